Context: an optimization exercise on an open-source flow, tuned for a short achievable clock period and few clock cycles. The choices shown serve that exercise and are no tape-out recipe.
RTL that was checked went through simulation tests only; none was proved equivalent to the original.
Runs are listed by start time; runs that overlapped did not see each other's results, and the first one shown may already differ from the original design.
The series may have gaps, and a smaller design here may also do less where the tests do not look.
Function not checked in runs 2 and 5: the RTL went through the layout flow alone.
Power figures rest on the tool's default switching activity, not on a simulated workload.

==> design/flow/config.mk <==
export PLATFORM = sky130hd
export DESIGN_NAME = core_top
export DESIGN_NICKNAME = core_top
export VERILOG_FILES = /design/flow/design.v
export SDC_FILE = /design/flow/constraint.sdc
export NUM_CORES = 4
export LEC_CHECK = 0
export CAP_MARGIN = 20
export CORE_MARGIN = 2
export CORE_UTILIZATION = 40
export SLEW_MARGIN = 20
==> design/flow/constraint.sdc <==
create_clock -name core_clock -period 4.5 [get_ports {clock}]
set_input_delay 0.9000 -clock core_clock [delete_from_list [all_inputs] [get_ports {clock}]]
set_output_delay 0.9000 -clock core_clock [all_outputs]
set_load 0.01 [all_outputs]
==> design/flow/design.v <==
package core_pkg;
    typedef logic [16-1:0]  word_t;      
    typedef logic [3-1:0] reg_addr_t;  
    typedef enum logic [1:0] {
        CLASS_LOAD = 2'b00, CLASS_STORE = 2'b01, CLASS_LOADI = 2'b10, CLASS_REGOP = 2'b11
    } inst_class_e;
    typedef enum logic [3:0] {
        ALU_ADD = 4'd0, ALU_SUB = 4'd1, ALU_AND = 4'd2, ALU_OR = 4'd3,
        ALU_XOR = 4'd4, ALU_SLL = 4'd8, ALU_SRL = 4'd9,
        ALU_PASS_IMM = 4'd15  
    } alu_op_e;
    typedef enum logic [1:0] {WB_ALU = 2'd0, WB_MEM = 2'd1, WB_IMM = 2'd2} wb_src_e;
    typedef enum logic [1:0] {FWD_REG = 2'd0, FWD_EXMEM = 2'd1, FWD_WB = 2'd2} fwd_sel_e;
    typedef struct packed {
        word_t inst;
    } if_id_t;
    typedef struct packed {
        reg_addr_t                ra;
        reg_addr_t                rb;
        word_t                    a_val;        
        word_t                    b_val;        
        word_t                    imm;          
        logic [4-1:0] shamt;
        alu_op_e                  alu_op;
        logic                     alu_src_imm;  
        reg_addr_t                dest;
        logic                     reg_write;
        logic                     mem_write;
        logic                     mem_read;
        wb_src_e                  wb_src;
    } id_ex_t;
    typedef struct packed {
        word_t     result;      
        word_t     store_data;
        reg_addr_t dest;
        logic      reg_write;
        logic      mem_write;
        logic      mem_read;
        wb_src_e   wb_src;
    } ex_mem_t;
    typedef struct packed {
        word_t     result;
        word_t     mem_data;
        word_t     imm;
        reg_addr_t dest;
        logic      reg_write;
        wb_src_e   wb_src;
    } mem_wb_t;
endpackage
module fetch_stage (
    input  logic   clock,
    input  logic   reset_ALUop_2_3,
    input  logic   load_stall,
    input  core_pkg::word_t  inst,
    output core_pkg::word_t  pc_addr,
    output core_pkg::if_id_t if_id
);
    core_pkg::word_t pc;
    assign pc_addr = pc;  
    always_ff @(posedge clock or posedge reset_ALUop_2_3) begin
        if (reset_ALUop_2_3) begin
            pc <= core_pkg::word_t'(0);
        end else if (!load_stall) begin
            pc <= pc + 1'b1;
        end
    end
    always_ff @(posedge clock or posedge reset_ALUop_2_3) begin
        if (reset_ALUop_2_3) begin
            if_id <= '0;  
        end else if (!load_stall) begin
            if_id.inst <= inst;
        end
    end
endmodule
module decode_stage (
    input  logic      clock,
    input  logic      reset_ALUop_2_3,
    input  core_pkg::if_id_t    if_id,
    output core_pkg::reg_addr_t rd_addr_a,
    output core_pkg::reg_addr_t rd_addr_b,
    input  core_pkg::word_t     rd_data_a,
    input  core_pkg::word_t     rd_data_b,
    output logic      load_stall,
    output core_pkg::id_ex_t    id_ex
);
    core_pkg::inst_class_e cls;
    core_pkg::reg_addr_t   ra;
    core_pkg::reg_addr_t   rb;
    logic [3:0]  funct;
    logic        reads_a;
    logic        reads_b;
    core_pkg::id_ex_t      dec;
    assign cls   = core_pkg::inst_class_e'(if_id.inst[15:14]);
    assign ra    = if_id.inst[13:11];
    assign rb    = if_id.inst[10:8];
    assign funct = if_id.inst[7:4];
    assign rd_addr_a = ra;
    assign rd_addr_b = rb;
    always_comb begin
        dec       = '0;
        dec.ra    = ra;
        dec.rb    = rb;
        dec.a_val = rd_data_a;
        dec.b_val = rd_data_b;
        dec.imm   = {{(16-8){if_id.inst[8-1]}},
                     if_id.inst[8-1:0]};
        dec.shamt = if_id.inst[4-1:0];
        dec.dest  = rb;
        case (cls)
            core_pkg::CLASS_LOAD: begin
                dec.alu_op      = core_pkg::ALU_ADD;  
                dec.alu_src_imm = 1'b1;
                dec.dest        = ra;
                dec.reg_write   = 1'b1;
                dec.mem_read    = 1'b1;
                dec.wb_src      = core_pkg::WB_MEM;
            end
            core_pkg::CLASS_STORE: begin
                dec.alu_op      = core_pkg::ALU_ADD;
                dec.alu_src_imm = 1'b1;
                dec.mem_write   = 1'b1;
            end
            core_pkg::CLASS_LOADI: begin
                dec.alu_op    = core_pkg::ALU_PASS_IMM;
                dec.reg_write = 1'b1;
                dec.wb_src    = core_pkg::WB_IMM;
            end
            core_pkg::CLASS_REGOP: begin
                dec.wb_src = core_pkg::WB_ALU;
                case (funct)
                    4'd0, 4'd1, 4'd2, 4'd3, 4'd4, 4'd8, 4'd9: begin
                        dec.alu_op    = core_pkg::alu_op_e'(funct);
                        dec.reg_write = 1'b1;
                    end
                    default: dec.alu_op = core_pkg::ALU_ADD;  
                endcase
            end
        endcase
    end
    assign reads_a = (cls == core_pkg::CLASS_STORE) || (cls == core_pkg::CLASS_REGOP);
    assign reads_b = (cls != core_pkg::CLASS_LOADI);
    assign load_stall = id_ex.mem_read && (id_ex.dest != '0) &&
                        ((reads_a && (ra == id_ex.dest)) || (reads_b && (rb == id_ex.dest)));
    always_ff @(posedge clock or posedge reset_ALUop_2_3) begin
        if (reset_ALUop_2_3) begin
            id_ex <= '0;
        end else if (load_stall) begin
            id_ex <= '0;  
        end else begin
            id_ex <= dec;
        end
    end
endmodule
module register_file (
    input  logic      clock,
    input  logic      reset_ALUop_2_3,
    input  core_pkg::reg_addr_t rd_addr_a,
    input  core_pkg::reg_addr_t rd_addr_b,
    output core_pkg::word_t     rd_data_a,
    output core_pkg::word_t     rd_data_b,
    input  logic      wr_en,
    input  core_pkg::reg_addr_t wr_addr,
    input  core_pkg::word_t     wr_data
);
    core_pkg::word_t regs [1:7];  
    function automatic core_pkg::word_t read_port(input core_pkg::reg_addr_t addr);
        core_pkg::word_t value;
        if (addr == '0) begin
            value = '0;
        end else if (wr_en && (wr_addr == addr)) begin
            value = wr_data;
        end else begin
            value = regs[addr];
        end
        read_port = value;
    endfunction
    always_comb begin
        rd_data_a = read_port(rd_addr_a);
        rd_data_b = read_port(rd_addr_b);
    end
    always_ff @(posedge clock or posedge reset_ALUop_2_3) begin
        if (reset_ALUop_2_3) begin
            for (int i = 1; i < 8; i++) begin
                regs[i] <= '0;
            end
        end else if (wr_en && (wr_addr != '0)) begin
            regs[wr_addr] <= wr_data;  
        end
    end
endmodule
module execute_stage (
    input  logic      clock,
    input  logic      reset_ALUop_2_3,
    input  core_pkg::id_ex_t    id_ex,
    input  logic      wb_en,
    input  core_pkg::reg_addr_t wb_addr,
    input  core_pkg::word_t     wb_data,
    output core_pkg::ex_mem_t   ex_mem,
    output core_pkg::word_t     mem_addr,
    output core_pkg::word_t     mem_write_data,
    output logic      mem_write
);
    core_pkg::fwd_sel_e sel_a;
    core_pkg::fwd_sel_e sel_b;
    core_pkg::word_t    op_a;      
    core_pkg::word_t    op_b;      
    core_pkg::word_t    alu_src;
    core_pkg::word_t    result;
    function automatic core_pkg::fwd_sel_e fwd_select(input core_pkg::reg_addr_t src_reg);
        core_pkg::fwd_sel_e sel;
        if (ex_mem.reg_write && !ex_mem.mem_read && (ex_mem.dest != '0) &&
            (ex_mem.dest == src_reg)) begin
            sel = core_pkg::FWD_EXMEM;
        end else if (wb_en && (wb_addr != '0) && (wb_addr == src_reg)) begin
            sel = core_pkg::FWD_WB;
        end else begin
            sel = core_pkg::FWD_REG;
        end
        fwd_select = sel;
    endfunction
    function automatic core_pkg::word_t fwd_value(input core_pkg::fwd_sel_e sel, input core_pkg::word_t reg_val);
        core_pkg::word_t value;
        case (sel)
            core_pkg::FWD_EXMEM: value = ex_mem.result;
            core_pkg::FWD_WB:    value = wb_data;
            default:   value = reg_val;
        endcase
        fwd_value = value;
    endfunction
    always_comb begin
        sel_a = fwd_select(id_ex.ra);
        sel_b = fwd_select(id_ex.rb);
        op_a  = fwd_value(sel_a, id_ex.a_val);
        op_b  = fwd_value(sel_b, id_ex.b_val);
    end
    assign alu_src = id_ex.alu_src_imm ? id_ex.imm : op_a;
    always_comb begin
        case (id_ex.alu_op)
            core_pkg::ALU_ADD:      result = op_b + alu_src;
            core_pkg::ALU_SUB:      result = op_b - alu_src;
            core_pkg::ALU_AND:      result = op_b & alu_src;
            core_pkg::ALU_OR:       result = op_b | alu_src;
            core_pkg::ALU_XOR:      result = op_b ^ alu_src;
            core_pkg::ALU_SLL:      result = op_b << id_ex.shamt;
            core_pkg::ALU_SRL:      result = op_b >> id_ex.shamt;
            core_pkg::ALU_PASS_IMM: result = id_ex.imm;
            default:      result = '0;
        endcase
    end
    always_ff @(posedge clock or posedge reset_ALUop_2_3) begin
        if (reset_ALUop_2_3) begin
            ex_mem <= '0;
        end else begin
            ex_mem.result     <= result;
            ex_mem.store_data <= op_a;  
            ex_mem.dest       <= id_ex.dest;
            ex_mem.reg_write  <= id_ex.reg_write;
            ex_mem.mem_write  <= id_ex.mem_write;
            ex_mem.mem_read   <= id_ex.mem_read;
            ex_mem.wb_src     <= id_ex.wb_src;
        end
    end
    assign mem_addr       = ex_mem.result;
    assign mem_write_data = ex_mem.store_data;
    assign mem_write      = ex_mem.mem_write;
endmodule
module writeback_stage (
    input  logic      clock,
    input  logic      reset_ALUop_2_3,
    input  core_pkg::ex_mem_t   ex_mem,
    input  core_pkg::word_t     mem_read_data,
    output logic      wb_en,
    output core_pkg::reg_addr_t wb_addr,
    output core_pkg::word_t     wb_data
);
    core_pkg::mem_wb_t mem_wb;
    always_ff @(posedge clock or posedge reset_ALUop_2_3) begin
        if (reset_ALUop_2_3) begin
            mem_wb <= '0;
        end else begin
            mem_wb.result    <= ex_mem.result;
            mem_wb.mem_data  <= mem_read_data;
            mem_wb.dest      <= ex_mem.dest;
            mem_wb.reg_write <= ex_mem.reg_write;
            mem_wb.wb_src    <= ex_mem.wb_src;
        end
    end
    always_comb begin
        case (mem_wb.wb_src)
            core_pkg::WB_MEM:  wb_data = mem_wb.mem_data;
            default: wb_data = mem_wb.result;  
        endcase
    end
    assign wb_en   = mem_wb.reg_write;
    assign wb_addr = mem_wb.dest;
endmodule
module core_top (
    input  logic  clock,
    input  logic  reset_ALUop_2_3,
    output core_pkg::word_t pc_addr,
    input  core_pkg::word_t inst,
    output core_pkg::word_t mem_addr,
    output core_pkg::word_t mem_write_data,
    output logic  mem_write,
    input  core_pkg::word_t mem_read_data
);
    core_pkg::if_id_t    if_id;
    core_pkg::id_ex_t    id_ex;
    core_pkg::ex_mem_t   ex_mem;
    logic      load_stall;
    core_pkg::reg_addr_t rd_addr_a;
    core_pkg::reg_addr_t rd_addr_b;
    core_pkg::word_t     rd_data_a;
    core_pkg::word_t     rd_data_b;
    logic      wb_en;      
    core_pkg::reg_addr_t wb_addr;
    core_pkg::word_t     wb_data;
    fetch_stage u_fetch (
        .clock           (clock),
        .reset_ALUop_2_3 (reset_ALUop_2_3),
        .load_stall      (load_stall),
        .inst            (inst),
        .pc_addr         (pc_addr),
        .if_id           (if_id)
    );
    decode_stage u_decode (
        .clock           (clock),
        .reset_ALUop_2_3 (reset_ALUop_2_3),
        .if_id           (if_id),
        .rd_addr_a       (rd_addr_a),
        .rd_addr_b       (rd_addr_b),
        .rd_data_a       (rd_data_a),
        .rd_data_b       (rd_data_b),
        .load_stall      (load_stall),
        .id_ex           (id_ex)
    );
    register_file u_regs (
        .clock           (clock),
        .reset_ALUop_2_3 (reset_ALUop_2_3),
        .rd_addr_a       (rd_addr_a),
        .rd_addr_b       (rd_addr_b),
        .rd_data_a       (rd_data_a),
        .rd_data_b       (rd_data_b),
        .wr_en           (wb_en),
        .wr_addr         (wb_addr),
        .wr_data         (wb_data)
    );
    execute_stage u_execute (
        .clock           (clock),
        .reset_ALUop_2_3 (reset_ALUop_2_3),
        .id_ex           (id_ex),
        .wb_en           (wb_en),
        .wb_addr         (wb_addr),
        .wb_data         (wb_data),
        .ex_mem          (ex_mem),
        .mem_addr        (mem_addr),
        .mem_write_data  (mem_write_data),
        .mem_write       (mem_write)
    );
    writeback_stage u_writeback (
        .clock           (clock),
        .reset_ALUop_2_3 (reset_ALUop_2_3),
        .ex_mem          (ex_mem),
        .mem_read_data   (mem_read_data),
        .wb_en           (wb_en),
        .wb_addr         (wb_addr),
        .wb_data         (wb_data)
    );
endmodule
==> design/flow/run.sh <==
#!/bin/bash
# synth_recipe.tcl (not shown) runs the flow's synth.tcl, then flattens the netlist and writes it again
# the make line also repeats each setting of config.mk as NAME=value (left out here)
make -C /OpenROAD-flow-scripts/flow DESIGN_CONFIG=/design/flow/config.mk WORK_HOME=/design/flow/orfs CLKGATE_MAP_FILE= SYNTH_SCRIPT=/design/flow/synth_recipe.tcl finish
==> impl_metrics.ini, run 1 <==
[cts]
clock_latency_ns = 0.53
clkSlewWorstSetupHoldPaths_ns = 0.06
cts_tree = built
cts_inserted_buffers = 34
root_buffer = clkbuf_16
hold_buffers = 0
htree_num_levels = 2
cts_sinks = 279
clock_path_buffers = 3

[job]
max_cap_violations = 0

[cells_and_area]
final_cell_area_um2 = 19000
multi_input_area_um2 = 8550
drive_above_1_share = 0.146
fillers = 3817
regArea_um2 = 6990
syn2layout_area_growth_pct = 16.1
nNetsFinal = 1830
antenna_cells = 0

[synthesis]
synthArstFlopShare = 1.00
synth_comb_area_leader = compound AO/OA/AOI/OAI gates
ys_seq_area_frac = 0.427
synth_xor_area_frac = 0.0373
synth.distinct_cells = 80
ys_seq_elements = 279
synthMuxAreaShare = 0.129
yosys-top-cells-area = dfrtp_1 (43%), mux2i_1 (6.0%), a21oi_1 (4.5%)
synth-compound-area-share = 0.181
synth_ff_type = dfrtp_1
syn_avg_cell_area_um2 = 9.60
synth-simple-area-share = 0.129
synth_edf_count = 0
syn-num-nets = 1786
syn_area_um2 = 16300
synthDominantCellAreaShare = 0.427
syn_inst = 1702
yosys.area.top_type = dfrtp_1
yosys_warnings = 6
synthAdderAreaFrac = 0.0388

[setup_path]
crit_path_max_fanout = 13
crit_chain = xor2_1 > nor4_4 > buf_4 > buf_12 > mux2i_1 > o211ai_1 > a22oi_2 > nand4_4 > o31ai_2 > xnor2_1 > ha_1 > nor2_1 > nor2b_1 > o21ai_0 > a21oi_1 > o21a_1 > o22ai_2 > xnor2_1 > xnor2_1 > o211ai_2
slowest_delay_ns = 0.42
worst-path-stages = 20
crit_required_ns = 4.90
reg2reg_from = u_writeback.mem_wb[5]$_DFF_PP0_
path_class = reg2reg
crit_arrival_ns = 4.63
endpoint_kind = flop
startpoint_type = flop
critPathTopFamily = compound AO/OA/AOI/OAI gates
critPathSlowestCell = dfrtp_1
crit_top_cell = xnor2_1
crit_path_start = u_writeback.mem_wb[5]$_DFF_PP0_
crit_buf_inv = 2
r2r_cells = 20

[global_route]
grt_util_met3 = 0.0523
grt_max_degree = 87
grt_util_met2 = 0.360
grt_pass1_vias = 13200
grt_pass1_wl_um = 77900
grt-ovfl-total = 0
use_met1 = 0.344
grtUsageTotal = 0.240
top_usage_layer = met2
antenna_found_initial = 0

[placement]
portBuffers = 82
gp_congestion = 0.905
placed_cell_area_um2 = 17700
hpwl_um = 35700

[hold_path]
worstHoldPathType = reg2reg
hold_path_depth = 0
worstHoldStart = u_decode.id_ex[1]$_DFF_PP0_

[timing]
finalMaxSlewViolations = 0
worst_slew_pin_slew_ns = 1.09
fin_crit_sh = 0.939
period_minus_slack_ns = 4.23
hold_violations = 0
slew_headroom = 0.271
fin_setup_tns_ns = 0
max_freq_mhz = 237
setup_viol = 0
fin_worst_skew_ns = 0.0184

[detailed_routing]
wirelength_um = 50800
vias = 13300
ant_nets = 0
via_per_inst = 5.79
drtIter0Drc = 1162
drtPass1Iterations = 6
route.detailed.drc = 0
wl_per_cell_um = 22.1

[die]
core_area_um2 = 40600
chipHeight_um = 206
dieArea_um2 = 42500
rows = 74
die_x_um = 206
io_pins = 83
start_util = 0.403

[pwr]
pwr-share-seq = 0.329
power_density_nw_per_um2 = 666
swShare = 0.398
p_clk_frac = 0.226
p_total_mw = 12.6
p_leak_nw = 8.11
comb_power_share = 0.445
power_switching_mw = 5.02
vdd_ir_drop_max_mv = 0.305
p_int_mw = 7.60

[run_status]
outcome = timing/DRC/antenna clean
==> synth_stat cells (all sizes together) (48+ instances only) <==
master	number
mux2i	117
a21oi	147
nor2	153
buf	56
ha	49
dfrtp	279
clkbuf	89
o21ai	149
inv	51
nand2	147
xnor2	48
mux2	56
==> worst register-to-register path, cell delays in order, from the launching register on <==
cell      delay [ns]
dfrtp_1         0.42
xor2_1          0.20
nor4_4          0.26
buf_4           0.20
buf_12          0.17
mux2i_1         0.24
o211ai_1        0.14
a22oi_2         0.32
nand4_4         0.19
o31ai_2         0.29
xnor2_1         0.10
ha_1            0.35
nor2_1          0.17
nor2b_1         0.06
o21ai_0         0.15
a21oi_1         0.07
o21a_1          0.19
o22ai_2         0.17
xnor2_1         0.11
xnor2_1         0.22
o211ai_2        0.09
==> kinds of logic after synthesis <==
| kind of cell | count (synthesis) |
|---|---|
| AO/OA/AOI/OAI | 474 |
| AND/OR/NAND/NOR | 454 |
| flip-flops | 279 |
| buffers and inverters | 198 |
| multiplexers | 180 |
| XOR/XNOR | 67 |
| adder cells (fa/ha/maj) | 50 |
==> final cells by class <==
class	instances	area share
Inverter	53	0.0107
Multi-Input combinational cell	1225	0.451
Sequential cell	279	0.368
Clock buffer	49	0.0549
Tap cell	532	0.0351
Clock inverter	9	0.00666
Timing Repair Buffer	153	0.0731
==> power groups by stage <==
stage	clock network, mW	logic, mW	registers [mW]
after floorplan	0	3.90	3.91
after global placement	0	5.35	4.15
after detailed placement	0	5.41	4.18
after CTS	2.91	5.44	4.15
after global routing	3.01	6.16	4.27
final	2.85	5.61	4.16
==> layer usage <==
layer	up-vias	routed length, um
li1	6163	-
met1	6496	23100
met2	572	22100
met3	90	4080
met4	0	1460
met5	-	0
==> flip-flops by register name, indices dropped and copies added (netlist names) <==
name,count
u_execute.ex_mem,39
u_fetch.if_id,16
u_decode.id_ex,58
u_fetch.pc,16
u_writeback.mem_wb,38
u_regs.regs,112
==> what timing repair did <==
| item | in CTS | in global routing |
|---|---|---|
| resized for setup | 0 | 27 |
| endpoints found under the setup margin | 0 | 7 |
| setup buffers | 0 | 3 |
==> worst paths after layout <==
check / end / slack [ns]
setup reg to reg: u_execute.ex_mem[39]$_DFF_PP0_ / 0.27
hold reg to reg: u_execute.ex_mem[1]$_DFF_PP0_ / 0.35
max in group asynchronous: u_decode.id_ex[18]$_DFF_PP0_ / 2.62
setup / recovery: u_execute.ex_mem[39]$_DFF_PP0_ / 0.27
min in group asynchronous: u_decode.id_ex[47]$_DFF_PP0_ / 0.85
hold / removal: u_execute.ex_mem[1]$_DFF_PP0_ / 0.35
==> per-stage QoR <==
stage | hold WS [ns] | std cells | setup WS [ns] | util
finish | 0.355 | 2300 | 0.273 | 0.468
global route | 0.365 | 2300 | -0.0518 | 0.468
CTS | 0.358 | 2297 | 0.0385 | 0.465
global placement | 0.343 | 2238 | 0.113 | 0.436
floorplan | 0.331 | 1702 | -0.0933 | -
detailed placement | 0.336 | 2239 | 0.0665 | 0.436
==> layout by cell type, fill, tap and decap left out, drive strengths merged, types with 51 or more instances in the layout <==
cell and instances:
mux2 56, buf 71, nor2 153, nand2 147
inv 51, a21oi 147, o21ai 149, clkdlybuf4s50 82
mux2i 117, dfrtp 279
Testbench counts, summed over its fixed seeds: cycles 22,786.
==> inputs of run 2 (changes only) <==
==> design/flow/design.v (replaced) <==
module core_top (
    input  logic        clock,
    input  logic        reset_ALUop_2_3,
    output logic [15:0] pc_addr,
    input  logic [15:0] inst,
    output logic [15:0] mem_addr,
    output logic [15:0] mem_write_data,
    output logic        mem_write,
    input  logic [15:0] mem_read_data
);
    logic [15:0] pc;
    logic [15:0] regs [1:7];    
    logic        e_we;          
    logic        e_ld;          
    logic        e_st;          
    logic [2:0]  e_dest;
    logic [15:0] e_b;           
    logic [15:0] e_x;           
    logic [15:0] e_s;           
    logic        e_byp_b;       
    logic        e_byp_x;       
    logic        e_byp_s;       
    logic        e_byp;         
    logic        e_inv;         
    logic        e_cin;
    logic        e_add, e_and, e_or, e_xor, e_sll, e_srl;
    logic [3:0]  e_shamt;
    logic        m_ld;
    logic [2:0]  m_dest;
    logic [1:0]  cls;
    logic [2:0]  ra, rb;
    logic [3:0]  funct;
    logic [15:0] imm;
    logic        is_ld, is_st, is_li, is_rop;
    logic        f_add, f_sub, f_and, f_or, f_xor, f_sll, f_srl, f_ok;
    assign cls   = inst[15:14];
    assign ra    = inst[13:11];
    assign rb    = inst[10:8];
    assign funct = inst[7:4];
    assign imm   = {{8{inst[7]}}, inst[7:0]};
    assign is_ld  = (cls == 2'b00);
    assign is_st  = (cls == 2'b01);
    assign is_li  = (cls == 2'b10);
    assign is_rop = (cls == 2'b11);
    assign f_add = (funct == 4'd0);
    assign f_sub = (funct == 4'd1);
    assign f_and = (funct == 4'd2);
    assign f_or  = (funct == 4'd3);
    assign f_xor = (funct == 4'd4);
    assign f_sll = (funct == 4'd8);
    assign f_srl = (funct == 4'd9);
    assign f_ok  = f_add | f_sub | f_and | f_or | f_xor | f_sll | f_srl;
    logic [15:0] res;           
    logic [15:0] rf_a, rf_b;
    logic        hit_e_a, hit_e_b, hit_l_a, hit_l_b, hit_m_a, hit_m_b;
    logic [15:0] va, vb;
    assign rf_a = (ra == 3'd0) ? 16'd0 : regs[ra];
    assign rf_b = (rb == 3'd0) ? 16'd0 : regs[rb];
    assign hit_e_a = e_we && (e_dest == ra);
    assign hit_e_b = e_we && (e_dest == rb);
    assign hit_l_a = e_ld && (e_dest == ra);
    assign hit_l_b = e_ld && (e_dest == rb);
    assign hit_m_a = m_ld && (m_dest == ra);
    assign hit_m_b = m_ld && (m_dest == rb);
    assign va = hit_e_a ? res : hit_m_a ? mem_read_data : rf_a;
    assign vb = hit_e_b ? res : hit_m_b ? mem_read_data : rf_b;
    always_ff @(posedge clock or posedge reset_ALUop_2_3) begin
        if (reset_ALUop_2_3) begin
            pc   <= 16'd0;
            e_we <= 1'b0;
            e_ld <= 1'b0;
            e_st <= 1'b0;
        end else begin
            pc   <= pc + 16'd1;
            e_we <= (is_li || (is_rop && f_ok)) && (rb != 3'd0);
            e_ld <= is_ld && (ra != 3'd0);
            e_st <= is_st;
        end
    end
    always_ff @(posedge clock) begin
        e_dest  <= is_ld ? ra : rb;
        e_b     <= is_li ? 16'd0 : vb;
        e_x     <= (is_rop && !f_sub) ? va : (is_rop ? ~va : imm);
        e_s     <= va;
        e_byp_b <= hit_l_b && !is_li;
        e_byp_x <= hit_l_a && is_rop;
        e_byp_s <= hit_l_a && is_st;
        e_byp   <= (hit_l_b && !is_li) || (hit_l_a && is_rop);
        e_inv   <= is_rop && f_sub;
        e_cin   <= is_rop && f_sub;
        e_add   <= !is_rop || f_add || f_sub;
        e_and   <= is_rop && f_and;
        e_or    <= is_rop && f_or;
        e_xor   <= is_rop && f_xor;
        e_sll   <= is_rop && f_sll;
        e_srl   <= is_rop && f_srl;
        e_shamt <= inst[3:0];
    end
    logic [15:0] bb, xb, sum_m, sum_b, sum, other;
    assign bb = e_byp_b ? mem_read_data : e_b;
    assign xb = e_byp_x ? (e_inv ? ~mem_read_data : mem_read_data) : e_x;
    assign sum_m = e_b + e_x + {15'd0, e_cin};
    assign sum_b = bb + xb + {15'd0, e_cin};
    assign sum   = e_byp ? sum_b : sum_m;
    assign other = ({16{e_and}} & (bb & xb)) |
                   ({16{e_or}}  & (bb | xb)) |
                   ({16{e_xor}} & (bb ^ xb)) |
                   ({16{e_sll}} & (bb << e_shamt)) |
                   ({16{e_srl}} & (bb >> e_shamt));
    assign res = e_add ? sum : other;
    always_ff @(posedge clock or posedge reset_ALUop_2_3) begin
        if (reset_ALUop_2_3) begin
            for (int i = 1; i < 8; i++) regs[i] <= 16'd0;
        end else begin
            for (int i = 1; i < 8; i++) begin
                if (e_we && (e_dest == 3'(i)))
                    regs[i] <= res;
                else if (m_ld && (m_dest == 3'(i)))
                    regs[i] <= mem_read_data;
            end
        end
    end
    always_ff @(posedge clock or posedge reset_ALUop_2_3) begin
        if (reset_ALUop_2_3) begin
            mem_write <= 1'b0;
            m_ld      <= 1'b0;
        end else begin
            mem_write <= e_st;
            m_ld      <= e_ld;
        end
    end
    always_ff @(posedge clock) begin
        m_dest         <= e_dest;
        mem_addr       <= sum;
        mem_write_data <= e_byp_s ? mem_read_data : e_s;
    end
    assign pc_addr = pc;
endmodule
==> run 2 against run 1 <==
Net effect:
- still clean
- die area up 2.3%
- hold slack worse by 0.0047 ns
- power down 23%
- clock skew up 0.011 ns
- register-to-register slack better by 0.47 ns
- setup slack better by 0.035 ns
- core utilization up 0.54 points
- area after synthesis up 2.3%
- final cell count up 8.6%
- critical path depth down 4
- sequential cell count down 45
- non-clock buffer count up 56
==> impl_metrics.ini, run 2 <==
[global_route]
antenna_found_initial = 1
grt_pass1_wl_um = 89300
grt_pass1_vias = 14400
grt_max_degree = 81
grt-ovfl-total = 0
grtUsageTotal = 0.266

[cts]
clock_latency_ns = 0.57
cts_resized = 0
htree_num_levels = 1
post_cts_buffers = 0
root_buffer = clkbuf_16
clock_path_buffers = 3
clkSlewWorstSetupHoldPaths_ns = 0.06
cts_inserted_buffers = 28
cts_sinks = 234
cts_tree = built
hold_buffers = 0

[timing]
fin_crit_sh = 0.932
rsz0062_at_grt = no
fin_setup_tns_ns = 0
whs_ns = 0.350
setup_viol = 0
finalMaxSlewViolations = 0
worst_slew_pin_slew_ns = 1.01
fin_worst_skew_ns = 0.0290
slew_headroom = 0.326
hold_violations = 0
period_minus_slack_ns = 4.19
max_freq_mhz = 239

[pwr]
power_density_nw_per_um2 = 498
p_total_mw = 9.66
vdd_ir_drop_max_mv = 0.327
p_leak_nw = 8.11

[setup_path]
critPathTopFamily = compound AO/OA/AOI/OAI gates
crit_arrival_ns = 4.66
crit_required_ns = 4.97
critPathSlowestCell = clkdlybuf4s50_1
crit_buf_inv = 3
crit_path_max_fanout = 3
slowest_delay_ns = 0.50
crit_chain = clkdlybuf4s50_1 > xnor2_1 > a21oi_1 > inv_1 > fa_1 > inv_1 > fa_1 > a21o_1 > a221oi_2 > o211ai_1 > a41oi_1 > xnor2_1 > a2111oi_2 > o21ai_0 > and2_1 > a211oi_1
endpoint_kind = flop
path_class = in2reg
startpoint_type = primary input

[placement]
hpwl_um = 42300
portBuffers = 82
gp_congestion = 0.958

[synthesis]
ys_seq_elements = 234
synth.most_common_cell = a21oi_1
synth.distinct_cells = 92
ys_seq_area_frac = 0.320
yosys-top-cells-area = dfrtp_1 (20%), dfxtp_1 (12%), mux2i_1 (8.4%)
yosys.area.top_type = dfrtp_1
yosys_warnings = 18
syn-num-nets = 1959
synth_ff_type = dfrtp_1
synthTopCellsByCount = a21oi_1 (171), nor2_1 (163), nand2_1 (159), mux2i_1 (141), dfrtp_1 (133)
syn_inst = 1874
syn_avg_cell_area_um2 = 8.92
synth_edf_count = 0
synthArstFlopShare = 0.568
syn_area_um2 = 16700
synthDominantCellAreaShare = 0.199

[die]
rows = 74
chipHeight_um = 208
dieArea_um2 = 43400
io_pins = 83
die_x_um = 208
core_area_um2 = 41000
start_util = 0.408

[detailed_routing]
route.detailed.drc = 0
drtIter0Drc = 1369
via_per_inst = 5.97
wirelength_um = 58500
ant_nets = 0
wl_per_cell_um = 23.4
vias = 14900
drtPass1Iterations = 5

[cells_and_area]
nNetsFinal = 2029
final_common_cell = a21oi_1
fillers = 3910
final_cell_mix = a21oi_1 (171), nor2_1 (163), nand2_1 (159)
antenna_cells = 0
syn2layout_area_growth_pct = 16.1
drive_above_1_share = 0.162
top_register = regs
largest_register_ff_count = 112

[hold_path]
worstHoldPathType = reg2reg

[job]
max_cap_violations = 0

[run_status]
outcome = timing/DRC/antenna clean
==> run 2: cell types whose count changed after synthesis, moves of 16 or more <==
cell / previous run / this run
dfrtp_1: 279 / 133
dfxtp_1: 0 / 101
mux2i_1: 98 / 141
clkbuf_1: 89 / 124
buf_4: 38 / 6
mux4_2: 7 / 38
a21oi_1: 147 / 171
inv_1: 44 / 68
a211oi_1: 32 / 55
nand3_1: 37 / 20
o21ai_0: 127 / 111
==> run 2: path summary, 6_finish.rpt <==
path / start / to / slack (ns) / cells after the start
max: mem_read_data[0] / e_x[14]$_DFF_P_ / 0.31 / 16
min: e_st$_DFF_PP0_ / mem_write$_DFF_PP0_ / 0.35 / 0
max reg2reg: e_byp_b$_DFF_P_ / regs[6][15]$_DFFE_PP0P_ / 0.74 / 15
min reg2reg: e_st$_DFF_PP0_ / mem_write$_DFF_PP0_ / 0.35 / 0
max in group asynchronous: reset_ALUop_2_3 / regs[4][14]$_DFFE_PP0P_ / 2.88 / 3
min in group asynchronous: reset_ALUop_2_3 / regs[5][4]$_DFFE_PP0P_ / 0.76 / 2
==> run 2: logic make-up after synthesis <==
logic type,after synthesis,share of synthesized area
flip-flops,234,0.320
buffers and inverters,239,0.0599
AND/OR/NAND/NOR,490,0.135
XOR/XNOR,65,0.0341
multiplexers,252,0.198
adder cells (fa/ha/maj),51,0.0400
AO/OA/AOI/OAI,543,0.214
==> run 2: through the flow <==
| step | instance area (um^2) | cells | setup slack, ns | utilization |
|---|---|---|---|---|
| final | 19400 | 2498 | 0.308 | 0.473 |
| after global routing | 19400 | 2498 | 0.0543 | 0.473 |
| after CTS | 19400 | 2498 | 0.276 | 0.473 |
| after detailed placement | 18500 | 2446 | -0.297 | 0.450 |
| after global placement | 18500 | 2446 | -0.293 | 0.450 |
| after floorplan | 16700 | 1874 | 0.0456 | - |
==> run 2: metal layers <==
layer,share of wire,track usage,vias up,routed length [um]
met5,0,0,-,0
met4,0.042,0.108,0,2440
met3,0.065,0.0355,137,3780
met2,0.48,0.447,599,27900
met1,0.42,0.347,7211,24400
li1,-,-,6967,-
==> run 2: layout make-up <==
cell class	instances	area, um^2	area share
multi-input combinational	1401	10400	0.538
sequential	234	5350	0.276
timing repair buffer	209	1760	0.0906
clock buffer	42	856	0.0441
tap	532	666	0.0343
inverter	70	268	0.0138
clock inverter	10	68.8	0.00355
==> run 2: power by group <==
| part | total, mW | switching, mW | internal [mW] |
|---|---|---|---|
| logic | 4.11 | 2.15 | 1.96 |
| registers | 3.29 | 0.532 | 2.76 |
| clock network | 2.26 | 0.943 | 1.32 |
| total | 9.66 | 3.63 | 6.04 |
==> inputs of run 3 (changes only) <==
--- a/design/flow/design.v
+++ b/design/flow/design.v
@@ -99,8 +99,11 @@
     logic [15:0] bb, xb, sum_m, sum_b, sum, other;
     assign bb = e_byp_b ? mem_read_data : e_b;
     assign xb = e_byp_x ? (e_inv ? ~mem_read_data : mem_read_data) : e_x;
-    assign sum_m = e_b + e_x + {15'd0, e_cin};
-    assign sum_b = bb + xb + {15'd0, e_cin};
+    logic [16:0] sum_m17, sum_b17;
+    assign sum_m17 = {e_b, 1'b1} + {e_x, e_cin};    
+    assign sum_b17 = {bb, 1'b1} + {xb, e_cin};
+    assign sum_m   = sum_m17[16:1];
+    assign sum_b   = sum_b17[16:1];
     assign sum   = e_byp ? sum_b : sum_m;
     assign other = ({16{e_and}} & (bb & xb)) |
                    ({16{e_or}}  & (bb | xb)) |
--- a/design/flow/config.mk
+++ b/design/flow/config.mk
@@ -5,7 +5,9 @@
 export SDC_FILE = /design/flow/constraint.sdc
 export NUM_CORES = 4
 export LEC_CHECK = 0
+export ABC_CLOCK_PERIOD_IN_PS = 1500
 export CAP_MARGIN = 20
 export CORE_MARGIN = 2
 export CORE_UTILIZATION = 40
+export SETUP_SLACK_MARGIN = 2.5
 export SLEW_MARGIN = 20
==> run 3 against run 2 <==
Net effect:
- highest routed layer unchanged
- critical path type is now reg2reg
- setup slack gained 0.72 ns
- combinational power grew 31%
- wire length grew 11%
==> impl_metrics.ini, run 3 <==
[timing]
setup_viol = 0
hold_violations = 0
worst_slew_pin_slew_ns = 0.881
slew_headroom = 0.413
fin_worst_skew_ns = 0.0177
fin_crit_sh = 0.772
fin_setup_tns_ns = 0
rsz0062_at_grt = yes
finalMaxSlewViolations = 0
max_freq_mhz = 288
period_minus_slack_ns = 3.48

[synthesis]
synth_ff_type = dfrtp_1
yosys.area.top_type = dfrtp_1
ys_seq_area_frac = 0.322
syn_avg_cell_area_um2 = 8.70
syn_area_um2 = 16600
synthTopCellsByCount = a21oi_1 (190), nand2_1 (169), nor2_1 (168), clkbuf_1 (135), dfrtp_1 (133)
ys_seq_elements = 234
synth.distinct_cells = 86
synth.most_common_cell = a21oi_1
yosys_warnings = 18
synth_edf_count = 0
synthDominantCellAreaShare = 0.200
syn-num-nets = 1993
yosys-top-cells-area = dfrtp_1 (20%), dfxtp_1 (12%), mux2i_1 (6.8%)
synthArstFlopShare = 0.568
syn_inst = 1909

[cts]
hold_buffers = 0
clkSlewWorstSetupHoldPaths_ns = 0.06
clock_latency_ns = 0.59
cts_sinks = 234
cts_tree = built
root_buffer = clkbuf_16
clock_path_buffers = 3
htree_num_levels = 1
cts_inserted_buffers = 29

[placement]
hpwl_um = 43900
placed_cell_area_um2 = 18400
portBuffers = 82
dp.cells = 2442
gp_congestion = 0.937

[cells_and_area]
final_cell_area_um2 = 21800
final_cell_mix = buf_4 (165), nand2_1 (153), a21oi_1 (149), nor2_1 (149), dfrtp_1 (132)
final_core_util = 0.533
largest_register_ff_count = 112
fillers = 3726
antenna_cells = 0
top_register = regs
final_common_cell = buf_4
instances_no_fill = 2639
drive_above_1_share = 0.340
nNetsFinal = 2172
syn2layout_area_growth_pct = 31.4

[detailed_routing]
route.detailed.drc = 0
ant_nets = 0
vias = 16300
drtPass1Iterations = 8
wirelength_um = 65100
wl_per_cell_um = 24.7
via_per_inst = 6.17
drtIter0Drc = 1592

[global_route]
grt_pass1_wl_um = 96700
grt_pass1_vias = 15700
grt-ovfl-total = 0
grtUsageTotal = 0.286
grt_max_degree = 134
antenna_found_initial = 0

[setup_path]
crit_arrival_ns = 3.96
path_class = reg2reg
startpoint_type = flop
crit_path_max_fanout = 4
ff2ff_setup_slack_ns = 1.02
endpoint_kind = flop
crit_required_ns = 4.98

[job]
max_cap_violations = 0

[pwr]
p_leak_nw = 8.93
power_density_nw_per_um2 = 514
vdd_ir_drop_max_mv = 0.294

[die]
start_util = 0.406
chipHeight_um = 208
rows = 74
die_x_um = 208
core_area_um2 = 40900
dieArea_um2 = 43200
io_pins = 83

[run_status]
outcome = timing/DRC/antenna clean

[hold_path]
worstHoldPathType = reg2reg
## run 3: repair_timing
| action | in CTS | in global routing |
|---|---|---|
| resized for setup | 398 | 198 |
| pin swaps | 59 | 68 |
| endpoints found under the setup margin | 225 | 194 |
| setup buffers | 74 | 72 |
| cloned | 1 | 0 |
## run 3: report_power, final
group | switching, mW | internal, mW
combinational | 2.77 | 2.62
sequential | 0.555 | 2.75
clock | 1.02 | 1.50
total | 4.35 | 6.87
## run 3: stage by stage
stage | power [mW] | setup slack [ns] | hold WS, ns
after detailed placement | 7.41 | 0.0825 | 0.340
after global routing | 11.8 | 0.962 | 0.369
after floorplan | 5.98 | 0.811 | 0.329
after global placement | 7.35 | 0.105 | 0.338
final | 11.2 | 1.02 | 0.351
after CTS | 10.4 | 1.13 | 0.353
## run 3: worst paths after layout
check | cells past startpoint | to | startpoint
max | 14 | e_x[14]$_DFF_P_ | e_byp_b$_DFF_P_
min | 0 | mem_write$_DFF_PP0_ | e_st$_DFF_PP0_
max reg2reg | 14 | e_x[14]$_DFF_P_ | e_byp_b$_DFF_P_
min reg2reg | 0 | mem_write$_DFF_PP0_ | e_st$_DFF_PP0_
max in group asynchronous | 3 | pc[6]$_DFF_PP0_ | reset_ALUop_2_3
min in group asynchronous | 3 | regs[2][0]$_DFFE_PP0P_ | reset_ALUop_2_3
## run 3: cells by family (layout without fill, tap and decap cells)
logic type / count (synthesis) / in the layout / synth area share
AO/OA/AOI/OAI: 604 / 604 / 0.236
XOR/XNOR: 65 / 65 / 0.0343
adder cells (fa/ha/maj): 50 / 50 / 0.0386
buffers and inverters: 226 / 424 / 0.0543
flip-flops: 234 / 234 / 0.322
multiplexers: 223 / 223 / 0.176
AND/OR/NAND/NOR: 507 / 507 / 0.139
## run 3: metal layers
layer,wire [um],up-vias,track usage
met5,0,-,0
met4,3230,0,0.123
met3,4310,165,0.0328
met2,31400,708,0.489
met1,26200,8062,0.366
li1,-,7336,-
## run 3: area by class of cell
| type | count | area, um^2 | area share |
|---|---|---|---|
| flip-flops and latches | 234 | 5380 | 0.247 |
| clock buffers | 35 | 798 | 0.0366 |
| multi-input cells | 1449 | 11800 | 0.541 |
| repair buffers | 317 | 2750 | 0.126 |
| clock inverters | 15 | 216 | 0.00992 |
| well taps | 532 | 666 | 0.0305 |
| inverters | 57 | 218 | 0.00998 |
## run 3: worst max-delay path, stage by stage (launching register included)
cell       delay [ns]
dfxtp_4          0.35
buf_6            0.13
buf_6            0.12
mux2_4           0.32
ha_4             0.29
buf_6            0.11
o21ai_4          0.07
o21a_4           0.25
or2_4            0.25
o31ai_4          0.38
a2111oi_4        0.14
a211oi_4         0.34
a31oi_4          0.17
o21a_1           0.22
o211a_1          0.22
Testbench counts for the RTL of run 3, summed over its fixed seeds: cycles 19,632.
==> inputs of run 4 (changes only) <==
==> design/flow/config.mk (replaced) <==
export PLATFORM = sky130hd
export DESIGN_NAME = core_top
export DESIGN_NICKNAME = core_top
export VERILOG_FILES = /design/flow/design.v
export SDC_FILE = /design/flow/constraint.sdc
export NUM_CORES = 4
export LEC_CHECK = 0
export ABC_CLOCK_PERIOD_IN_PS = 2000
export CAP_MARGIN = 20
export CORE_MARGIN = 2
export CORE_UTILIZATION = 40
export SETUP_SLACK_MARGIN = 2.0
export SLEW_MARGIN = 20
==> run 4 against run 3 <==
Net effect:
- still clean on timing, DRC and antenna
- combinational power up 6.9%
- power is 2.6% higher
- synthesized cell count stayed put
- sequential share of layout area fell by 0.71 points
- first-iteration DRC count is 10% lower
- critical path type unchanged
- critical endpoint is now regs[3][11]$_DFFE_PP0P_
- largest cell class unchanged
- highest routed layer unchanged
==> impl_metrics.ini, run 4 <==
[global_route]
grt-ovfl-total = 0
grt_pass1_vias = 16000
grt_max_degree = 101
grtUsageTotal = 0.293
grt_pass1_wl_um = 98900
antenna_found_initial = 1

[cts]
cts_inserted_buffers = 29
clock_path_buffers = 3
clock_latency_ns = 0.59
htree_num_levels = 1
clkSlewWorstSetupHoldPaths_ns = 0.07
cts_sinks = 234
root_buffer = clkbuf_16
cts_tree = built

[synthesis]
synthTopCellsByCount = a21oi_1 (190), nand2_1 (169), nor2_1 (168), clkbuf_1 (135), dfrtp_1 (133)
yosys-top-cells-area = dfrtp_1 (20%), dfxtp_1 (12%), mux2i_1 (6.8%)
yosys.area.top_type = dfrtp_1
syn-num-nets = 1993
synthDominantCellAreaShare = 0.200
ys_seq_area_frac = 0.322
syn_area_um2 = 16600
synthArstFlopShare = 0.568
synth.most_common_cell = a21oi_1
syn_inst = 1909
syn_avg_cell_area_um2 = 8.70
synth_edf_count = 0
synth_ff_type = dfrtp_1
ys_seq_elements = 234
synth.distinct_cells = 86
yosys_warnings = 18

[cells_and_area]
syn2layout_area_growth_pct = 35.3
nNetsFinal = 2194
antenna_cells = 0
top_register = regs
final_cell_mix = buf_4 (161), nand2_1 (150), nor2_1 (150)
largest_register_ff_count = 112
drive_above_1_share = 0.331
final_cell_area_um2 = 22500
final_common_cell = buf_4

[detailed_routing]
route.detailed.drc = 0
wl_per_cell_um = 24.7
via_per_inst = 6.11
ant_nets = 0
drtIter0Drc = 1429
wirelength_um = 65800
drtPass1Iterations = 6
vias = 16300

[die]
chipHeight_um = 208
start_util = 0.406
core_area_um2 = 40900
dieArea_um2 = 43200
rows = 74
die_x_um = 208
io_pins = 83

[timing]
fin_worst_skew_ns = 0.0250
fin_setup_tns_ns = 0
fin_crit_sh = 0.755
finalMaxSlewViolations = 0
rsz0062_at_grt = yes
worst_slew_pin_slew_ns = 0.959
slew_headroom = 0.357
max_freq_mhz = 294
setup_viol = 0
hold_violations = 0
period_minus_slack_ns = 3.40

[setup_path]
path_class = reg2reg
crit_path_max_fanout = 7
ff2ff_setup_slack_ns = 1.10
crit_arrival_ns = 3.93
endpoint_kind = flop
startpoint_type = flop
crit_required_ns = 5.03

[placement]
portBuffers = 82
placed_cell_area_um2 = 18500
gp_congestion = 0.984
hpwl_um = 44700

[job]
max_cap_violations = 0

[pwr]
p_leak_nw = 9.11
vdd_ir_drop_max_mv = 0.326
power_density_nw_per_um2 = 512

[hold_path]
worstHoldPathType = reg2reg

[run_status]
outcome = timing/DRC/antenna clean
run 4: final timing paths:
check,cells after the start,end,startpoint
setup / recovery,16,regs[3][11]$_DFFE_PP0P_,e_cin$_DFF_P_
hold / removal,0,mem_write$_DFF_PP0_,e_st$_DFF_PP0_
setup reg to reg,16,regs[3][11]$_DFFE_PP0P_,e_cin$_DFF_P_
hold reg to reg,0,mem_write$_DFF_PP0_,e_st$_DFF_PP0_
max in group asynchronous,3,pc[6]$_DFF_PP0_,reset_ALUop_2_3
min in group asynchronous,2,regs[5][0]$_DFFE_PP0P_,reset_ALUop_2_3
run 4: final cells by class:
cell class                      instances  area, um^2
Multi-Input combinational cell       1449       11900
Timing Repair Buffer                  339        3290
Inverter                               57         218
Clock inverter                          9        86.3
Sequential cell                       234        5380
Tap cell                              532         666
Clock buffer                           45         900
Fill cell                            3613       18500
run 4: critical path, cell delays in order, from the launching register on:
cell and delay, ns:
dfxtp_4 0.41, buf_4 0.16, xnor2_2 0.13, a21oi_2 0.20, ha_4 0.24, a21o_1 0.16
or3_4 0.34, buf_4 0.15, o211ai_1 0.22, buf_4 0.18, o21ai_2 0.06, xnor2_1 0.13
mux2i_2 0.30, o22ai_2 0.18, buf_6 0.17, o211ai_1 0.16, o21a_1 0.14
run 4: cells by family (layout without fill, tap and decap cells):
kind of cell,count (synthesis),in the layout,share of synthesized area
AOI/OAI and AO/OA,604,604,0.236
xor gates and xnor gates,65,65,0.0343
adders and majority gates,50,50,0.0386
buffers and inverters,226,450,0.0543
DFF,234,234,0.322
muxes,223,223,0.176
and+or+nand+nor,507,507,0.139
run 4: what timing repair did:
action	CTS	global route
pin swaps	64	86
setup buffers	99	55
resized for setup	250	194
hold buffers	0	0
setup endpoints to repair	178	175
gates cloned	4	0
run 4: routing by layer:
layer,routed length [um],GRT usage,vias up
met1,26300,0.370,8077
met2,31900,0.489,677
met3,4350,0.0474,163
met4,3190,0.139,0
li1,-,-,7364
met5,0,0,-
run 4: power by group:
part           total (mW)  internal, mW  leakage (nW)  switching (mW)
logic                5.77          2.92          6.21            2.85
clock network        2.43          1.43         0.479           0.994
registers            3.31          2.75          2.42           0.562
run 4: per-stage QoR:
stage	util	hold slack, ns	cells	power, mW	worst slack [ns]
floorplan	-	0.329	1909	5.98	0.811
global placement	0.451	0.335	2453	7.37	0.0772
detailed placement	0.451	0.339	2453	7.43	0.0186
CTS	0.520	0.352	2610	10.8	1.12
global route	0.549	0.354	2665	12.1	0.977
finish	0.549	0.350	2665	11.5	1.10
==> inputs of run 5 (changes only) <==
==> design/flow/design.v (replaced) <==
module core_top (
    input  logic        clock,
    input  logic        reset_ALUop_2_3,
    output logic [15:0] pc_addr,
    input  logic [15:0] inst,
    output logic [15:0] mem_addr,
    output logic [15:0] mem_write_data,
    output logic        mem_write,
    input  logic [15:0] mem_read_data
);
    logic [15:0] pc;
    logic [15:0] regs [1:7];    
    logic [1:0]  cls;
    logic [2:0]  ra, rb;
    logic [3:0]  funct;
    logic        is_ld, is_st, is_li, is_rop;
    logic        f_add, f_sub, f_and, f_or, f_xor, f_sll, f_srl, f_ok;
    logic        f_wr, f_ld;
    assign cls   = inst[15:14];
    assign ra    = inst[13:11];
    assign rb    = inst[10:8];
    assign funct = inst[7:4];
    assign is_ld  = (cls == 2'b00);
    assign is_st  = (cls == 2'b01);
    assign is_li  = (cls == 2'b10);
    assign is_rop = (cls == 2'b11);
    assign f_add = (funct == 4'd0);
    assign f_sub = (funct == 4'd1);
    assign f_and = (funct == 4'd2);
    assign f_or  = (funct == 4'd3);
    assign f_xor = (funct == 4'd4);
    assign f_sll = (funct == 4'd8);
    assign f_srl = (funct == 4'd9);
    assign f_ok  = f_add | f_sub | f_and | f_or | f_xor | f_sll | f_srl;
    assign f_wr = (is_li || (is_rop && f_ok)) && (rb != 3'd0);
    assign f_ld = is_ld && (ra != 3'd0);
    logic        d_wr, d_ld, d_st;
    logic [2:0]  d_ra, d_rb, d_dest;
    logic [15:0] d_imm;
    logic [3:0]  d_shamt;
    logic        d_li, d_rop, d_sub, d_add, d_and, d_or, d_xor, d_sll, d_srl;
    logic        d_fe_a, d_fe_b;    
    logic        d_fl_a, d_fl_b;    
    logic        d_fm_a, d_fm_b;    
    logic        e_wr, e_ld, e_st;
    logic [2:0]  e_dest;
    logic [15:0] e_b;           
    logic [15:0] e_x;           
    logic [15:0] e_s;           
    logic        e_fs;          
    logic        e_byp_b;       
    logic        e_byp_x;       
    logic        e_byp_s;       
    logic        e_sl_m, e_sl_b, e_sl_x, e_sl_2;  
    logic        e_inv;         
    logic        e_and, e_or, e_xor, e_sll, e_srl;
    logic [15:0] e_shoh;        
    logic        m_wr, m_ld;
    logic [2:0]  m_dest;
    logic [15:0] m_res;
    always_ff @(posedge clock or posedge reset_ALUop_2_3) begin
        if (reset_ALUop_2_3) begin
            pc     <= 16'd0;
            d_wr   <= 1'b0;
            d_ld   <= 1'b0;
            d_st   <= 1'b0;
            d_fe_a <= 1'b0;
            d_fe_b <= 1'b0;
            d_fl_a <= 1'b0;
            d_fl_b <= 1'b0;
            d_fm_a <= 1'b0;
            d_fm_b <= 1'b0;
        end else begin
            pc     <= pc + 16'd1;
            d_wr   <= f_wr;
            d_ld   <= f_ld;
            d_st   <= is_st;
            d_fe_a <= d_wr && (d_dest == ra);
            d_fe_b <= d_wr && (d_dest == rb);
            d_fl_a <= d_ld && (d_dest == ra);
            d_fl_b <= d_ld && (d_dest == rb);
            d_fm_a <= (e_wr || e_ld) && (e_dest == ra) && !((d_wr || d_ld) && (d_dest == ra));
            d_fm_b <= (e_wr || e_ld) && (e_dest == rb) && !((d_wr || d_ld) && (d_dest == rb));
        end
    end
    always_ff @(posedge clock) begin
        d_ra    <= ra;
        d_rb    <= rb;
        d_dest  <= is_ld ? ra : rb;
        d_imm   <= {{8{inst[7]}}, inst[7:0]};
        d_shamt <= inst[3:0];
        d_li    <= is_li;
        d_rop   <= is_rop;
        d_sub   <= is_rop && f_sub;
        d_add   <= !is_rop || f_add || f_sub;
        d_and   <= is_rop && f_and;
        d_or    <= is_rop && f_or;
        d_xor   <= is_rop && f_xor;
        d_sll   <= is_rop && f_sll;
        d_srl   <= is_rop && f_srl;
    end
    logic [15:0] m_val;         
    logic [15:0] rf_a, rf_b;
    logic [15:0] alt_a, alt_b;  
    assign m_val = m_ld ? mem_read_data : m_res;
    assign rf_a = (d_ra == 3'd0) ? 16'd0 : regs[d_ra];
    assign rf_b = (d_rb == 3'd0) ? 16'd0 : regs[d_rb];
    assign alt_a = d_fm_a ? m_val : rf_a;
    assign alt_b = d_fm_b ? m_val : rf_b;
    logic e_byp_b_d, e_byp_x_d;
    assign e_byp_b_d = d_fl_b && !d_li;
    assign e_byp_x_d = d_fl_a && d_rop;
    always_ff @(posedge clock or posedge reset_ALUop_2_3) begin
        if (reset_ALUop_2_3) begin
            e_wr    <= 1'b0;
            e_ld    <= 1'b0;
            e_st    <= 1'b0;
            e_byp_b <= 1'b0;
            e_byp_x <= 1'b0;
            e_byp_s <= 1'b0;
            e_fs    <= 1'b0;
            e_sl_m  <= 1'b0;
            e_sl_b  <= 1'b0;
            e_sl_x  <= 1'b0;
            e_sl_2  <= 1'b0;
        end else begin
            e_wr    <= d_wr;
            e_ld    <= d_ld;
            e_st    <= d_st;
            e_byp_b <= e_byp_b_d;
            e_byp_x <= e_byp_x_d;
            e_byp_s <= d_fl_a && d_st;
            e_fs    <= d_fe_a && d_st;
            e_sl_m  <= d_add && !e_byp_b_d && !e_byp_x_d;
            e_sl_b  <= d_add &&  e_byp_b_d && !e_byp_x_d;
            e_sl_x  <= d_add && !e_byp_b_d &&  e_byp_x_d;
            e_sl_2  <= d_add &&  e_byp_b_d &&  e_byp_x_d;
        end
    end
    always_ff @(posedge clock) begin
        e_dest  <= d_dest;
        e_inv   <= d_sub;
        e_and   <= d_and;
        e_or    <= d_or;
        e_xor   <= d_xor;
        e_sll   <= d_sll;
        e_srl   <= d_srl;
        for (int k = 0; k < 16; k++) e_shoh[k] <= (d_shamt == 4'(k));
    end
    logic [15:0] mrd, mrd_b;
    logic [15:0] p_m, g_m, c_m, p_b, g_b, c_b, p_x, g_x, c_x;
    assign mrd   = mem_read_data;
    assign mrd_b = mrd ^ {16{e_inv}};
    function automatic [15:0] carries(input [15:0] p, input [15:0] g);
        logic [15:0] gg, pp, gn, pn;
        gg = g;
        pp = p;
        for (int k = 1; k < 16; k = k * 2) begin
            gn = gg;
            pn = pp;
            for (int i = k; i < 16; i++) begin
                gn[i] = gg[i] | (pp[i] & gg[i-k]);
                pn[i] = pp[i] & pp[i-k];
            end
            gg = gn;
            pp = pn;
        end
        carries = {gg[14:0], 1'b0};
    endfunction
    assign p_m = e_b ^ e_x;
    assign g_m = e_b & e_x;
    assign p_b = mrd_b ^ e_x;
    assign g_b = mrd_b & e_x;
    assign p_x = e_b ^ mrd;
    assign g_x = e_b & mrd;
    assign c_m = carries(p_m, g_m);
    assign c_b = carries(p_b, g_b);
    assign c_x = carries(p_x, g_x);
    function automatic [15:0] shl(input [15:0] v, input [15:0] oh);
        logic [15:0] q;
        q = 16'd0;
        for (int k = 0; k < 16; k++) q = q | ({16{oh[k]}} & (v << k));
        shl = q;
    endfunction
    function automatic [15:0] shr(input [15:0] v, input [15:0] oh);
        logic [15:0] q;
        q = 16'd0;
        for (int k = 0; k < 16; k++) q = q | ({16{oh[k]}} & (v >> k));
        shr = q;
    endfunction
    logic [15:0] ob, ox, sl_v, sr_v, other, rest;
    logic        lane_any;
    assign ob    = e_byp_b ? mrd : e_b;
    assign ox    = e_byp_x ? mrd : e_x;
    assign sl_v  = e_byp_b ? shl(mrd, e_shoh) : shl(e_b, e_shoh);
    assign sr_v  = e_byp_b ? shr(mrd, e_shoh) : shr(e_b, e_shoh);
    assign other = ({16{e_and}} & (ob & ox)) |
                   ({16{e_or}}  & (ob | ox)) |
                   ({16{e_xor}} & (ob ^ ox)) |
                   ({16{e_sll}} & sl_v) |
                   ({16{e_srl}} & sr_v);
    assign rest     = e_sl_2 ? (e_inv ? 16'd0 : {mrd[14:0], 1'b0}) : other;
    assign lane_any = e_sl_m | e_sl_b | e_sl_x;
    function automatic [15:0] pick(
        input        fwd, input k, input [15:0] alt,
        input        sm, input sb, input sx, input any, input inv,
        input [15:0] pm, input [15:0] cm,
        input [15:0] pb, input [15:0] cb,
        input [15:0] px, input [15:0] cx,
        input [15:0] rst);
        logic [15:0] q, tm, tb, tx;
        tm = pm ^ {16{inv ^ k}};
        tb = pb ^ {16{inv ^ k}};
        tx = px ^ {16{inv ^ k}};
        q  = ({16{fwd & !any}} & (rst ^ {16{k}})) | ({16{!fwd}} & alt);
        for (int i = 0; i < 16; i++) begin
            q[i] = q[i] |
                   (cm[i] ? (fwd & sm & !tm[i]) : (fwd & sm & tm[i])) |
                   (cb[i] ? (fwd & sb & !tb[i]) : (fwd & sb & tb[i])) |
                   (cx[i] ? (fwd & sx & !tx[i]) : (fwd & sx & tx[i]));
        end
        pick = q;
    endfunction
    logic [15:0] res, nb, nx, na;
    assign res = pick(1'b1, 1'b0, 16'd0, e_sl_m, e_sl_b, e_sl_x, lane_any, e_inv,
                      p_m, c_m, p_b, c_b, p_x, c_x, rest);
    assign na  = pick(1'b1, 1'b0, 16'd0, e_sl_m, e_sl_b, e_sl_x, lane_any, e_inv,
                      p_m, c_m, p_b, c_b, p_x, c_x, rest);
    assign nb  = pick(d_fe_b && !d_li, d_sub, d_li ? 16'd0 : (d_sub ? ~alt_b : alt_b),
                      e_sl_m, e_sl_b, e_sl_x, lane_any, e_inv,
                      p_m, c_m, p_b, c_b, p_x, c_x, rest);
    assign nx  = pick(d_fe_a && d_rop, 1'b0, d_rop ? alt_a : d_imm,
                      e_sl_m, e_sl_b, e_sl_x, lane_any, e_inv,
                      p_m, c_m, p_b, c_b, p_x, c_x, rest);
    always_ff @(posedge clock) begin
        e_b <= nb;
        e_x <= nx;
        e_s <= alt_a;
    end
    always_ff @(posedge clock or posedge reset_ALUop_2_3) begin
        if (reset_ALUop_2_3) begin
            mem_write <= 1'b0;
            m_wr      <= 1'b0;
            m_ld      <= 1'b0;
        end else begin
            mem_write <= e_st;
            m_wr      <= e_wr;
            m_ld      <= e_ld;
        end
    end
    always_ff @(posedge clock) begin
        m_dest         <= e_dest;
        m_res          <= res;
        mem_addr       <= na;
        mem_write_data <= e_fs ? m_res : (e_byp_s ? mrd : e_s);
    end
    always_ff @(posedge clock or posedge reset_ALUop_2_3) begin
        if (reset_ALUop_2_3) begin
            for (int i = 1; i < 8; i++) regs[i] <= 16'd0;
        end else begin
            for (int i = 1; i < 8; i++) begin
                if ((m_wr || m_ld) && (m_dest == 3'(i)))
                    regs[i] <= m_val;
            end
        end
    end
    assign pc_addr = pc;
endmodule
==> run 5 against run 4 <==
Net effect:
- final area rose by 8.2%
- power up 1.1%
- highest routed layer unchanged
- wire length is 23% higher
- fmax rose by 11%
- sequential share of layout area up 2.9 points
- clock-buffer cell count down 7
- area after synthesis is 20% higher
- global-route usage is 1.2 points higher
- non-clock buffer count decreased by 85
- clock skew is 0.0029 ns lower
- setup slack improved by 0.33 ns
==> impl_metrics.ini, run 5 <==
[run_status]
outcome = timing/DRC/antenna clean

[cells_and_area]
top_register = regs
final_cell_mix = a21oi_1 (209), nand2_1 (194), nor2_1 (177)
antenna_cells = 0
instances_no_fill = 3129
largest_register_ff_count = 112
final_common_cell = a21oi_1
nNetsFinal = 2569
syn2layout_area_growth_pct = 21.9
drive_above_1_share = 0.195

[synthesis]
synth.most_common_cell = a21oi_1
yosys-top-cells-area = dfrtp_1 (19%), dfxtp_1 (13%), ha_1 (5.8%)
syn-num-nets = 2515
ys_seq_elements = 285
syn_inst = 2388
yosys.area.top_type = dfrtp_1
syn_avg_cell_area_um2 = 8.36
ys_seq_area_frac = 0.324
yosys_warnings = 18
synth.distinct_cells = 85
synthDominantCellAreaShare = 0.189
syn_area_um2 = 20000
synth_edf_count = 0
synthTopCellsByCount = a21oi_1 (217), nand2_1 (197), nor2_1 (186), clkbuf_1 (171), dfrtp_1 (151)
synth_ff_type = dfrtp_1
synthArstFlopShare = 0.530

[hold_path]
hold_path_depth = 0
worstHoldPathType = reg2reg

[timing]
finalMaxSlewViolations = 0
layout_setup_ws_ns = 1.43
worst_slew_pin_slew_ns = 1.04
fin_worst_skew_ns = 0.0221
fin_setup_tns_ns = 0
setup_viol = 0
max_freq_mhz = 326
slew_headroom = 0.305
hold_violations = 0
whs_ns = 0.324
rsz0062_at_grt = yes
period_minus_slack_ns = 3.07
fin_crit_sh = 0.682

[pwr]
power_density_nw_per_um2 = 479
vdd_ir_drop_max_mv = 0.382
p_leak_nw = 9.46

[setup_path]
r2r_cells = 13
startpoint_type = flop
endpoint_kind = flop
crit_path_max_fanout = 9
crit_arrival_ns = 3.54
path_class = reg2reg
crit_required_ns = 4.97

[die]
rows = 81
core_area_um2 = 49100
io_pins = 83
start_util = 0.407
chipHeight_um = 227
die_x_um = 227
dieArea_um2 = 51700

[global_route]
antenna_found_initial = 0
grt_pass1_vias = 19400
grt-ovfl-total = 0
grtUsageTotal = 0.305
grt_max_degree = 98
grt_pass1_wl_um = 121000

[detailed_routing]
ant_nets = 0
via_per_inst = 6.45
drtIter0Drc = 2965
wl_per_cell_um = 25.8
wirelength_um = 80700
vias = 20200
route.detailed.drc = 0
drtPass1Iterations = 9

[cts]
cts_sinks = 285
clock_latency_ns = 0.58
clock_path_buffers = 3
cts_tree = built
cts_inserted_buffers = 29
root_buffer = clkbuf_16
clkSlewWorstSetupHoldPaths_ns = 0.07
htree_num_levels = 1

[placement]
portBuffers = 82
hpwl_um = 53800
gp_congestion = 1.00
dp.cells = 2999
post-place-ws_ns = 0.345

[job]
max_cap_violations = 0
-- run 5: layer usage --
metal,GRT usage,share of wire,vias up
li1,-,-,8900
met1,0.403,0.40,9712
met2,0.482,0.44,1268
met3,0.0617,0.098,303
met4,0.138,0.054,0
met5,0,0,-
-- run 5: cell families (layout without fill, tap and decap cells) --
| group | after synthesis | after routing | share of synthesized area |
|---|---|---|---|
| buf+inv | 326 | 403 | 0.0635 |
| compound gates | 791 | 791 | 0.269 |
| mux | 144 | 144 | 0.0846 |
| flops | 285 | 285 | 0.324 |
| xor+xnor | 132 | 132 | 0.0579 |
| fa+ha+maj | 93 | 93 | 0.0583 |
| simple gates | 617 | 617 | 0.142 |
-- run 5: repair_timing --
action / 4_1_cts / 5_1_grt
gates cloned: 3 / 0
pin swaps: 35 / 51
endpoints found under the setup margin: 72 / 48
setup buffers: 39 / 34
hold buffers: 0 / 0
resized for setup: 187 / 103
-- run 5: path summary, 6_finish.rpt --
kind / from / to / slack (ns)
max in group asynchronous: reset_ALUop_2_3 / e_byp_x$_DFF_PP0_ / 2.98
hold reg to reg: d_or$_DFF_P_ / e_or$_DFF_P_ / 0.32
setup reg to reg: e_inv$_DFF_P_ / e_x[14]$_DFF_P_ / 1.43
min in group asynchronous: reset_ALUop_2_3 / regs[7][5]$_DFFE_PP0P_ / 0.63
hold / removal: d_or$_DFF_P_ / e_or$_DFF_P_ / 0.32
setup / recovery: e_inv$_DFF_P_ / e_x[14]$_DFF_P_ / 1.43
-- run 5: critical path: stages (launching register included) --
cell       delay (ns)
dfxtp_4          0.41
inv_16           0.07
ha_4             0.26
inv_2            0.03
ha_4             0.26
a21o_1           0.15
nand4_1          0.21
a311oi_4         0.37
o2111ai_2        0.22
nand2_2          0.18
a21oi_2          0.09
xnor2_2          0.20
o2111ai_2        0.15
a221o_1          0.36
-- run 5: final cells by class --
| cell class | instances | area [um^2] |
|---|---|---|
| Inverter | 93 | 373 |
| Fill cell | 4647 | 24700 |
| Multi-Input combinational cell | 1777 | 13300 |
| Tap cell | 664 | 831 |
| Sequential cell | 285 | 6530 |
| Timing Repair Buffer | 254 | 2320 |
| Clock inverter | 16 | 194 |
| Timing Repair inverter | 2 | 18.8 |
| Clock buffer | 38 | 779 |
-- run 5: where the power goes --
part / internal [mW] / switching (mW)
Sequential: 3.28 / 0.728
Clock: 1.45 / 1.07
Combinational: 2.27 / 2.84
-- run 5: per-stage QoR --
stage | total power [mW] | utilization | area [um^2]
after floorplan | 6.84 | - | 20400
after global placement | 8.36 | 0.444 | 21800
after detailed placement | 8.45 | 0.444 | 21800
after CTS | 11.3 | 0.482 | 23700
after global routing | 12.2 | 0.496 | 24300
final | 11.6 | 0.496 | 24300
==> inputs of run 6 (changes only) <==
--- a/design/flow/design.v
+++ b/design/flow/design.v
@@ -53,7 +53,10 @@
     logic        e_byp_s;       
     logic        e_sl_m, e_sl_b, e_sl_x, e_sl_2;  
     logic        e_inv;         
-    logic        e_and, e_or, e_xor, e_sll, e_srl;
+    logic [15:0] e_xn;          
+    logic        e_and_m, e_and_b, e_and_x, e_or_m, e_or_b, e_or_x;
+    logic        e_xor_m, e_xor_b, e_xor_x, e_andor_2, e_dbl_2;
+    logic        e_sll_r, e_sll_d, e_srl_r, e_srl_d;
     logic [15:0] e_shoh;        
     logic        m_wr, m_ld;
     logic [2:0]  m_dest;
@@ -140,42 +143,49 @@
     always_ff @(posedge clock) begin
         e_dest  <= d_dest;
         e_inv   <= d_sub;
-        e_and   <= d_and;
-        e_or    <= d_or;
-        e_xor   <= d_xor;
-        e_sll   <= d_sll;
-        e_srl   <= d_srl;
+        e_and_m   <= d_and && !e_byp_b_d && !e_byp_x_d;
+        e_and_b   <= d_and &&  e_byp_b_d && !e_byp_x_d;
+        e_and_x   <= d_and && !e_byp_b_d &&  e_byp_x_d;
+        e_or_m    <= d_or  && !e_byp_b_d && !e_byp_x_d;
+        e_or_b    <= d_or  &&  e_byp_b_d && !e_byp_x_d;
+        e_or_x    <= d_or  && !e_byp_b_d &&  e_byp_x_d;
+        e_xor_m   <= d_xor && !e_byp_b_d && !e_byp_x_d;
+        e_xor_b   <= d_xor &&  e_byp_b_d && !e_byp_x_d;
+        e_xor_x   <= d_xor && !e_byp_b_d &&  e_byp_x_d;
+        e_andor_2 <= (d_and || d_or) && e_byp_b_d && e_byp_x_d;
+        e_dbl_2   <= d_add && !d_sub && e_byp_b_d && e_byp_x_d;
+        e_sll_r   <= d_sll && !e_byp_b_d;
+        e_sll_d   <= d_sll &&  e_byp_b_d;
+        e_srl_r   <= d_srl && !e_byp_b_d;
+        e_srl_d   <= d_srl &&  e_byp_b_d;
         for (int k = 0; k < 16; k++) e_shoh[k] <= (d_shamt == 4'(k));
     end
-    logic [15:0] mrd, mrd_b;
-    logic [15:0] p_m, g_m, c_m, p_b, g_b, c_b, p_x, g_x, c_x;
+    logic [15:0] mrd;
+    logic [15:0] p_m, p_b, p_x;
     assign mrd   = mem_read_data;
-    assign mrd_b = mrd ^ {16{e_inv}};
-    function automatic [15:0] carries(input [15:0] p, input [15:0] g);
-        logic [15:0] gg, pp, gn, pn;
-        gg = g;
-        pp = p;
-        for (int k = 1; k < 16; k = k * 2) begin
-            gn = gg;
-            pn = pp;
-            for (int i = k; i < 16; i++) begin
-                gn[i] = gg[i] | (pp[i] & gg[i-k]);
-                pn[i] = pp[i] & pp[i-k];
-            end
-            gg = gn;
-            pp = pn;
+    logic [15:0] pn_m, gn_m, pn_b, gn_b, pn_x, gn_x;
+    logic [15:0] cn_m, cn_b, cn_x;
+    logic xn0_and, xn0_or;    
+    assign xn0_and = e_xn[0] & e_inv;
+    assign xn0_or  = e_xn[0] | e_inv;
+    for (genvar i = 0; i < 16; i++) begin : gen_pg
+        g_xnor2 u_pm (.a(e_b[i]), .b(e_x[i]), .y(pn_m[i]));
+        g_nand2 u_gm (.a(e_b[i]), .b(e_x[i]), .y(gn_m[i]));
+        g_xnor2 u_pb (.a(mrd[i]), .b(e_xn[i]), .y(pn_b[i]));
+        if (i == 0) begin : ci
+            g_mux2i u_gb (.s(mrd[0]), .a0(xn0_and), .a1(xn0_or), .y(gn_b[0]));
+        end else begin : nc
+            g_nand2 u_gb (.a(mrd[i]), .b(e_xn[i]), .y(gn_b[i]));
         end
-        carries = {gg[14:0], 1'b0};
-    endfunction
-    assign p_m = e_b ^ e_x;
-    assign g_m = e_b & e_x;
-    assign p_b = mrd_b ^ e_x;
-    assign g_b = mrd_b & e_x;
-    assign p_x = e_b ^ mrd;
-    assign g_x = e_b & mrd;
-    assign c_m = carries(p_m, g_m);
-    assign c_b = carries(p_b, g_b);
-    assign c_x = carries(p_x, g_x);
+        g_xnor2 u_px (.a(e_b[i]), .b(mrd[i]), .y(pn_x[i]));
+        g_nand2 u_gx (.a(e_b[i]), .b(mrd[i]), .y(gn_x[i]));
+    end
+    ks_lane u_lane_m (.pn(pn_m), .gn(gn_m), .cn(cn_m));
+    ks_lane u_lane_b (.pn(pn_b), .gn(gn_b), .cn(cn_b));
+    ks_lane u_lane_x (.pn(pn_x), .gn(gn_x), .cn(cn_x));
+    assign p_m = ~pn_m;
+    assign p_b = ~pn_b;
+    assign p_x = ~pn_x;
     function automatic [15:0] shl(input [15:0] v, input [15:0] oh);
         logic [15:0] q;
         q = 16'd0;
@@ -188,53 +198,48 @@
         for (int k = 0; k < 16; k++) q = q | ({16{oh[k]}} & (v >> k));
         shr = q;
     endfunction
-    logic [15:0] ob, ox, sl_v, sr_v, other, rest;
+    logic [15:0] rest;
     logic        lane_any;
-    assign ob    = e_byp_b ? mrd : e_b;
-    assign ox    = e_byp_x ? mrd : e_x;
-    assign sl_v  = e_byp_b ? shl(mrd, e_shoh) : shl(e_b, e_shoh);
-    assign sr_v  = e_byp_b ? shr(mrd, e_shoh) : shr(e_b, e_shoh);
-    assign other = ({16{e_and}} & (ob & ox)) |
-                   ({16{e_or}}  & (ob | ox)) |
-                   ({16{e_xor}} & (ob ^ ox)) |
-                   ({16{e_sll}} & sl_v) |
-                   ({16{e_srl}} & sr_v);
-    assign rest     = e_sl_2 ? (e_inv ? 16'd0 : {mrd[14:0], 1'b0}) : other;
+    assign rest = ({16{e_and_m}} & ~gn_m) | ({16{e_and_b}} & ~gn_b) | ({16{e_and_x}} & ~gn_x) |
+                  ({16{e_or_m}} & ~(pn_m & gn_m)) | ({16{e_or_b}} & ~(pn_b & gn_b)) |
+                  ({16{e_or_x}} & ~(pn_x & gn_x)) |
+                  ({16{e_xor_m}} & ~pn_m) | ({16{e_xor_b}} & ~pn_b) | ({16{e_xor_x}} & ~pn_x) |
+                  ({16{e_andor_2}} & mrd) | ({16{e_dbl_2}} & {mrd[14:0], 1'b0}) |
+                  ({16{e_sll_r}} & shl(e_b, e_shoh)) | ({16{e_sll_d}} & shl(mrd, e_shoh)) |
+                  ({16{e_srl_r}} & shr(e_b, e_shoh)) | ({16{e_srl_d}} & shr(mrd, e_shoh));
     assign lane_any = e_sl_m | e_sl_b | e_sl_x;
-    function automatic [15:0] pick(
+    function automatic [111:0] hilo(
         input        fwd, input k, input [15:0] alt,
         input        sm, input sb, input sx, input any, input inv,
-        input [15:0] pm, input [15:0] cm,
-        input [15:0] pb, input [15:0] cb,
-        input [15:0] px, input [15:0] cx,
-        input [15:0] rst);
-        logic [15:0] q, tm, tb, tx;
+        input [15:0] pm, input [15:0] pb, input [15:0] px, input [15:0] rst);
+        logic [15:0] e, tm, tb, tx;
         tm = pm ^ {16{inv ^ k}};
-        tb = pb ^ {16{inv ^ k}};
+        tb = pb ^ {16{k}} ^ {15'd0, inv};    
         tx = px ^ {16{inv ^ k}};
-        q  = ({16{fwd & !any}} & (rst ^ {16{k}})) | ({16{!fwd}} & alt);
-        for (int i = 0; i < 16; i++) begin
-            q[i] = q[i] |
-                   (cm[i] ? (fwd & sm & !tm[i]) : (fwd & sm & tm[i])) |
-                   (cb[i] ? (fwd & sb & !tb[i]) : (fwd & sb & tb[i])) |
-                   (cx[i] ? (fwd & sx & !tx[i]) : (fwd & sx & tx[i]));
-        end
-        pick = q;
+        e  = {16{!fwd}} & alt;
+        hilo = {({16{fwd & sm}} & ~tm) | e, ({16{fwd & sm}} & tm) | e,
+                {16{fwd & sb}} & ~tb, {16{fwd & sb}} & tb,
+                {16{fwd & sx}} & ~tx, {16{fwd & sx}} & tx,
+                ~({16{fwd & !any}} & (rst ^ {16{k}}))};
     endfunction
-    logic [15:0] res, nb, nx, na;
-    assign res = pick(1'b1, 1'b0, 16'd0, e_sl_m, e_sl_b, e_sl_x, lane_any, e_inv,
-                      p_m, c_m, p_b, c_b, p_x, c_x, rest);
-    assign na  = pick(1'b1, 1'b0, 16'd0, e_sl_m, e_sl_b, e_sl_x, lane_any, e_inv,
-                      p_m, c_m, p_b, c_b, p_x, c_x, rest);
-    assign nb  = pick(d_fe_b && !d_li, d_sub, d_li ? 16'd0 : (d_sub ? ~alt_b : alt_b),
-                      e_sl_m, e_sl_b, e_sl_x, lane_any, e_inv,
-                      p_m, c_m, p_b, c_b, p_x, c_x, rest);
-    assign nx  = pick(d_fe_a && d_rop, 1'b0, d_rop ? alt_a : d_imm,
-                      e_sl_m, e_sl_b, e_sl_x, lane_any, e_inv,
-                      p_m, c_m, p_b, c_b, p_x, c_x, rest);
+    logic [111:0] hl_r, hl_b, hl_x, hl_xn;
+    logic [15:0]  res, nb, nx, nxn;
+    assign hl_r = hilo(1'b1, 1'b0, 16'd0, e_sl_m, e_sl_b, e_sl_x, lane_any, e_inv,
+                       p_m, p_b, p_x, rest);
+    assign hl_b = hilo(d_fe_b && !d_li, d_sub, d_li ? 16'd0 : (d_sub ? ~alt_b : alt_b),
+                       e_sl_m, e_sl_b, e_sl_x, lane_any, e_inv, p_m, p_b, p_x, rest);
+    assign hl_x = hilo(d_fe_a && d_rop, 1'b0, d_rop ? alt_a : d_imm,
+                       e_sl_m, e_sl_b, e_sl_x, lane_any, e_inv, p_m, p_b, p_x, rest);
+    assign hl_xn = hilo(d_fe_a && d_rop, d_sub, (d_rop ? alt_a : d_imm) ^ {16{d_sub}},
+                        e_sl_m, e_sl_b, e_sl_x, lane_any, e_inv, p_m, p_b, p_x, rest);
+    cmux16 u_res (.cn_m(cn_m), .cn_b(cn_b), .cn_x(cn_x), .hl(hl_r), .q(res));
+    cmux16 u_nb  (.cn_m(cn_m), .cn_b(cn_b), .cn_x(cn_x), .hl(hl_b), .q(nb));
+    cmux16 u_nx  (.cn_m(cn_m), .cn_b(cn_b), .cn_x(cn_x), .hl(hl_x), .q(nx));
+    cmux16 u_nxn (.cn_m(cn_m), .cn_b(cn_b), .cn_x(cn_x), .hl(hl_xn), .q(nxn));
     always_ff @(posedge clock) begin
         e_b <= nb;
         e_x <= nx;
+        e_xn <= nxn;
         e_s <= alt_a;
     end
     always_ff @(posedge clock or posedge reset_ALUop_2_3) begin
@@ -251,7 +256,7 @@
     always_ff @(posedge clock) begin
         m_dest         <= e_dest;
         m_res          <= res;
-        mem_addr       <= na;
+        mem_addr       <= res;
         mem_write_data <= e_fs ? m_res : (e_byp_s ? mrd : e_s);
     end
     always_ff @(posedge clock or posedge reset_ALUop_2_3) begin
@@ -266,3 +271,87 @@
     end
     assign pc_addr = pc;
 endmodule
+module g_inv (input logic a, output logic y);
+    assign y = ~a;
+endmodule
+module g_nand2 (input logic a, input logic b, output logic y);
+    assign y = ~(a & b);
+endmodule
+module g_nor2 (input logic a, input logic b, output logic y);
+    assign y = ~(a | b);
+endmodule
+module g_xnor2 (input logic a, input logic b, output logic y);
+    assign y = ~(a ^ b);
+endmodule
+module g_nand4 (input logic a, input logic b, input logic c, input logic d, output logic y);
+    assign y = ~(a & b & c & d);
+endmodule
+module g_aoi21 (input logic a1, input logic a2, input logic b1, output logic y);
+    assign y = ~((a1 & a2) | b1);
+endmodule
+module g_oai21 (input logic a1, input logic a2, input logic b1, output logic y);
+    assign y = ~((a1 | a2) & b1);
+endmodule
+module g_mux2i (input logic s, input logic a0, input logic a1, output logic y);
+    assign y = ~(s ? a1 : a0);
+endmodule
+module ks_lane (
+    input  logic [15:0] pn,
+    input  logic [15:0] gn,
+    output logic [15:0] cn
+);
+    logic [15:0] g1, p1, g2n, p2n, g3, p3, g4n;
+    g_inv u_g1_0 (.a(gn[0]), .y(g1[0]));
+    for (genvar i = 1; i < 16; i++) begin : l1
+        g_oai21 u_g (.a1(pn[i]), .a2(gn[i-1]), .b1(gn[i]), .y(g1[i]));
+        if (i >= 2) begin : p
+            g_nor2 u_p (.a(pn[i]), .b(pn[i-1]), .y(p1[i]));
+        end
+    end
+    for (genvar i = 0; i < 16; i++) begin : l2
+        if (i < 2) begin : pass
+            g_inv u_g (.a(g1[i]), .y(g2n[i]));
+        end else begin : node
+            g_aoi21 u_g (.a1(p1[i]), .a2(g1[i-2]), .b1(g1[i]), .y(g2n[i]));
+            if (i >= 4) begin : p
+                g_nand2 u_p (.a(p1[i]), .b(p1[i-2]), .y(p2n[i]));
+            end
+        end
+    end
+    for (genvar i = 0; i < 16; i++) begin : l3
+        if (i < 4) begin : pass
+            g_inv u_g (.a(g2n[i]), .y(g3[i]));
+        end else begin : node
+            g_oai21 u_g (.a1(p2n[i]), .a2(g2n[i-4]), .b1(g2n[i]), .y(g3[i]));
+            if (i >= 8) begin : p
+                g_nor2 u_p (.a(p2n[i]), .b(p2n[i-4]), .y(p3[i]));
+            end
+        end
+    end
+    for (genvar i = 0; i < 15; i++) begin : l4
+        if (i < 8) begin : pass
+            g_inv u_g (.a(g3[i]), .y(g4n[i]));
+        end else begin : node
+            g_aoi21 u_g (.a1(p3[i]), .a2(g3[i-8]), .b1(g3[i]), .y(g4n[i]));
+        end
+    end
+    assign cn = {g4n[14:0], 1'b1};
+endmodule
+module cmux16 (
+    input  logic [15:0] cn_m,
+    input  logic [15:0] cn_b,
+    input  logic [15:0] cn_x,
+    input  logic [111:0] hl,
+    output logic [15:0] q
+);
+    logic [15:0] hi_m, lo_m, hi_b, lo_b, hi_x, lo_x, rn;
+    logic [15:0] tm, tb, tx;
+    assign {hi_m, lo_m, hi_b, lo_b, hi_x, lo_x, rn} = hl;
+    assign q[0] = lo_m[0] | lo_b[0] | lo_x[0] | ~rn[0];
+    for (genvar i = 1; i < 16; i++) begin : bit_
+        g_mux2i u_m (.s(cn_m[i]), .a0(hi_m[i]), .a1(lo_m[i]), .y(tm[i]));
+        g_mux2i u_b (.s(cn_b[i]), .a0(hi_b[i]), .a1(lo_b[i]), .y(tb[i]));
+        g_mux2i u_x (.s(cn_x[i]), .a0(hi_x[i]), .a1(lo_x[i]), .y(tx[i]));
+        g_nand4 u_q (.a(tm[i]), .b(tb[i]), .c(tx[i]), .d(rn[i]), .y(q[i]));
+    end
+endmodule
--- a/design/flow/config.mk
+++ b/design/flow/config.mk
@@ -8,6 +8,9 @@
 export ABC_CLOCK_PERIOD_IN_PS = 2000
 export CAP_MARGIN = 20
 export CORE_MARGIN = 2
-export CORE_UTILIZATION = 40
+export CORE_UTILIZATION = 30
+export PLACE_DENSITY = 0.5
 export SETUP_SLACK_MARGIN = 2.0
 export SLEW_MARGIN = 20
+export SYNTH_HIERARCHICAL = 1
+export SYNTH_MINIMUM_KEEP_SIZE = 0
==> run 6 against run 5 <==
Net effect:
- hold slack improved by 0.052 ns
- sequential cell count rose by 23
- via count rose by 36%
- largest power group unchanged
- first-iteration DRC count rose by 26%
- still clean
- critical endpoint is now e_x[11]$_DFF_P_
==> impl_metrics.ini, run 6 <==
[timing]
fin_worst_skew_ns = 0.0526
setup_viol = 0
slew_headroom = 0.121
fin_crit_sh = 0.583
worst_slew_pin_slew_ns = 1.30
hold_violations = 0
max_freq_mhz = 381
whs_ns = 0.376
rsz0062_at_grt = yes
fin_setup_tns_ns = 0
finalMaxSlewViolations = 0
period_minus_slack_ns = 2.62

[detailed_routing]
drtIter0Drc = 3738
wirelength_um = 119000
wl_per_cell_um = 25.4
drtPass1Iterations = 6
route.detailed.drc = 0
ant_nets = 0
vias = 27400
via_per_inst = 5.85

[global_route]
grtUsageTotal = 0.263
grt_pass1_vias = 25500
grt_max_degree = 59
antenna_found_initial = 0
grt_pass1_wl_um = 172000
grt-ovfl-total = 0

[placement]
gp_congestion = 0.991
portBuffers = 82
hpwl_um = 83000

[cells_and_area]
final_cell_mix = nand2_1 (439), nor2_1 (384), mux2i_1 (268)
final_common_cell = nand2_1
antenna_cells = 0
syn2layout_area_growth_pct = 28.2
regArea_um2 = 7040
nNetsFinal = 3553
top_register = regs
multi_input_area_um2 = 18500
largest_register_ff_count = 112
fillers = 8588
drive_above_1_share = 0.205

[die]
die_x_um = 296
start_util = 0.304
io_pins = 83
chipHeight_um = 296
rows = 106
core_area_um2 = 84000
dieArea_um2 = 87300

[job]
max_cap_violations = 0

[setup_path]
ff2ff_setup_slack_ns = 1.88
crit_path_max_fanout = 7
endpoint_kind = flop
crit_arrival_ns = 3.06
crit_required_ns = 4.93
reg2reg_from = d_ra[0]$_DFF_P_
crit_path_start = d_ra[0]$_DFF_P_
startpoint_type = flop
path_class = reg2reg
regToRegEndpoint = e_x[11]$_DFF_P_
r2r_cells = 10

[cts]
clock_path_buffers = 3
clkSlewWorstSetupHoldPaths_ns = 0.06
cts_tree = built
htree_num_levels = 2
cts_inserted_buffers = 41
cts_sinks = 308
clock_latency_ns = 0.60
root_buffer = clkbuf_16

[hold_path]
holdPathEnd = mem_write$_DFF_PP0_
worstHoldPathType = reg2reg
worstHoldStart = e_st$_DFF_PP0_
hold_path_depth = 0

[synthesis]
syn-num-nets = 3419
syn_area_um2 = 25500
syn_avg_cell_area_um2 = 7.53
yosys_warnings = 24
syn_inst = 3384

[pwr]
p_total_mw = 19.0
power_density_nw_per_um2 = 582
vdd_ir_drop_max_mv = 0.336
p_leak_nw = 13.7

[run_status]
outcome = timing/DRC/antenna clean
run 6: worst max-delay path by stage:
stage	to	slack, ns	cells past startpoint
2_1_floorplan	d_fe_a$_DFF_PP0_	1.74	1
3_3_place_gp	e_xn[5]$_DFF_P_	0.32	11
3_5_place_dp	e_xn[5]$_DFF_P_	0.32	11
4_1_cts	e_xn[14]$_DFF_P_	1.88	8
5_1_grt	e_xn[14]$_DFF_P_	1.84	9
6_report	e_x[11]$_DFF_P_	1.88	10
run 6: power by group:
part / internal [mW] / switching [mW] / total (mW)
clock: 2.03 / 1.41 / 3.44
combinational: 4.44 / 6.43 / 10.9
sequential: 3.68 / 1.01 / 4.70
run 6: per-layer routing:
layer	GRT usage	wire length, um	up-vias	share of wire
met4	0.105	5450	0	0.046
met3	0.0516	12200	294	0.10
met2	0.390	49800	1558	0.42
li1	-	-	12300	-
met5	0	0	-	0
met1	0.372	51300	13200	0.43
run 6: worst max-delay path, cell delays in order (launching register included):
cell	delay (ns)
dfxtp_4	0.37
buf_12	0.15
mux2_2	0.34
a221o_1	0.32
a21oi_2	0.19
o31a_1	0.30
buf_4	0.17
buf_4	0.10
o22ai_1	0.06
mux2i_1	0.28
nand4_1	0.14
run 6: cell type report:
class,count,share of cell area
inverters,69,0.00869
clock buffers,59,0.0362
flip-flops and latches,308,0.215
multi-input cells,2693,0.565
well taps,1134,0.0434
clock inverters,17,0.00720
repair buffers,405,0.124
run 6: through the flow:
stage           util  cell area [um^2]  setup slack, ns  std cells
5_1_grt        0.389             32700             1.84       4685
3_5_place_dp   0.333             28000            0.319       4441
3_3_place_gp   0.333             28000            0.319       4441
6_report       0.389             32700             1.88       4685
4_1_cts        0.374             31400             1.88       4618
2_1_floorplan      -             25800             1.74       3384
run 6: repair_timing:
item                       CTS  global route
resized for setup          342           175
setup endpoints to repair   88            64
pin swaps                   49            86
setup buffers               95            63
gates cloned                 6             3
hold buffers                 0             0
Testbench counts for the RTL of run 6, summed over its fixed seeds: cycles 19,680.
==> inputs of run 7 (changes only) <==
--- a/design/flow/design.v
+++ b/design/flow/design.v
@@ -35,13 +35,16 @@
     assign f_wr = (is_li || (is_rop && f_ok)) && (rb != 3'd0);
     assign f_ld = is_ld && (ra != 3'd0);
     logic        d_wr, d_ld, d_st;
-    logic [2:0]  d_ra, d_rb, d_dest;
+    logic [2:0]  d_dest;
     logic [15:0] d_imm;
     logic [3:0]  d_shamt;
     logic        d_li, d_rop, d_sub, d_add, d_and, d_or, d_xor, d_sll, d_srl;
     logic        d_fe_a, d_fe_b;    
     logic        d_fl_a, d_fl_b;    
-    logic        d_fm_a, d_fm_b;    
+    logic        d_fmr_s, d_fml_s, d_fmr_b, d_fml_b, d_fmr_x, d_fml_x;
+    logic        d_fw_s, d_fw_b, d_fw_x;
+    logic [15:0] w_val;
+    logic        d_kb, d_kx, d_kxn;
     logic        e_wr, e_ld, e_st;
     logic [2:0]  e_dest;
     logic [15:0] e_b;           
@@ -53,14 +56,24 @@
     logic        e_byp_s;       
     logic        e_sl_m, e_sl_b, e_sl_x, e_sl_2;  
     logic        e_inv;         
+    logic        e_inv_r;       
+    logic        e_ci;          
     logic [15:0] e_xn;          
     logic        e_and_m, e_and_b, e_and_x, e_or_m, e_or_b, e_or_x;
     logic        e_xor_m, e_xor_b, e_xor_x, e_andor_2, e_dbl_2;
-    logic        e_sll_r, e_sll_d, e_srl_r, e_srl_d;
-    logic [15:0] e_shoh;        
+    logic        e_act_l, e_act_s, e_act_2;
+    logic [15:0] e_oh_sll_r, e_oh_sll_d, e_oh_srl_r, e_oh_srl_d;
     logic        m_wr, m_ld;
     logic [2:0]  m_dest;
     logic [15:0] m_res;
+    logic f_fm_a, f_fm_b;
+    assign f_fm_a = (e_wr || e_ld) && (e_dest == ra) && !((d_wr || d_ld) && (d_dest == ra));
+    assign f_fm_b = (e_wr || e_ld) && (e_dest == rb) && !((d_wr || d_ld) && (d_dest == rb));
+    logic f_fw_a, f_fw_b;
+    assign f_fw_a = (m_wr || m_ld) && (m_dest == ra) && !((e_wr || e_ld) && (e_dest == ra)) &&
+                    !((d_wr || d_ld) && (d_dest == ra));
+    assign f_fw_b = (m_wr || m_ld) && (m_dest == rb) && !((e_wr || e_ld) && (e_dest == rb)) &&
+                    !((d_wr || d_ld) && (d_dest == rb));
     always_ff @(posedge clock or posedge reset_ALUop_2_3) begin
         if (reset_ALUop_2_3) begin
             pc     <= 16'd0;
@@ -71,8 +84,15 @@
             d_fe_b <= 1'b0;
             d_fl_a <= 1'b0;
             d_fl_b <= 1'b0;
-            d_fm_a <= 1'b0;
-            d_fm_b <= 1'b0;
+            d_fmr_s <= 1'b0;
+            d_fml_s <= 1'b0;
+            d_fmr_b <= 1'b0;
+            d_fml_b <= 1'b0;
+            d_fmr_x <= 1'b0;
+            d_fml_x <= 1'b0;
+            d_fw_s  <= 1'b0;
+            d_fw_b  <= 1'b0;
+            d_fw_x  <= 1'b0;
         end else begin
             pc     <= pc + 16'd1;
             d_wr   <= f_wr;
@@ -82,19 +102,27 @@
             d_fe_b <= d_wr && (d_dest == rb);
             d_fl_a <= d_ld && (d_dest == ra);
             d_fl_b <= d_ld && (d_dest == rb);
-            d_fm_a <= (e_wr || e_ld) && (e_dest == ra) && !((d_wr || d_ld) && (d_dest == ra));
-            d_fm_b <= (e_wr || e_ld) && (e_dest == rb) && !((d_wr || d_ld) && (d_dest == rb));
+            d_fmr_s <= f_fm_a && e_wr;
+            d_fml_s <= f_fm_a && e_ld;
+            d_fmr_b <= f_fm_b && e_wr && !is_li;
+            d_fml_b <= f_fm_b && e_ld && !is_li;
+            d_fmr_x <= f_fm_a && e_wr && is_rop;
+            d_fml_x <= f_fm_a && e_ld && is_rop;
+            d_fw_s  <= f_fw_a;
+            d_fw_b  <= f_fw_b && !is_li;
+            d_fw_x  <= f_fw_a && is_rop;
         end
     end
     always_ff @(posedge clock) begin
-        d_ra    <= ra;
-        d_rb    <= rb;
         d_dest  <= is_ld ? ra : rb;
         d_imm   <= {{8{inst[7]}}, inst[7:0]};
         d_shamt <= inst[3:0];
         d_li    <= is_li;
         d_rop   <= is_rop;
         d_sub   <= is_rop && f_sub;
+        d_kb    <= d_sub ^ (is_rop && f_sub);
+        d_kx    <= d_sub && is_rop;
+        d_kxn   <= (d_sub ^ (is_rop && f_sub)) && is_rop;
         d_add   <= !is_rop || f_add || f_sub;
         d_and   <= is_rop && f_and;
         d_or    <= is_rop && f_or;
@@ -103,13 +131,25 @@
         d_srl   <= is_rop && f_srl;
     end
     logic [15:0] m_val;         
-    logic [15:0] rf_a, rf_b;
-    logic [15:0] alt_a, alt_b;  
+    logic [15:0] imm, f_rf_a, f_rf_b;
+    logic [15:0] d_rf_a;        
+    logic [15:0] d_rfb_x;       
+    logic [15:0] d_rfa_x;       
+    logic [15:0] d_rfa_xn;      
     assign m_val = m_ld ? mem_read_data : m_res;
-    assign rf_a = (d_ra == 3'd0) ? 16'd0 : regs[d_ra];
-    assign rf_b = (d_rb == 3'd0) ? 16'd0 : regs[d_rb];
-    assign alt_a = d_fm_a ? m_val : rf_a;
-    assign alt_b = d_fm_b ? m_val : rf_b;
+    assign imm   = {{8{inst[7]}}, inst[7:0]};
+    assign f_rf_a = (ra == 3'd0) ? 16'd0 : regs[ra];
+    assign f_rf_b = (rb == 3'd0) ? 16'd0 : regs[rb];
+    always_ff @(posedge clock) begin
+        d_rf_a   <= (f_fm_a || f_fw_a) ? 16'd0 : f_rf_a;
+        d_rfb_x  <= (is_li || f_fm_b || f_fw_b) ? 16'd0 : (f_rf_b ^ {16{is_rop && f_sub}});
+        d_rfa_x  <= is_rop ? ((f_fm_a || f_fw_a) ? 16'd0 : f_rf_a) : imm;
+        d_rfa_xn <= is_rop ? ((f_fm_a || f_fw_a) ? 16'd0 : (f_rf_a ^ {16{f_sub}})) : imm;
+        w_val    <= m_val;
+    end
+    logic [15:0] alt_a;         
+    assign alt_a = ({16{d_fmr_s}} & m_res) | ({16{d_fml_s}} & mem_read_data) |
+                   ({16{d_fw_s}} & w_val) | d_rf_a;
     logic e_byp_b_d, e_byp_x_d;
     assign e_byp_b_d = d_fl_b && !d_li;
     assign e_byp_x_d = d_fl_a && d_rop;
@@ -143,6 +183,8 @@
     always_ff @(posedge clock) begin
         e_dest  <= d_dest;
         e_inv   <= d_sub;
+        e_inv_r <= d_sub && d_wr;
+        e_ci    <= d_sub && e_byp_b_d;
         e_and_m   <= d_and && !e_byp_b_d && !e_byp_x_d;
         e_and_b   <= d_and &&  e_byp_b_d && !e_byp_x_d;
         e_and_x   <= d_and && !e_byp_b_d &&  e_byp_x_d;
@@ -154,22 +196,29 @@
         e_xor_x   <= d_xor && !e_byp_b_d &&  e_byp_x_d;
         e_andor_2 <= (d_and || d_or) && e_byp_b_d && e_byp_x_d;
         e_dbl_2   <= d_add && !d_sub && e_byp_b_d && e_byp_x_d;
-        e_sll_r   <= d_sll && !e_byp_b_d;
-        e_sll_d   <= d_sll &&  e_byp_b_d;
-        e_srl_r   <= d_srl && !e_byp_b_d;
-        e_srl_d   <= d_srl &&  e_byp_b_d;
-        for (int k = 0; k < 16; k++) e_shoh[k] <= (d_shamt == 4'(k));
+        e_act_l   <= (d_and || d_or || d_xor) && (e_byp_b_d != e_byp_x_d);
+        e_act_s   <= (d_sll || d_srl) && e_byp_b_d;
+        e_act_2   <= ((d_add || d_and || d_or || d_xor) && e_byp_b_d && e_byp_x_d) ||
+                     ((d_sll || d_srl) && !e_byp_b_d);
+        for (int k = 0; k < 16; k++) begin
+            e_oh_sll_r[k] <= d_sll && !e_byp_b_d && (d_shamt == 4'(k));
+            e_oh_sll_d[k] <= d_sll &&  e_byp_b_d && (d_shamt == 4'(k));
+            e_oh_srl_r[k] <= d_srl && !e_byp_b_d && (d_shamt == 4'(k));
+            e_oh_srl_d[k] <= d_srl &&  e_byp_b_d && (d_shamt == 4'(k));
+        end
     end
     logic [15:0] mrd;
     logic [15:0] p_m, p_b, p_x;
     assign mrd   = mem_read_data;
-    logic [15:0] pn_m, gn_m, pn_b, gn_b, pn_x, gn_x;
+    logic [15:0] pn_m, gn_m, pn_b, gn_b, pn_x, gn_x, pn_l, gn_l;
     logic [15:0] cn_m, cn_b, cn_x;
     logic xn0_and, xn0_or;    
-    assign xn0_and = e_xn[0] & e_inv;
-    assign xn0_or  = e_xn[0] | e_inv;
+    assign xn0_and = e_xn[0] & e_ci;
+    assign xn0_or  = e_xn[0] | e_ci;
     for (genvar i = 0; i < 16; i++) begin : gen_pg
         g_xnor2 u_pm (.a(e_b[i]), .b(e_x[i]), .y(pn_m[i]));
+        g_xnor2 u_pl (.a(e_b[i]), .b(e_x[i]), .y(pn_l[i]));
+        g_nand2 u_gl (.a(e_b[i]), .b(e_x[i]), .y(gn_l[i]));
         g_nand2 u_gm (.a(e_b[i]), .b(e_x[i]), .y(gn_m[i]));
         g_xnor2 u_pb (.a(mrd[i]), .b(e_xn[i]), .y(pn_b[i]));
         if (i == 0) begin : ci
@@ -198,40 +247,60 @@
         for (int k = 0; k < 16; k++) q = q | ({16{oh[k]}} & (v >> k));
         shr = q;
     endfunction
-    logic [15:0] rest;
-    logic        lane_any;
-    assign rest = ({16{e_and_m}} & ~gn_m) | ({16{e_and_b}} & ~gn_b) | ({16{e_and_x}} & ~gn_x) |
-                  ({16{e_or_m}} & ~(pn_m & gn_m)) | ({16{e_or_b}} & ~(pn_b & gn_b)) |
-                  ({16{e_or_x}} & ~(pn_x & gn_x)) |
-                  ({16{e_xor_m}} & ~pn_m) | ({16{e_xor_b}} & ~pn_b) | ({16{e_xor_x}} & ~pn_x) |
-                  ({16{e_andor_2}} & mrd) | ({16{e_dbl_2}} & {mrd[14:0], 1'b0}) |
-                  ({16{e_sll_r}} & shl(e_b, e_shoh)) | ({16{e_sll_d}} & shl(mrd, e_shoh)) |
-                  ({16{e_srl_r}} & shr(e_b, e_shoh)) | ({16{e_srl_d}} & shr(mrd, e_shoh));
-    assign lane_any = e_sl_m | e_sl_b | e_sl_x;
+    logic [15:0] rest_l, rest_s, rest_2;
+    assign rest_l = ({16{e_and_b}} & ~gn_b) | ({16{e_and_x}} & ~gn_x) |
+                    ({16{e_or_b}} & ~(pn_b & gn_b)) | ({16{e_or_x}} & ~(pn_x & gn_x)) |
+                    ({16{e_xor_b}} & ~pn_b) | ({16{e_xor_x}} & ~pn_x);
+    assign rest_s = shl(mrd, e_oh_sll_d) | shr(mrd, e_oh_srl_d);
+    assign rest_2 = ({16{e_andor_2}} & mrd) | ({16{e_dbl_2}} & {mrd[14:0], 1'b0}) |
+                    shl(e_b, e_oh_sll_r) | shr(e_b, e_oh_srl_r);
     function automatic [111:0] hilo(
-        input        fwd, input k, input [15:0] alt,
-        input        sm, input sb, input sx, input any, input inv,
-        input [15:0] pm, input [15:0] pb, input [15:0] px, input [15:0] rst);
-        logic [15:0] e, tm, tb, tx;
-        tm = pm ^ {16{inv ^ k}};
-        tb = pb ^ {16{k}} ^ {15'd0, inv};    
-        tx = px ^ {16{inv ^ k}};
-        e  = {16{!fwd}} & alt;
-        hilo = {({16{fwd & sm}} & ~tm) | e, ({16{fwd & sm}} & tm) | e,
-                {16{fwd & sb}} & ~tb, {16{fwd & sb}} & tb,
-                {16{fwd & sx}} & ~tx, {16{fwd & sx}} & tx,
-                ~({16{fwd & !any}} & (rst ^ {16{k}}))};
+        input        fwd, input k, input tk, input [15:0] alt,
+        input        sm, input sb, input sx,
+        input [15:0] pm, input [15:0] pb, input [15:0] px,
+        input        fa, input fo, input fx, input [15:0] lpn, input [15:0] lgn,
+        input        al, input [15:0] rl,
+        input        as, input [15:0] rs, input a2, input [15:0] r2);
+        logic [15:0] tm, tb, tx, em, eb, ex;
+        tm = pm ^ {16{tk}};
+        tb = {pb[15:1] ^ {15{k}}, pb[0] ^ tk};
+        tx = px ^ {16{tk}};
+        em = ({16{!fwd}} & alt) |
+             ({16{fwd & fa & !k}} & ~lgn) | ({16{fwd & fa & k}} & lgn) |
+             ({16{fwd & fo & !k}} & ~(lpn & lgn)) | ({16{fwd & fo & k}} & (lpn & lgn)) |
+             ({16{fwd & fx & !k}} & ~lpn) | ({16{fwd & fx & k}} & lpn);
+        eb = {16{fwd & al}} & (rl ^ {16{k}});
+        ex = {16{fwd & as}} & (rs ^ {16{k}});
+        hilo = {({16{fwd & sm}} & ~tm) | em, ({16{fwd & sm}} & tm) | em,
+                ({16{fwd & sb}} & ~tb) | eb, ({16{fwd & sb}} & tb) | eb,
+                ({16{fwd & sx}} & ~tx) | ex, ({16{fwd & sx}} & tx) | ex,
+                ~({16{fwd & a2}} & (r2 ^ {16{k}}))};
     endfunction
     logic [111:0] hl_r, hl_b, hl_x, hl_xn;
     logic [15:0]  res, nb, nx, nxn;
-    assign hl_r = hilo(1'b1, 1'b0, 16'd0, e_sl_m, e_sl_b, e_sl_x, lane_any, e_inv,
-                       p_m, p_b, p_x, rest);
-    assign hl_b = hilo(d_fe_b && !d_li, d_sub, d_li ? 16'd0 : (d_sub ? ~alt_b : alt_b),
-                       e_sl_m, e_sl_b, e_sl_x, lane_any, e_inv, p_m, p_b, p_x, rest);
-    assign hl_x = hilo(d_fe_a && d_rop, 1'b0, d_rop ? alt_a : d_imm,
-                       e_sl_m, e_sl_b, e_sl_x, lane_any, e_inv, p_m, p_b, p_x, rest);
-    assign hl_xn = hilo(d_fe_a && d_rop, d_sub, (d_rop ? alt_a : d_imm) ^ {16{d_sub}},
-                        e_sl_m, e_sl_b, e_sl_x, lane_any, e_inv, p_m, p_b, p_x, rest);
+    assign hl_r = hilo(1'b1, 1'b0, e_inv_r, 16'd0, e_sl_m, e_sl_b, e_sl_x, p_m, p_b, p_x,
+                       e_and_m, e_or_m, e_xor_m, pn_l, gn_l,
+                       e_act_l, rest_l, e_act_s, rest_s, e_act_2, rest_2);
+    assign hl_b = hilo(d_fe_b && !d_li, d_sub, d_kb,
+                       ({16{d_fmr_b}} & (m_res ^ {16{d_sub}})) |
+                       ({16{d_fml_b}} & (mem_read_data ^ {16{d_sub}})) |
+                       ({16{d_fw_b}} & (w_val ^ {16{d_sub}})) | d_rfb_x,
+                       e_sl_m, e_sl_b, e_sl_x, p_m, p_b, p_x,
+                       e_and_m, e_or_m, e_xor_m, pn_l, gn_l,
+                       e_act_l, rest_l, e_act_s, rest_s, e_act_2, rest_2);
+    assign hl_x = hilo(d_fe_a && d_rop, 1'b0, d_kx,
+                       ({16{d_fmr_x}} & m_res) | ({16{d_fml_x}} & mem_read_data) |
+                       ({16{d_fw_x}} & w_val) | d_rfa_x,
+                       e_sl_m, e_sl_b, e_sl_x, p_m, p_b, p_x,
+                       e_and_m, e_or_m, e_xor_m, pn_l, gn_l,
+                       e_act_l, rest_l, e_act_s, rest_s, e_act_2, rest_2);
+    assign hl_xn = hilo(d_fe_a && d_rop, d_sub, d_kxn,
+                        ({16{d_fmr_x}} & (m_res ^ {16{d_sub}})) |
+                        ({16{d_fml_x}} & (mem_read_data ^ {16{d_sub}})) |
+                        ({16{d_fw_x}} & (w_val ^ {16{d_sub}})) | d_rfa_xn,
+                        e_sl_m, e_sl_b, e_sl_x, p_m, p_b, p_x,
+                       e_and_m, e_or_m, e_xor_m, pn_l, gn_l,
+                       e_act_l, rest_l, e_act_s, rest_s, e_act_2, rest_2);
     cmux16 u_res (.cn_m(cn_m), .cn_b(cn_b), .cn_x(cn_x), .hl(hl_r), .q(res));
     cmux16 u_nb  (.cn_m(cn_m), .cn_b(cn_b), .cn_x(cn_x), .hl(hl_b), .q(nb));
     cmux16 u_nx  (.cn_m(cn_m), .cn_b(cn_b), .cn_x(cn_x), .hl(hl_x), .q(nx));
@@ -347,8 +416,7 @@
     logic [15:0] hi_m, lo_m, hi_b, lo_b, hi_x, lo_x, rn;
     logic [15:0] tm, tb, tx;
     assign {hi_m, lo_m, hi_b, lo_b, hi_x, lo_x, rn} = hl;
-    assign q[0] = lo_m[0] | lo_b[0] | lo_x[0] | ~rn[0];
-    for (genvar i = 1; i < 16; i++) begin : bit_
+    for (genvar i = 0; i < 16; i++) begin : bit_
         g_mux2i u_m (.s(cn_m[i]), .a0(hi_m[i]), .a1(lo_m[i]), .y(tm[i]));
         g_mux2i u_b (.s(cn_b[i]), .a0(hi_b[i]), .a1(lo_b[i]), .y(tb[i]));
         g_mux2i u_x (.s(cn_x[i]), .a0(hi_x[i]), .a1(lo_x[i]), .y(tx[i]));
--- a/design/flow/config.mk
+++ b/design/flow/config.mk
@@ -10,7 +10,7 @@
 export CORE_MARGIN = 2
 export CORE_UTILIZATION = 30
 export PLACE_DENSITY = 0.5
-export SETUP_SLACK_MARGIN = 2.0
+export SETUP_SLACK_MARGIN = 2.6
 export SLEW_MARGIN = 20
 export SYNTH_HIERARCHICAL = 1
 export SYNTH_MINIMUM_KEEP_SIZE = 0
==> run 7 against run 6 <==
Net effect:
- still clean
- critical path depth is 2 higher
- fmax rose by 12%
- combinational power grew 32%
- first-iteration DRC count rose by 37%
- final area increased by 40%
- sequential share of layout area shrank 0.14 points
- critical path type is now in2reg
- largest cell class unchanged
- largest power group unchanged
- highest routed layer is now met5
==> impl_metrics.ini, run 7 <==
[run_status]
outcome = timing/DRC/antenna clean

[cts]
cts_tree = built
clkSlewWorstSetupHoldPaths_ns = 0.06
root_buffer = clkbuf_16
clock_path_buffers = 3
htree_num_levels = 2
cts_sinks = 436
hold_buffers = 0
cts_inserted_buffers = 53
clock_latency_ns = 0.65

[timing]
period_minus_slack_ns = 2.35
fin_worst_skew_ns = 0.0314
max_freq_mhz = 425
hold_violations = 0
slew_headroom = 0.371
fin_setup_tns_ns = 0
setup_viol = 0
finalMaxSlewViolations = 0
fin_crit_sh = 0.523
rsz0062_at_grt = yes
worst_slew_pin_slew_ns = 0.944

[hold_path]
worstHoldPathType = reg2reg
hold_path_depth = 0

[setup_path]
r2r_cells = 8
crit_chain = buf_16 > buf_12 > buf_12 > buf_8 > a222oi_1 > nand3_1 > a211oi_2 > buf_6 > mux2i_1 > o21ai_1 > mux2i_1 > nand4_1
endpoint_kind = flop
crit_required_ns = 5.01
path_class = in2reg
crit_arrival_ns = 2.86
slowest_delay_ns = 0.29
crit_path_max_fanout = 5
critPathSlowestCell = a222oi_1
startpoint_type = primary input

[cells_and_area]
largest_register_ff_count = 112
instances_no_fill = 6036
final_cell_mix = nand2_1 (609), buf_4 (312), nor2_1 (272)
top_register = regs
nNetsFinal = 4537
final_common_cell = nand2_1
syn2layout_area_growth_pct = 37.6
drive_above_1_share = 0.303

[pwr]
p_total_mw = 25.6
pwr-share-seq = 0.259
swShare = 0.449
power_switching_mw = 11.5
power_density_nw_per_um2 = 561
p_int_mw = 14.1
vdd_ir_drop_max_mv = 0.351
comb_power_share = 0.562
p_leak_nw = 18.6
p_clk_frac = 0.179

[global_route]
grt-ovfl-total = 0
grtUsageTotal = 0.279
antenna_found_initial = 9
grt_pass1_vias = 34400
grt_pass1_wl_um = 237000
grt_max_degree = 116

[die]
core_area_um2 = 110000
io_pins = 83
rows = 122
chipHeight_um = 337
start_util = 0.301
die_x_um = 337
dieArea_um2 = 113000

[detailed_routing]
drtPass1Iterations = 12
drtIter0Drc = 5131
via_per_inst = 6.00
ant_nets = 0
wl_per_cell_um = 27.3
vias = 36200
wirelength_um = 165000
route.detailed.drc = 0

[synthesis]
syn_area_um2 = 33200
syn_inst = 4272
syn-num-nets = 4307
syn_avg_cell_area_um2 = 7.78
yosys_warnings = 24

[placement]
hpwl_um = 107000
portBuffers = 82
dp.cells = 5574
gp_congestion = 1.01

[job]
max_cap_violations = 0
[run 7: per-layer routing]
metal	part of all wire	up-vias	wire, um	GRT usage
met5	0.00026	-	43	0
li1	-	15900	-	-
met2	0.44	2160	72500	0.435
met3	0.10	602	17300	0.0672
met4	0.060	6	9920	0.146
met1	0.40	17500	65300	0.358
[run 7: what timing repair did]
item                                   in CTS  in global routing
resized for setup                        1075                229
pin swaps                                 202                154
setup buffers                             243                 91
cloned                                     21                  6
endpoints found under the hold margin       0                  0
setup endpoints to repair                 231                185
[run 7: layout make-up]
| type | count | area [um^2] |
|---|---|---|
| fill | 11000 | 64500 |
| multi-input combinational | 3325 | 25400 |
| sequential | 436 | 9780 |
| timing repair buffer | 565 | 6360 |
| tap | 1488 | 1860 |
| clock buffer | 71 | 1500 |
| inverter | 120 | 504 |
| clock inverter | 27 | 338 |
| timing repair inverter | 1 | 7.51 |
| antenna | 3 | 7.51 |
[run 7: final timing paths]
| check | start | slack (ns) | to |
|---|---|---|---|
| min in group asynchronous | reset_ALUop_2_3 | 0.65 | pc[2]$_DFF_PP0_ |
| hold / removal | e_st$_DFF_PP0_ | 0.34 | mem_write$_DFF_PP0_ |
| setup / recovery | mem_read_data[8] | 2.15 | e_b[9]$_DFF_P_ |
| hold reg to reg | e_st$_DFF_PP0_ | 0.34 | mem_write$_DFF_PP0_ |
| max in group asynchronous | reset_ALUop_2_3 | 2.88 | regs[2][9]$_DFFE_PP0P_ |
| setup reg to reg | e_act_s$_DFF_P_ | 2.18 | e_b[2]$_DFF_P_ |
[run 7: worst max-delay path, delay by kind of cell]
| kind | cells | cell delay, ns |
|---|---|---|
| buffers and inverters | 5 | 0.67 |
| multiplexers | 2 | 0.41 |
| AO/OA/AOI/OAI | 3 | 0.61 |
| AND/OR/NAND/NOR | 2 | 0.26 |
[run 7: power groups by stage]
stage	Sequential [mW]	Clock [mW]	Combinational [mW]
6_report	6.65	4.58	14.4
5_1_grt	6.75	4.81	15.1
4_1_cts	6.56	4.66	13.3
3_5_place_dp	6.38	0	9.77
3_3_place_gp	6.38	0	9.72
2_1_floorplan	5.89	0	6.97
[run 7: through the flow]
step	util	area [um^2]	setup slack (ns)	hold WS [ns]
finish	0.415	45700	2.15	0.336
global route	0.415	45700	2.07	0.348
CTS	0.397	43700	2.28	0.346
detailed placement	0.324	35700	0.643	0.336
global placement	0.324	35700	0.709	0.333
floorplan	-	34200	1.64	0.331
Testbench counts for the RTL of run 7, summed over its fixed seeds: cycles 19,680.
==> inputs of run 8 (changes only) <==
--- a/design/flow/config.mk
+++ b/design/flow/config.mk
@@ -8,8 +8,8 @@
 export ABC_CLOCK_PERIOD_IN_PS = 2000
 export CAP_MARGIN = 20
 export CORE_MARGIN = 2
-export CORE_UTILIZATION = 30
-export PLACE_DENSITY = 0.5
+export CORE_UTILIZATION = 25
+export PLACE_DENSITY = 0.4
 export SETUP_SLACK_MARGIN = 2.6
 export SLEW_MARGIN = 20
 export SYNTH_HIERARCHICAL = 1
==> run 8 against run 7 <==
Net effect:
- still clean on timing, DRC and antenna
- first-iteration DRC count shrank 14%
- clock power rose by 7.2%
- sequential power hardly changed
- clock skew rose by 0.031 ns
- global-route usage is 2.4 points lower
- critical path type is now reg2out
==> impl_metrics.ini, run 8 <==
[global_route]
grtUsageTotal = 0.255
grt_pass1_wl_um = 256000
grt_pass1_vias = 34700
grt-ovfl-total = 0
antenna_found_initial = 8
grt_max_degree = 104

[cts]
clock_latency_ns = 0.70
cts_sinks = 436
cts_tree = built
htree_num_levels = 2
clock_path_buffers = 3
root_buffer = clkbuf_16
cts_inserted_buffers = 54
clkSlewWorstSetupHoldPaths_ns = 0.07

[timing]
finalMaxSlewViolations = 0
fin_crit_sh = 0.517
fin_worst_skew_ns = 0.0623
layout_setup_ws_ns = 2.17
fin_setup_tns_ns = 0
hold_violations = 0
setup_viol = 0
rsz0062_at_grt = yes
worst_slew_pin_slew_ns = 1.04
period_minus_slack_ns = 2.33
slew_headroom = 0.307
max_freq_mhz = 430

[setup_path]
endpoint_kind = primary output
crit_path_max_fanout = 2
ff2ff_setup_slack_ns = 2.24
crit_chain = buf_12 > buf_6 > buf_6
crit_buf_inv = 3
startpoint_type = flop
crit_top_cell = buf_6
critPathSlowestCell = dfxtp_2
critPathTopFamily = buffers and inverters
crit_arrival_ns = 1.43
path_class = reg2out
slowest_delay_ns = 0.33
crit_required_ns = 3.60

[placement]
placed_cell_area_um2 = 36100
gp_congestion = 0.954
post-place-ws_ns = 0.785
hpwl_um = 116000
portBuffers = 82

[cells_and_area]
nNetsFinal = 4637
largest_register_ff_count = 112
drive_above_1_share = 0.345
top_register = regs
final_cell_area_um2 = 48500
final_common_cell = nand2_1
final_cell_mix = nand2_1 (575), buf_4 (356), nor2_1 (265)
syn2layout_area_growth_pct = 45.9

[detailed_routing]
ant_nets = 0
route.detailed.drc = 0
via_per_inst = 5.69
dr_wl_met2_um = 79500
wl_met3_um = 15500
drtIter0Drc = 4408
dr.max_layer_used = met5
wirelength_um = 182000
wl_per_cell_um = 28.5
wl_met1_um = 75100
vias = 36400
drtPass1Iterations = 6

[die]
die_x_um = 369
core_area_um2 = 132000
chipHeight_um = 369
dieArea_um2 = 136000
start_util = 0.252
rows = 133
io_pins = 83

[synthesis]
syn-num-nets = 4307
yosys_warnings = 24
syn_avg_cell_area_um2 = 7.78
syn_inst = 4272
syn_area_um2 = 33200

[pwr]
p_leak_nw = 19.4
power_density_nw_per_um2 = 574
vdd_ir_drop_max_mv = 0.445

[run_status]
outcome = timing/DRC/antenna clean

[job]
max_cap_violations = 0

[hold_path]
worstHoldPathType = reg2reg
[run 8: path summary, 6_finish.rpt]
kind | from | end | cells after the start
min in group asynchronous | reset_ALUop_2_3 | pc[1]$_DFF_PP0_ | 2
worst max register to register | mem_addr[6]$_DFF_P_ | e_b[6]$_DFF_P_ | 10
max in group asynchronous | reset_ALUop_2_3 | regs[7][0]$_DFFE_PP0P_ | 3
worst min-delay path | e_st$_DFF_PP0_ | mem_write$_DFF_PP0_ | 0
worst max-delay path | mem_addr[6]$_DFF_P_ | mem_addr[6] | 3
worst min register to register | e_st$_DFF_PP0_ | mem_write$_DFF_PP0_ | 0
[run 8: layout make-up]
class                      instances  area (um^2)
sequential                       436         9750
clock inverter                    19          320
timing repair buffer             661         7700
clock buffer                      82         1640
tap                             1755         2200
multi-input combinational       3329        26300
fill                           13200        83200
inverter                         120          543
antenna                            1         2.50
[run 8: repair_timing]
action | in CTS | in global routing
cloned | 26 | 10
endpoints found under the setup margin | 210 | 260
setup buffers | 311 | 105
hold buffers | 0 | 0
gates resized for setup | 1206 | 308
pin swaps | 256 | 207
[run 8: metrics by stage]
stage               std cells  hold WS, ns  total power [mW]   util
finish                   6403        0.349              27.8  0.368
global route             6402        0.356              28.9  0.368
CTS                      6287        0.352              26.1  0.349
detailed placement       5849        0.338              16.4  0.275
global placement         5849        0.337              16.4  0.275
floorplan                4272        0.331              12.9      -
[run 8: where the power goes]
group	switching (mW)	internal, mW	total [mW]	leakage [nW]
Clock	1.98	2.93	4.91	0.956
Sequential	1.55	5.12	6.67	4.19
Combinational	8.81	7.43	16.2	14.2
[run 8: layer usage]
metal	up-vias	global-route usage
li1	16100	-
met1	17900	0.337
met2	1881	0.398
met3	488	0.0449
met4	4	0.132
met5	-	0
==> inputs of run 9 (changes only) <==
--- a/design/flow/config.mk
+++ b/design/flow/config.mk
@@ -10,7 +10,7 @@
 export CORE_MARGIN = 2
 export CORE_UTILIZATION = 25
 export PLACE_DENSITY = 0.4
-export SETUP_SLACK_MARGIN = 2.6
+export SETUP_SLACK_MARGIN = 3.0
 export SLEW_MARGIN = 20
 export SYNTH_HIERARCHICAL = 1
 export SYNTH_MINIMUM_KEEP_SIZE = 0
==> run 9 against run 8 <==
Net effect:
- first-iteration DRC count increased by 5.2%
- power increased by 1.3%
- sequential cell count unchanged
- die area unchanged
==> impl_metrics.ini, run 9 <==
[run_status]
outcome = timing/DRC/antenna clean

[die]
dieArea_um2 = 136000
chipHeight_um = 369
die_x_um = 369
start_util = 0.252
io_pins = 83
core_area_um2 = 132000
rows = 133

[detailed_routing]
wirelength_um = 188000
ant_nets = 0
via_per_inst = 5.73
drtIter0Drc = 4638
vias = 37000
wl_per_cell_um = 29.1
route.detailed.drc = 0
drtPass1Iterations = 11

[setup_path]
critPathTopFamily = compound AO/OA/AOI/OAI gates
regToRegEndpoint = e_b[11]$_DFF_P_
path_class = in2reg
endpoint = e_b[11]$_DFF_P_
critPathSlowestCell = a222oi_1
startpoint_type = primary input
crit_arrival_ns = 2.82
crit_required_ns = 5.03
worst-path-stages = 10
r2r_cells = 9
reg2reg_from = e_oh_sll_d[1]$_DFF_P_
crit_buf_inv = 3
crit_path_max_fanout = 9
slowest_delay_ns = 0.42
endpoint_kind = flop
ff2ff_setup_slack_ns = 2.24
crit_chain = buf_16 > buf_12 > a222oi_1 > nand3_2 > a211oi_4 > buf_6 > mux2i_2 > o21ai_1 > mux2i_1 > nand4_1
crit_path_start = mem_read_data[10]

[cts]
cts_sinks = 436
cts_inserted_buffers = 58
clock_latency_ns = 0.69
cts_tree = built
root_buffer = clkbuf_16
clkSlewWorstSetupHoldPaths_ns = 0.06
htree_num_levels = 2
clock_path_buffers = 3

[cells_and_area]
fillers = 13200
largest_register_ff_count = 112
nNetsFinal = 4683
final_common_cell = nand2_1
drive_above_1_share = 0.364
top_register = regs
final_cell_mix = nand2_1 (581), buf_4 (346), nor2_1 (236)
syn2layout_area_growth_pct = 50.4
final_core_util = 0.380

[pwr]
p_leak_nw = 19.8
power_density_nw_per_um2 = 564
p_clk_frac = 0.177
power_switching_mw = 12.6
comb_power_share = 0.584
vdd_ir_drop_max_mv = 0.386
pwr-share-seq = 0.239
p_int_mw = 15.5
swShare = 0.449

[timing]
fin_worst_skew_ns = 0.0410
hold_violations = 0
fin_setup_tns_ns = 0
slew_headroom = 0.387
worst_slew_pin_slew_ns = 0.920
setup_viol = 0
max_freq_mhz = 436
rsz0062_at_grt = yes
period_minus_slack_ns = 2.29
fin_crit_sh = 0.509
finalMaxSlewViolations = 0

[placement]
portBuffers = 82
hpwl_um = 118000
gp_congestion = 0.936

[synthesis]
syn_inst = 4272
yosys_warnings = 24
syn_area_um2 = 33200
syn-num-nets = 4307
syn_avg_cell_area_um2 = 7.78

[global_route]
grtUsageTotal = 0.261
grt_pass1_vias = 35200
grt_max_degree = 52
grt_pass1_wl_um = 263000
antenna_found_initial = 5
grt-ovfl-total = 0

[hold_path]
worstHoldPathType = reg2reg

[job]
max_cap_violations = 0
[run 9: how the worst min path moves through the flow]
stage                              start                   to  slack [ns]  cells past startpoint
after floorplan           e_st$_DFF_PP0_  mem_write$_DFF_PP0_        0.33                      0
after global placement    e_st$_DFF_PP0_  mem_write$_DFF_PP0_        0.34                      0
after detailed placement  e_st$_DFF_PP0_  mem_write$_DFF_PP0_        0.34                      0
after CTS                 e_st$_DFF_PP0_  mem_write$_DFF_PP0_        0.35                      0
after global routing      e_st$_DFF_PP0_  mem_write$_DFF_PP0_        0.37                      0
final                     e_st$_DFF_PP0_  mem_write$_DFF_PP0_        0.35                      0
[run 9: worst register-to-register path, stage by stage (launching register included)]
cell and delay, ns:
dfxtp_4 0.35, buf_12 0.13, a222oi_1 0.42, nand3_2 0.21
a211oi_4 0.21, buf_6 0.16, mux2i_2 0.23, o21ai_1 0.09
mux2i_1 0.20, nand4_1 0.10
[run 9: layout make-up]
cell class | instances | area, um^2 | share of cell area
Multi-Input combinational cell | 3331 | 26900 | 0.538
Antenna cell | 1 | 2.50 | 0.0000501
Tap cell | 1755 | 2200 | 0.0439
Clock inverter | 37 | 419 | 0.00839
Timing Repair Buffer | 699 | 8510 | 0.170
Sequential cell | 436 | 9780 | 0.196
Clock buffer | 73 | 1600 | 0.0320
Timing Repair inverter | 2 | 10.0 | 0.000200
Inverter | 120 | 556 | 0.0111
[run 9: power groups by stage]
stage	combinational [mW]	sequential (mW)	clock, mW
finish	16.5	6.75	4.99
floorplan	7.08	5.92	0
CTS	14.8	6.64	5.09
detailed placement	10.0	6.61	0
global route	17.2	6.86	5.25
global placement	10.0	6.64	0
[run 9: what timing repair did]
| item | 4_1_cts | 5_1_grt |
|---|---|---|
| gates resized for setup | 1329 | 359 |
| setup buffers | 349 | 104 |
| hold endpoints to repair | 0 | 0 |
| setup endpoints to repair | 511 | 346 |
| cloned | 35 | 11 |
| hold buffers | 0 | 0 |
| pin swaps | 236 | 168 |
[run 9: stage by stage]
step / setup slack (ns) / instance area [um^2] / hold WS, ns / power [mW] / cells
4_1_cts: 2.20 / 47200 / 0.351 / 26.6 / 6338
2_1_floorplan: 1.64 / 34700 / 0.331 / 13.0 / 4272
5_1_grt: 2.18 / 50000 / 0.370 / 29.3 / 6453
3_5_place_dp: 1.00 / 36300 / 0.338 / 16.6 / 5844
6_report: 2.21 / 50000 / 0.351 / 28.2 / 6454
3_3_place_gp: 1.03 / 36300 / 0.336 / 16.7 / 5844
[run 9: layer usage]
| layer | GRT usage | wire length, um | up-vias |
|---|---|---|---|
| met1 | 0.335 | 75300 | 18200 |
| met2 | 0.416 | 84200 | 2014 |
| met4 | 0.120 | 10600 | 4 |
| met3 | 0.0587 | 17400 | 498 |
| met5 | 0 | 112 | - |
| li1 | - | - | 16200 |
==> inputs of run 10 (changes only) <==
--- a/design/flow/design.v
+++ b/design/flow/design.v
@@ -261,20 +261,20 @@
         input        fa, input fo, input fx, input [15:0] lpn, input [15:0] lgn,
         input        al, input [15:0] rl,
         input        as, input [15:0] rs, input a2, input [15:0] r2);
-        logic [15:0] tm, tb, tx, em, eb, ex;
+        logic [15:0] tm, tb, tx, em, eb, ex, lg;
         tm = pm ^ {16{tk}};
         tb = {pb[15:1] ^ {15{k}}, pb[0] ^ tk};
         tx = px ^ {16{tk}};
-        em = ({16{!fwd}} & alt) |
-             ({16{fwd & fa & !k}} & ~lgn) | ({16{fwd & fa & k}} & lgn) |
+        lg = ({16{fwd & fa & !k}} & ~lgn) | ({16{fwd & fa & k}} & lgn) |
              ({16{fwd & fo & !k}} & ~(lpn & lgn)) | ({16{fwd & fo & k}} & (lpn & lgn)) |
              ({16{fwd & fx & !k}} & ~lpn) | ({16{fwd & fx & k}} & lpn);
+        em = {16{!fwd}} & alt;
         eb = {16{fwd & al}} & (rl ^ {16{k}});
         ex = {16{fwd & as}} & (rs ^ {16{k}});
         hilo = {({16{fwd & sm}} & ~tm) | em, ({16{fwd & sm}} & tm) | em,
                 ({16{fwd & sb}} & ~tb) | eb, ({16{fwd & sb}} & tb) | eb,
                 ({16{fwd & sx}} & ~tx) | ex, ({16{fwd & sx}} & tx) | ex,
-                ~({16{fwd & a2}} & (r2 ^ {16{k}}))};
+                ~(({16{fwd & a2}} & (r2 ^ {16{k}})) | lg)};
     endfunction
     logic [111:0] hl_r, hl_b, hl_x, hl_xn;
     logic [15:0]  res, nb, nx, nxn;
--- a/design/flow/config.mk
+++ b/design/flow/config.mk
@@ -10,7 +10,7 @@
 export CORE_MARGIN = 2
 export CORE_UTILIZATION = 25
 export PLACE_DENSITY = 0.4
-export SETUP_SLACK_MARGIN = 3.0
+export SETUP_SLACK_MARGIN = 2.6
 export SLEW_MARGIN = 20
 export SYNTH_HIERARCHICAL = 1
 export SYNTH_MINIMUM_KEEP_SIZE = 0
==> run 10 against run 9 <==
Net effect:
- still clean
- wire length is 4.9% lower
- final area is 7.5% lower
- clock power decreased by 9.8%
- first-iteration DRC count down 12%
- final cell count is 2.1% lower
- die area is 0.37% lower
- core utilization decreased by 2.8 points
- largest cell class unchanged
- largest power group unchanged
==> impl_metrics.ini, run 10 <==
[pwr]
power_density_nw_per_um2 = 558
comb_power_share = 0.574
power_switching_mw = 11.5
vdd_ir_drop_max_mv = 0.330
pwr-share-seq = 0.251
p_clk_frac = 0.174
p_total_mw = 25.8
p_int_mw = 14.3
p_leak_nw = 18.4
swShare = 0.446

[setup_path]
slowest_delay_ns = 0.36
crit_buf_inv = 3
reg2reg_from = e_oh_sll_d[1]$_DFF_P_
critPathTopFamily = multiplexers
endpoint_kind = flop
critPathSlowestCell = mux2i_2
crit_path_max_fanout = 11
regToRegEndpoint = e_b[10]$_DFF_P_
crit_chain = buf_16 > buf_8 > a22oi_1 > nand4_1 > a211oi_4 > buf_12 > mux2i_1 > o21ai_1 > mux2i_2 > nand4_1
crit_top_cell = nand4_1
r2r_cells = 8
crit_required_ns = 4.99
path_class = in2reg
ff2ff_setup_slack_ns = 2.18
crit_arrival_ns = 2.82
startpoint_type = primary input

[detailed_routing]
drtIter0Drc = 4060
drtPass1Iterations = 7
wirelength_um = 178000
via_per_inst = 5.63
wl_per_cell_um = 28.2
route.detailed.drc = 0
vias = 35600
ant_nets = 0

[cells_and_area]
syn2layout_area_growth_pct = 39.6
final_common_cell = nand2_1
drive_above_1_share = 0.299
nNetsFinal = 4555
final_cell_mix = nand2_1 (581), buf_4 (275), nor2_1 (271)
largest_register_ff_count = 112
top_register = regs

[hold_path]
holdPathEnd = mem_write$_DFF_PP0_
worstHoldPathType = reg2reg
worstHoldStart = e_st$_DFF_PP0_
hold_path_depth = 0

[job]
max_cap_violations = 0

[die]
core_area_um2 = 131000
start_util = 0.252
die_x_um = 368
rows = 133
io_pins = 83
chipHeight_um = 368
dieArea_um2 = 135000

[placement]
hpwl_um = 117000
gp_congestion = 0.945
portBuffers = 82

[timing]
period_minus_slack_ns = 2.33
slew_headroom = 0.346
setup_viol = 0
fin_worst_skew_ns = 0.0649
fin_crit_sh = 0.518
fin_setup_tns_ns = 0
rsz0062_at_grt = yes
max_freq_mhz = 429
worst_slew_pin_slew_ns = 0.954
finalMaxSlewViolations = 0
hold_violations = 0

[cts]
cts_tree = built
clkSlewWorstSetupHoldPaths_ns = 0.06
root_buffer = clkbuf_16
cts_sinks = 436
cts_inserted_buffers = 55
htree_num_levels = 2
clock_path_buffers = 3
clock_latency_ns = 0.68

[global_route]
grtUsageTotal = 0.250
antenna_found_initial = 8
grt_max_degree = 54
grt-ovfl-total = 0
grt_pass1_vias = 33700
grt_pass1_wl_um = 251000

[synthesis]
syn_area_um2 = 33100
syn_inst = 4323
syn-num-nets = 4358
yosys_warnings = 24
syn_avg_cell_area_um2 = 7.66

[run_status]
outcome = timing/DRC/antenna clean
==> run 10: how the worst max path moves through the flow <==
stage / start / to / slack [ns] / depth (start not counted)
floorplan: reset_ALUop_2_3 / d_fe_a$_DFF_PP0_ / 1.64 / 1
global placement: mem_read_data[3] / e_xn[3]$_DFF_P_ / 0.88 / 9
detailed placement: mem_read_data[6] / e_b[6]$_DFF_P_ / 0.90 / 9
CTS: e_oh_sll_d[1]$_DFF_P_ / e_b[10]$_DFF_P_ / 2.24 / 8
global route: e_oh_sll_d[1]$_DFF_P_ / e_b[10]$_DFF_P_ / 2.10 / 8
finish: mem_read_data[8] / e_b[10]$_DFF_P_ / 2.17 / 10
==> run 10: layer usage <==
| metal | global-route usage | vias to the layer above | wire length (um) |
|---|---|---|---|
| met5 | 0 | - | 38 |
| met4 | 0.107 | 6 | 9550 |
| met3 | 0.0492 | 451 | 15500 |
| met2 | 0.395 | 1731 | 79000 |
| met1 | 0.331 | 17400 | 74300 |
| li1 | - | 16000 | - |
==> run 10: cell type report <==
class	instances	area, um^2
Timing Repair Buffer	520	6350
Multi-Input combinational cell	3366	25500
Clock inverter	18	178
Inverter	140	574
Tap cell	1755	2200
Antenna cell	2	5.00
Fill cell	13600	85300
Sequential cell	436	9750
Timing Repair inverter	1	7.51
Clock buffer	82	1630
==> run 10: per-stage QoR <==
step                      area, um^2  hold WS, ns   util  cells  setup WS, ns
final                          46200        0.347  0.351   6320          2.17
after global routing           46200        0.364  0.351   6318          2.10
after CTS                      44500        0.351  0.338   6247          2.24
after detailed placement       36100        0.337  0.274   5891         0.905
after global placement         36100        0.336  0.274   5891         0.876
after floorplan                34300        0.331      -   4323          1.64
==> run 10: repair_timing <==
action | in CTS | in global routing
cloned | 32 | 6
endpoints found under the hold margin | 0 | 0
hold buffers | 0 | 0
resized for setup | 1039 | 218
setup buffers | 224 | 64
pin swaps | 171 | 99
endpoints found under the setup margin | 238 | 245
==> run 10: power groups by stage <==
stage	registers, mW	logic (mW)	clock network (mW)
final	6.48	14.8	4.50
after global routing	6.60	15.5	4.75
after CTS	6.44	13.7	4.60
after detailed placement	6.45	9.67	0
after global placement	6.48	9.62	0
after floorplan	5.85	6.93	0
Testbench counts for the RTL of run 10, summed over its fixed seeds: cycles 19,680.

-- what the ideal ports hide --
The flow's constraints put no driver on any port. The routed layouts listed below were extracted and timed again, unchanged, in two steps. Step 1: set_driving_cell puts a clkbuf_16 on clock and a buf_2 on each other input, an assumption about the parent block. Step 2, shift: input delay + t, output delay - t, t = (earliest + latest rising clock arrival at the registers) / 2. This alone moves slack from input paths to output paths. Slacks: ideal ports / drivers / drivers and shift; pairs: ideal ports / drivers.
run | t (ns) | setup slack, ns | worst setup path after step 2 | worst register clock-pin slew, ns
run 1 | 0.575 | 0.273 / 0.273 / 0.273 | register to register | 0.06 / 0.06
run 2 | 0.611 | 0.308 / 0.318 / -0.293 | input to register | 0.08 / 0.08
run 3 | 0.643 | 1.024 / 1.024 / 0.533 | input to register | 0.07 / 0.07
run 4 | 0.633 | 1.101 / 1.101 / 0.524 | input to register | 0.07 / 0.07
run 5 | 0.629 | 1.433 / 1.433 / 0.857 | input to register | 0.08 / 0.08
run 6 | 0.647 | 1.876 / 1.876 / 1.265 | input to register | 0.06 / 0.06
run 7 | 0.706 | 2.149 / 2.040 / 1.333 | input to register | 0.08 / 0.08
run 8 | 0.746 | 2.175 / 2.099 / 1.438 | input to register | 0.07 / 0.07
run 9 | 0.742 | 2.208 / 2.074 / 1.332 | input to register | 0.07 / 0.07
run 10 | 0.717 | 2.170 / 2.021 / 1.304 | input to register | 0.07 / 0.07
Met with ideal ports but missed after step 2: setup timing in run 2. For run 9, which loses most, drivers alone change the setup slack by -0.134 ns; drivers and shift together by -0.876 ns.
